Background: an optimization exercise with open tools, aiming at small area. Do not read the settings as production practice. Where RTL was checked, it was by simulation tests only, not by an equivalence proof against the original. The runs stand in the order in which they began. Some may have run side by side, so a run need not build on the results above it, and the first need not be the original design. Some runs may be left out. An edit can pass the tests and still lose a function that they never use. No functional check of the RTL was part of runs 1 to 3. Power and IR drop assume default switching activity.

## flow/config.mk

```make
export PLATFORM = sky130hd
export DESIGN_NAME = operand_bank
export DESIGN_NICKNAME = operand_bank
export VERILOG_FILES = /design/flow/design.v
export SDC_FILE = /design/flow/constraint.sdc
export NUM_CORES = 4
export LEC_CHECK = 0
export CAP_MARGIN = 20
export CORE_MARGIN = 2
export CORE_UTILIZATION = 40
export SLEW_MARGIN = 20
```

## flow/constraint.sdc

```tcl
create_clock -name core_clock -period 5.0 [get_ports {CLK_IN}]
set_input_delay 1.0000 -clock core_clock [delete_from_list [all_inputs] [get_ports {CLK_IN}]]
set_output_delay 1.0000 -clock core_clock [all_outputs]
set_load 0.01 [all_outputs]
```

## flow/design.v

```verilog
package operand_bank_pkg;
  localparam logic [1:0] FIELD_M    = 2'd0;
  localparam logic [1:0] FIELD_E    = 2'd1;
  localparam logic [1:0] FIELD_N    = 2'd2;
  localparam logic [1:0] FIELD_RSVD = 2'd3;
  localparam logic [7:0] DEF_M = 8'h20;
  localparam logic [7:0] DEF_E = 8'h02;
  localparam logic [7:0] DEF_N = 8'h20;
  typedef enum logic [1:0] {
    W_IDLE    = 2'd0,
    W_COLLECT = 2'd1,
    W_COMMIT  = 2'd2
  } wr_state_e;
  typedef enum logic {
    L_IDLE  = 1'b0,
    L_VALID = 1'b1
  } ln_state_e;
endpackage
module word_assembler
#(
  parameter int DW     = 32,
  parameter int WIDTH  = 128,
  parameter int SLOT_W = 2
) (
  input  logic              clk,
  input  logic              rst,
  input  logic              wr_valid,
  output logic              wr_ready,
  input  logic [SLOT_W-1:0] wr_slot,
  input  logic [1:0]        wr_field,
  input  logic [DW-1:0]     wr_data,
  output logic              commit,
  output logic [SLOT_W-1:0] commit_slot,
  output logic [1:0]        commit_field,
  output logic [WIDTH-1:0]  commit_data
);
  localparam int WPO   = WIDTH / DW;
  localparam int CNT_W = $clog2(WPO + 1);
  operand_bank_pkg::wr_state_e state_r;
  logic [CNT_W-1:0]   cnt_r;
  logic [WIDTH-1:0]   shift_r;
  logic [SLOT_W-1:0]  slot_r;
  logic [1:0]         field_r;
  logic               ready_r;
  always_ff @(posedge clk or posedge rst) begin
    if (rst) begin
      state_r <= operand_bank_pkg::W_IDLE;
      cnt_r   <= '0;
      shift_r <= '0;
      slot_r  <= '0;
      field_r <= 2'd0;
      ready_r <= 1'b1;
    end else begin
      case (state_r)
        operand_bank_pkg::W_IDLE: begin
          if (wr_valid && ready_r) begin
            slot_r  <= wr_slot;
            field_r <= wr_field;
            shift_r <= WIDTH'(wr_data);
            cnt_r   <= CNT_W'(1);
            if (WPO == 1) begin
              state_r <= operand_bank_pkg::W_COMMIT;
              ready_r <= 1'b0;
            end else begin
              state_r <= operand_bank_pkg::W_COLLECT;
            end
          end
        end
        operand_bank_pkg::W_COLLECT: begin
          if (wr_valid) begin
            shift_r[int'(cnt_r)*DW +: DW] <= wr_data;
            cnt_r <= cnt_r + CNT_W'(1);
            if (cnt_r + CNT_W'(1) == CNT_W'(WPO)) begin
              state_r <= operand_bank_pkg::W_COMMIT;
              ready_r <= 1'b0;
            end
          end
        end
        operand_bank_pkg::W_COMMIT: begin
          state_r <= operand_bank_pkg::W_IDLE;
          cnt_r   <= '0;
          ready_r <= 1'b1;
        end
        default: begin
          state_r <= operand_bank_pkg::W_IDLE;
          cnt_r   <= '0;
          ready_r <= 1'b1;
        end
      endcase
    end
  end
  assign wr_ready     = ready_r;
  assign commit       = (state_r == operand_bank_pkg::W_COMMIT);
  assign commit_slot  = slot_r;
  assign commit_field = field_r;
  assign commit_data  = shift_r;
endmodule
module operand_bank
#(
  parameter int RSA_WIDTH          = 128,
  parameter int C_S_AXI_DATA_WIDTH = 32,
  parameter int NUM_SLOTS          = 4,
  parameter int SLOT_W             = $clog2(NUM_SLOTS)
) (
  input  logic                          CLK_IN,
  input  logic                          RST_IN,
  input  logic                          WR_VALID_IN,
  output logic                          WR_READY_OUT,
  input  logic [SLOT_W-1:0]             WR_SLOT_IN,
  input  logic [1:0]                    WR_FIELD_IN,
  input  logic [C_S_AXI_DATA_WIDTH-1:0] WR_DATA_IN,
  input  logic [C_S_AXI_DATA_WIDTH-1:0] SELECT_IN,
  input  logic                          START_IN,
  output logic [RSA_WIDTH-1:0]          M_OUT,
  output logic [RSA_WIDTH-1:0]          E_OUT,
  output logic [RSA_WIDTH-1:0]          N_OUT,
  output logic                          OUT_VALID_OUT,
  input  logic                          OUT_READY_IN,
  output logic                          ERR_OUT
);
  logic                  commit_s;
  logic [SLOT_W-1:0]     commit_slot_s;
  logic [1:0]            commit_field_s;
  logic [RSA_WIDTH-1:0]  commit_data_s;
  logic [RSA_WIDTH-1:0]  m_r [NUM_SLOTS];
  logic [RSA_WIDTH-1:0]  e_r [NUM_SLOTS];
  logic [RSA_WIDTH-1:0]  n_r [NUM_SLOTS];
  operand_bank_pkg::ln_state_e ln_state_r;
  logic                  launch_s;
  logic                  sel_oob_s;
  logic [SLOT_W-1:0]     sel_idx_s;
  word_assembler #(
    .DW     (C_S_AXI_DATA_WIDTH),
    .WIDTH  (RSA_WIDTH),
    .SLOT_W (SLOT_W)
  ) u_word_assembler (
    .clk          (CLK_IN),
    .rst          (RST_IN),
    .wr_valid     (WR_VALID_IN),
    .wr_ready     (WR_READY_OUT),
    .wr_slot      (WR_SLOT_IN),
    .wr_field     (WR_FIELD_IN),
    .wr_data      (WR_DATA_IN),
    .commit       (commit_s),
    .commit_slot  (commit_slot_s),
    .commit_field (commit_field_s),
    .commit_data  (commit_data_s)
  );
  always_comb begin
    launch_s  = (ln_state_r == operand_bank_pkg::L_IDLE) && START_IN;
    sel_oob_s = (SELECT_IN >= C_S_AXI_DATA_WIDTH'(NUM_SLOTS));
    if (sel_oob_s) begin
      sel_idx_s = '0;
    end else begin
      sel_idx_s = SELECT_IN[SLOT_W-1:0];
    end
  end
  always_ff @(posedge CLK_IN or posedge RST_IN) begin
    if (RST_IN) begin
      for (int i = 0; i < NUM_SLOTS; i++) begin
        m_r[i] <= RSA_WIDTH'(operand_bank_pkg::DEF_M);
        e_r[i] <= RSA_WIDTH'(operand_bank_pkg::DEF_E);
        n_r[i] <= RSA_WIDTH'(operand_bank_pkg::DEF_N);
      end
    end else if (commit_s) begin
      case (commit_field_s)
        operand_bank_pkg::FIELD_M: m_r[commit_slot_s] <= commit_data_s;
        operand_bank_pkg::FIELD_E: e_r[commit_slot_s] <= commit_data_s;
        operand_bank_pkg::FIELD_N: n_r[commit_slot_s] <= commit_data_s;
        default: ;
      endcase
    end
  end
  always_ff @(posedge CLK_IN or posedge RST_IN) begin
    if (RST_IN) begin
      ln_state_r    <= operand_bank_pkg::L_IDLE;
      M_OUT         <= RSA_WIDTH'(operand_bank_pkg::DEF_M);
      E_OUT         <= RSA_WIDTH'(operand_bank_pkg::DEF_E);
      N_OUT         <= RSA_WIDTH'(operand_bank_pkg::DEF_N);
      OUT_VALID_OUT <= 1'b0;
    end else begin
      case (ln_state_r)
        operand_bank_pkg::L_IDLE: begin
          if (launch_s) begin
            M_OUT         <= m_r[sel_idx_s];
            E_OUT         <= e_r[sel_idx_s];
            N_OUT         <= n_r[sel_idx_s];
            OUT_VALID_OUT <= 1'b1;
            ln_state_r    <= operand_bank_pkg::L_VALID;
          end
        end
        operand_bank_pkg::L_VALID: begin
          if (OUT_READY_IN) begin
            OUT_VALID_OUT <= 1'b0;
            ln_state_r    <= operand_bank_pkg::L_IDLE;
          end
        end
        default: begin
          OUT_VALID_OUT <= 1'b0;
          ln_state_r    <= operand_bank_pkg::L_IDLE;
        end
      endcase
    end
  end
  always_ff @(posedge CLK_IN or posedge RST_IN) begin
    if (RST_IN) begin
      ERR_OUT <= 1'b0;
    end else if ((launch_s && sel_oob_s) || (commit_s && commit_field_s == operand_bank_pkg::FIELD_RSVD)) begin
      ERR_OUT <= 1'b1;
    end
  end
endmodule
```

## flow/run.sh

```bash
#!/bin/bash
# synth_recipe.tcl (not shown) runs the flow's synth.tcl, then flattens the netlist and writes it again
# the make line also repeats each setting of config.mk as NAME=value (left out here)
make -C /OpenROAD-flow-scripts/flow DESIGN_CONFIG=/design/flow/config.mk WORK_HOME=/design/flow/orfs CLKGATE_MAP_FILE= SYNTH_SCRIPT=/design/flow/synth_recipe.tcl finish
```

==> results of run 1 <==
==> path summary, 6_finish.rpt <==
check | from | endpoint | depth (start not counted)
max | u_word_assembler.ready_r | WR_READY_OUT | 1
min | N_OUT[50] | N_OUT[50] | 2
max reg2reg | u_word_assembler.cnt_r[0] | u_word_assembler.shift_r[12] | 9
min reg2reg | N_OUT[50] | N_OUT[50] | 2
max in group asynchronous | RST_IN | n_r[3][75] | 6
min in group asynchronous | RST_IN | m_r[0][11] | 2
==> power by group <==
group,total [W],leakage [nW],switching (W),internal (W)
clock network,0.0168,3.70,0.00700,0.00977
logic,0.00386,18.3,0.00205,0.00181
registers,0.0183,28.0,0.000904,0.0174
==> per-layer routing <==
| layer | vias up | wire (um) | global-route usage [%] |
|---|---|---|---|
| li1 | 25344 | - | - |
| met1 | 31342 | 118000 | 32.3 |
| met2 | 1695 | 128000 | 38.8 |
| met3 | 404 | 13900 | 3.52 |
| met4 | 6 | 11500 | 10.1 |
| met5 | - | 35 | 0 |
==> through the flow <==
step,hold WS [ns],util (%)
6_report,0.480,47.2
5_1_grt,0.505,47.2
4_1_cts,0.487,47.2
3_5_place_dp,0.473,43.7
3_3_place_gp,0.470,43.7
2_1_floorplan,0.445,-
==> cells in the final DEF (no fill, tap or decap), types with 3 or more instances in the layout <==
cell type | netlist | final
nor2b_2 | 0 | 3
nand2_1 | 398 | 390
a221oi_1 | 377 | 377
inv_1 | 9 | 8
o21ai_0 | 380 | 380
clkinv_16 | 0 | 6
clkbuf_8 | 0 | 57
a21oi_1 | 8 | 4
clkbuf_1 | 394 | 49
mux2_2 | 1547 | 1547
dfrtp_1 | 2045 | 2045
clkinvlp_4 | 0 | 5
o31ai_1 | 7 | 7
nor4_1 | 14 | 14
clkbuf_16 | 0 | 221
clkinv_2 | 0 | 40
buf_16 | 0 | 5
ha_1 | 6 | 6
buf_12 | 0 | 83
clkdlybuf4s50_1 | 0 | 456
a31oi_1 | 384 | 384
diode_2 | 0 | 9
a22o_1 | 135 | 135
inv_16 | 0 | 3
buf_4 | 13 | 106
and3_4 | 0 | 3
nand4_1 | 3 | 3
inv_6 | 0 | 6
nor2b_1 | 20 | 16
nor2_1 | 389 | 389
a21oi_4 | 0 | 4
dfstp_2 | 16 | 16
mux2i_1 | 377 | 377
bufinv_16 | 0 | 15
nand2_4 | 0 | 8
==> tightest hold or removal path, cell delays in order, from the launching register on <==
cell     delay (ns)
dfrtp_1        0.34
nand2_1        0.05
o31ai_1        0.05
==> final cells by class <==
class | instances | area, um^2 | area share [%]
Clock inverter | 76 | 998 | 0.963
Tap cell | 2871 | 3590 | 3.47
Timing Repair Buffer | 653 | 7190 | 6.94
Clock buffer | 327 | 6500 | 6.27
Sequential cell | 2061 | 51600 | 49.8
Multi-Input combinational cell | 4072 | 33700 | 32.5
Inverter | 9 | 37.5 | 0.0362
Antenna cell | 9 | 22.5 | 0.0217
==> flip-flops by register name, indices dropped and copies added, names as in the netlist, 2 cells and up <==
| register | count |
|---|---|
| E_OUT | 128 |
| M_OUT | 128 |
| N_OUT | 128 |
| e_r | 512 |
| m_r | 512 |
| n_r | 512 |
| u_word_assembler.cnt_r | 3 |
| u_word_assembler.field_r | 2 |
| u_word_assembler.shift_r | 128 |
| u_word_assembler.slot_r | 2 |
| u_word_assembler.state_r | 2 |
==> cell families after synthesis <==
group / after synthesis / synth area share [%]
buffers and inverters: 716 / 3.50
AO/OA/AOI/OAI: 1295 / 10.1
flip-flops: 2061 / 58.5
AND/OR/NAND/NOR: 847 / 3.81
adder cells (fa/ha/maj): 6 / 0.0851
multiplexers: 1924 / 24.0
==> impl_metrics.py, run 1 <==
metrics = {
    "outcome": {
        "outcome": "complete, no violations",
    },
    "global_route": {
        "grt_pass1_wl_um": 406000,
        "overflow": 0,
        "antenna_found_initial": 12,
        "grt_usage_pct": 24.0,
        "grt_pass1_vias": 60684,
        "grt_max_degree": 143,
    },
    "logic_synthesis": {
        "syn-num-nets": 6928,
        "syn_area_per_cell_um2": 12.9,
        "ys_top_cells_by_count": "dfrtp_1, mux2_2, nand2_1, clkbuf_1, nor2_1",
        "synth.most_common_cell": "dfrtp_1",
        "syn_inst": 6849,
        "netlist_area_um2": 88200,
        "synth_top_area_share_pct": 58.0,
        "synth_warnings": 5,
        "synth-edff-count": 0,
        "async_flop_share_pct": 100,
        "yosys_register_bits": 2061,
        "ys_seq_area_share_pct": 58.5,
        "yosysUniqueCellTypes": 38,
        "synth-main-ff-cell": "dfrtp_1",
        "yosys.area.top_type": "dfrtp_1",
        "yosys-top-cells-area": "dfrtp_1, mux2_2, mux2i_1, a221oi_1, a31oi_1",
    },
    "sta": {
        "tightest_slew_ns": 1.11,
        "fin_crit_sh_pct": 62.9,
        "finalSetupTns_ns": 0,
        "rsz0062_at_grt": "no",
        "min_period_ns": 3.15,
        "hold_viol_final": 0,
        "setup_viol": 0,
        "skew_ns": 0.0615,
        "fmax_mhz": 318,
        "slew_violations": 0,
        "max_slew_margin_pct": 26.1,
        "setup_ws_ns": 1.85,
    },
    "placement": {
        "gp_congestion": 0.783,
        "pre_cts_slack_ns": 1.16,
        "place_area_um2": 96000,
        "portBuffers": 459,
        "dp_hpwl_um": 162000,
        "placedCellCount": 9662,
    },
    "setup_path": {
        "crit_required_ns": 4.00,
        "cp_max_fo": 5,
        "worstPathArrival_ns": 2.15,
        "slowest_delay_ns": 0.69,
        "critical_path_class": "flip-flop to primary output",
        "crit_path_end_kind": "primary output",
        "worstSetupStartpointType": "flip-flop",
        "cp_slowest_cell": "clkdlybuf4s50_1",
        "cp_cell_sequence": "clkdlybuf4s50_1",
        "worst-path-buf-inv": 1,
        "ff2ff_setup_slack_ns": 1.86,
        "path_delay_family": "buffers and inverters",
    },
    "clocking": {
        "cts_buffers": 218,
        "clk_latency_ns": 0.88,
        "cts_tree": "built",
        "path_clk_slew_ns": 0.06,
        "htreeDepth": 4,
        "root_buffer": "clkbuf_16",
        "clk_path_buf_depth": 3,
        "cts-hold-fix-buffers": 0,
        "cts.sinks": 2061,
        "ctsResizeCount": 0,
        "postCtsSetupBuffers": 0,
    },
    "floorplanning": {
        "io_pins": 460,
        "core_um2": 220000,
        "fp.dieW_um": 474,
        "initial_utilization_pct": 40.2,
        "die_area_um2": 224000,
        "rows": 172,
        "die_height_um": 474,
    },
    "detailed_routing": {
        "num_vias": 58791,
        "wl_per_cell_um": 27.0,
        "drc": 0,
        "dr.pass1.iters": 7,
        "drt_wl_total_um": 272000,
        "drt_iter0_markers": 4900,
        "viasPerCell": 5.83,
        "detail-route-antenna-nets": 0,
    },
    "pwr": {
        "power_leakage_nw": 49.9,
        "p_per_area_nw_per_um2": 375,
        "max-vdd-ir-drop_mv": 0.356,
        "finalPower_w": 0.0389,
    },
    "worst_hold_path": {
        "hp-class": "flip-flop to flip-flop",
    },
    "layout": {
        "instances_no_fill": 10078,
        "drive_above_1_share_pct": 29.8,
        "fillCellCount": 19342,
        "fin_area_um2": 104000,
        "areaGrowthSynthToFinish_pct": 17.5,
        "nNetsFinal": 7094,
    },
    "flow_run": {
        "maxCapViolations": 0,
    },
}
==> run 2, diff against run 1 <==
==> flow/design.v (replaced) <==
package operand_bank_pkg;
  localparam logic [1:0] FIELD_M    = 2'd0;
  localparam logic [1:0] FIELD_E    = 2'd1;
  localparam logic [1:0] FIELD_N    = 2'd2;
  localparam logic [1:0] FIELD_RSVD = 2'd3;
  localparam logic [7:0] DEF_M = 8'h20;
  localparam logic [7:0] DEF_E = 8'h02;
  localparam logic [7:0] DEF_N = 8'h20;
  typedef enum logic [1:0] {
    W_IDLE    = 2'd0,
    W_COLLECT = 2'd1,
    W_COMMIT  = 2'd2
  } wr_state_e;
  typedef enum logic {
    L_IDLE  = 1'b0,
    L_VALID = 1'b1
  } ln_state_e;
endpackage
module word_assembler
#(
  parameter int DW     = 32,
  parameter int WIDTH  = 128,
  parameter int SLOT_W = 2
) (
  input  logic              clk,
  input  logic              rst,
  input  logic              wr_valid,
  output logic              wr_ready,
  input  logic [SLOT_W-1:0] wr_slot,
  input  logic [1:0]        wr_field,
  input  logic [DW-1:0]     wr_data,
  output logic              commit,
  output logic [SLOT_W-1:0] commit_slot,
  output logic [1:0]        commit_field,
  output logic [WIDTH-1:0]  commit_data
);
  localparam int WPO   = WIDTH / DW;
  localparam int CNT_W = (WPO > 1) ? $clog2(WPO) : 1;
  localparam int HW    = WIDTH - DW;
  logic [CNT_W-1:0]   cnt_r;
  logic               commit_r;
  logic [HW-1:0]      hold_r;
  logic [DW-1:0]      last_r;
  logic [SLOT_W-1:0]  slot_r;
  logic [1:0]         field_r;
  logic               acc_s;
  logic               last_s;
  logic               shift_s;
  assign acc_s   = wr_valid && !commit_r;
  assign last_s  = (cnt_r == CNT_W'(WPO - 1));
  assign shift_s = acc_s && !last_s;
  always_ff @(posedge clk or posedge rst) begin
    if (rst) begin
      cnt_r    <= '0;
      commit_r <= 1'b0;
    end else begin
      commit_r <= acc_s && last_s;
      if (acc_s) cnt_r <= last_s ? '0 : cnt_r + CNT_W'(1);
    end
  end
  always_ff @(posedge clk) begin
    if (acc_s && cnt_r == '0) begin
      slot_r  <= wr_slot;
      field_r <= wr_field;
    end
  end
  logic [HW-1:0] hold_nx;
  generate
    if (WPO > 2) begin : g_sh
      assign hold_nx = ({HW{shift_s}} & {wr_data, hold_r[HW-1:DW]}) | ({HW{!shift_s}} & hold_r);
    end else begin : g_one
      assign hold_nx = ({HW{shift_s}} & wr_data) | ({HW{!shift_s}} & hold_r);
    end
  endgenerate
  always_ff @(posedge clk) begin
    hold_r <= hold_nx;
    last_r <= wr_data;
  end
  assign wr_ready     = !commit_r;
  assign commit       = commit_r;
  assign commit_slot  = slot_r;
  assign commit_field = field_r;
  assign commit_data  = {last_r, hold_r};
endmodule
module operand_bank
#(
  parameter int RSA_WIDTH          = 128,
  parameter int C_S_AXI_DATA_WIDTH = 32,
  parameter int NUM_SLOTS          = 4,
  parameter int SLOT_W             = $clog2(NUM_SLOTS)
) (
  input  logic                          CLK_IN,
  input  logic                          RST_IN,
  input  logic                          WR_VALID_IN,
  output logic                          WR_READY_OUT,
  input  logic [SLOT_W-1:0]             WR_SLOT_IN,
  input  logic [1:0]                    WR_FIELD_IN,
  input  logic [C_S_AXI_DATA_WIDTH-1:0] WR_DATA_IN,
  input  logic [C_S_AXI_DATA_WIDTH-1:0] SELECT_IN,
  input  logic                          START_IN,
  output logic [RSA_WIDTH-1:0]          M_OUT,
  output logic [RSA_WIDTH-1:0]          E_OUT,
  output logic [RSA_WIDTH-1:0]          N_OUT,
  output logic                          OUT_VALID_OUT,
  input  logic                          OUT_READY_IN,
  output logic                          ERR_OUT
);
  localparam int W  = RSA_WIDTH;
  localparam int NF = 3;
  logic                  commit_s;
  logic [SLOT_W-1:0]     commit_slot_s;
  logic [1:0]            commit_field_s;
  logic [W-1:0]          commit_data_s;
  logic [W-1:0]          st_r  [NF][NUM_SLOTS];
  logic [NUM_SLOTS-1:0]  wrt_r [NF];
  logic [W-1:0]          out_r [NF];
  logic [W-1:0]          def_c [NF];
  logic                  launch_s;
  logic                  sel_oob_s;
  logic [NUM_SLOTS-1:0]  sel_dec_s;
  assign def_c[0] = W'(operand_bank_pkg::DEF_M);
  assign def_c[1] = W'(operand_bank_pkg::DEF_E);
  assign def_c[2] = W'(operand_bank_pkg::DEF_N);
  word_assembler #(
    .DW     (C_S_AXI_DATA_WIDTH),
    .WIDTH  (RSA_WIDTH),
    .SLOT_W (SLOT_W)
  ) u_word_assembler (
    .clk          (CLK_IN),
    .rst          (RST_IN),
    .wr_valid     (WR_VALID_IN),
    .wr_ready     (WR_READY_OUT),
    .wr_slot      (WR_SLOT_IN),
    .wr_field     (WR_FIELD_IN),
    .wr_data      (WR_DATA_IN),
    .commit       (commit_s),
    .commit_slot  (commit_slot_s),
    .commit_field (commit_field_s),
    .commit_data  (commit_data_s)
  );
  always_comb begin
    launch_s  = !OUT_VALID_OUT && START_IN;
    sel_oob_s = (SELECT_IN >= C_S_AXI_DATA_WIDTH'(NUM_SLOTS));
    for (int i = 0; i < NUM_SLOTS; i++) begin
      sel_dec_s[i] = sel_oob_s ? (i == 0) : (SELECT_IN[SLOT_W-1:0] == SLOT_W'(i));
    end
  end
  genvar f, s;
  generate
    for (f = 0; f < NF; f++) begin : g_f
      logic [NUM_SLOTS-1:0] we_s;
      logic [NUM_SLOTS-1:0] rd_s;
      logic                 rd_def_s;
      logic [W-1:0]         out_nx;
      for (s = 0; s < NUM_SLOTS; s++) begin : g_s
        assign we_s[s] = commit_s && (commit_field_s == 2'(f)) && (commit_slot_s == SLOT_W'(s));
        always_ff @(posedge CLK_IN) begin
          st_r[f][s] <= ({W{we_s[s]}} & commit_data_s) | ({W{!we_s[s]}} & st_r[f][s]);
        end
      end
      always_ff @(posedge CLK_IN or posedge RST_IN) begin
        if (RST_IN) begin
          wrt_r[f] <= '0;
        end else begin
          wrt_r[f] <= wrt_r[f] | we_s;
        end
      end
      assign rd_s     = {NUM_SLOTS{!OUT_VALID_OUT}} & sel_dec_s & wrt_r[f];
      assign rd_def_s = !OUT_VALID_OUT && !(|(sel_dec_s & wrt_r[f]));
      always_comb begin
        out_nx = ({W{OUT_VALID_OUT}} & out_r[f]) | ({W{rd_def_s}} & def_c[f]);
        for (int i = 0; i < NUM_SLOTS; i++) begin
          out_nx = out_nx | ({W{rd_s[i]}} & st_r[f][i]);
        end
      end
      always_ff @(posedge CLK_IN) begin
        out_r[f] <= out_nx;
      end
    end
  endgenerate
  assign M_OUT = out_r[0];
  assign E_OUT = out_r[1];
  assign N_OUT = out_r[2];
  always_ff @(posedge CLK_IN or posedge RST_IN) begin
    if (RST_IN) begin
      OUT_VALID_OUT <= 1'b0;
    end else if (OUT_VALID_OUT) begin
      if (OUT_READY_IN) OUT_VALID_OUT <= 1'b0;
    end else if (START_IN) begin
      OUT_VALID_OUT <= 1'b1;
    end
  end
  always_ff @(posedge CLK_IN or posedge RST_IN) begin
    if (RST_IN) begin
      ERR_OUT <= 1'b0;
    end else if ((launch_s && sel_oob_s) || (commit_s && commit_field_s == operand_bank_pkg::FIELD_RSVD)) begin
      ERR_OUT <= 1'b1;
    end
  end
endmodule
==> run 2 against run 1 <==
Effect of this change: first-iteration DRC count down 13%; clock power down 8%; die area down 20%; clock skew down 0.031 ns; worst hold slack worse by 0.039 ns; register-to-register slack better by 0.21 ns; sequential power up 21%; critical path depth up 1; area after synthesis down 21%; synthesized cell count down 42%.
==> impl_metrics.py, run 2 <==
metrics = {
    "setup_path": {
        "worstPathArrival_ns": 2.73,
        "worst-path-buf-inv": 2,
        "cp_cell_sequence": "buf_4 > clkdlybuf4s50_1",
        "cp_slowest_cell": "dfrtp_4",
        "crit_path_end_kind": "primary output",
        "r2r_start": "OUT_VALID_OUT",
        "cp_max_fo": 35,
        "rr_worst_depth": 5,
        "worstSetupStartpointType": "flip-flop",
        "path_delay_family": "buffers and inverters",
        "slowest_delay_ns": 0.67,
        "crit_required_ns": 4.00,
        "cp.depth": 2,
        "critPathLaunch": "OUT_VALID_OUT",
        "critical_path_class": "flip-flop to primary output",
    },
    "logic_synthesis": {
        "netlist_area_um2": 70100,
        "ys_top_cells_by_count": "edfxtp_1, dfxtp_1, nand2_1, a22oi_1, clkbuf_1",
        "synth-edff-count": 1636,
        "syn-num-nets": 4069,
        "synth-main-ff-cell": "edfxtp_1",
        "yosys-top-cells-area": "edfxtp_1, dfxtp_1, a22oi_1, nand2_1, a221o_1",
        "yosys_register_bits": 2069,
        "async_flop_share_pct": 0.822,
        "yosys.area.top_type": "edfxtp_1",
        "synth_warnings": 6,
        "syn_inst": 3994,
        "synth_top_area_share_pct": 70.1,
        "synth.most_common_cell": "edfxtp_1",
        "ys_seq_area_share_pct": 82.6,
        "yosysUniqueCellTypes": 41,
        "syn_area_per_cell_um2": 17.6,
    },
    "worst_hold_path": {
        "hp-class": "flip-flop to flip-flop",
        "hold_depth": 2,
    },
    "clocking": {
        "cts_tree": "built",
        "postCtsSetupBuffers": 0,
        "ctsResizeCount": 0,
        "cts_buffers": 206,
        "clk_path_buf_depth": 3,
        "clk_latency_ns": 0.85,
        "htreeDepth": 4,
        "cts.sinks": 2069,
        "root_buffer": "clkbuf_16",
        "cts-hold-fix-buffers": 0,
        "path_clk_slew_ns": 0.06,
    },
    "sta": {
        "fin_crit_sh_pct": 74.7,
        "skew_ns": 0.0301,
        "slew_violations": 0,
        "max_slew_margin_pct": 12.6,
        "rsz0062_at_grt": "no",
        "setup_ws_ns": 1.27,
        "timing.hold.ws_ns": 0.441,
        "fmax_mhz": 268,
        "hold_viol_final": 0,
        "setup_viol": 0,
        "min_period_ns": 3.73,
        "tightest_slew_ns": 1.31,
    },
    "floorplanning": {
        "die_height_um": 423,
        "fp.dieW_um": 423,
        "rows": 153,
        "initial_utilization_pct": 40.3,
        "core_um2": 174000,
        "die_area_um2": 179000,
        "io_pins": 460,
    },
    "detailed_routing": {
        "drt_iter0_markers": 4287,
        "viasPerCell": 5.70,
        "num_vias": 39823,
        "drc": 0,
        "dr.pass1.iters": 9,
        "drt_wl_total_um": 206000,
        "wl_per_cell_um": 29.5,
        "detail-route-antenna-nets": 0,
    },
    "layout": {
        "fin_util_pct": 48.7,
        "instances_no_fill": 6982,
        "nNetsFinal": 4547,
        "final_common_cell": "edfxtp_1",
        "drive_above_1_share_pct": 9.24,
        "multi_input_area_um2": 11300,
        "areaGrowthSynthToFinish_pct": 21.0,
        "most-common-layout-cells": "edfxtp_1, clkdlybuf4s50_1, dfxtp_1",
        "final-seq-area_um2": 57900,
        "fillCellCount": 14421,
    },
    "global_route": {
        "overflow": 0,
        "antenna_found_initial": 8,
        "grt_usage_pct": 22.5,
        "grt_max_degree": 178,
        "grt_pass1_vias": 38769,
        "grt_pass1_wl_um": 291000,
    },
    "pwr": {
        "power_leakage_nw": 28.8,
        "p_per_area_nw_per_um2": 497,
        "max-vdd-ir-drop_mv": 0.389,
        "finalPower_w": 0.0421,
    },
    "placement": {
        "portBuffers": 459,
        "pre_cts_slack_ns": 1.01,
        "dp_hpwl_um": 114000,
        "gp_congestion": 0.779,
        "placedCellCount": 6589,
    },
    "outcome": {
        "outcome": "complete, no violations",
    },
    "flow_run": {
        "maxCapViolations": 0,
    },
}
run 2: logic make-up after synthesis:
family / synth area share [%]
buf+inv: 1.57
simple gates: 6.03
fa+ha+maj: 0.0357
flops: 82.6
compound gates: 9.75
mux: 0.0482
run 2: per-layer routing:
layer	vias up	wire [um]	GRT usage (%)
met5	-	0	0
met2	1611	102000	37.4
met1	20765	83000	29.6
li1	17141	-	-
met4	0	7830	8.87
met3	306	13000	3.52
run 2: worst reg2reg max path: cells and delay by family (launching register included):
family | cells | cell delay, ns
buf+inv | 2 | 1.08
compound gates | 2 | 1.03
flops | 1 | 0.64
simple gates | 1 | 0.12
run 2: cell type report:
cell class	instances	area share, %
Timing Repair Buffer	543	6.88
Clock buffer	317	6.99
Tap cell	2325	3.43
Inverter	5	0.0310
Antenna cell	3	0.00885
Sequential cell	2069	68.3
Clock inverter	73	1.05
Multi-Input combinational cell	1647	13.3
run 2: power breakdown:
group          internal [W]  switching (W)  total, W
clock network       0.00883        0.00659    0.0154
registers            0.0203        0.00187    0.0222
logic               0.00220        0.00227   0.00447
total                0.0314         0.0107    0.0421
run 2: path summary, 6_finish.rpt:
path | endpoint | slack (ns)
worst max-delay path | OUT_VALID_OUT | 1.27
worst min-delay path | out_r[2][18] | 0.44
worst max register to register | out_r[1][113] | 2.07
worst min register to register | out_r[2][18] | 0.44
max in group asynchronous | OUT_VALID_OUT | 3.77
min in group asynchronous | OUT_VALID_OUT | 0.63
run 2: metrics by stage:
stage	area (um^2)	setup TNS (ns)
CTS	84800	0
detailed placement	78000	0
finish	84800	0
global route	84800	0
floorplan	70100	-1016.40
global placement	78000	0
==> run 3, diff against run 2 <==
--- a/flow/config.mk
+++ b/flow/config.mk
@@ -8,4 +8,5 @@
 export CAP_MARGIN = 20
 export CORE_MARGIN = 2
-export CORE_UTILIZATION = 40
+export CORE_UTILIZATION = 60
+export CTS_BUF_LIST = sky130_fd_sc_hd__clkbuf_4
 export SLEW_MARGIN = 20
==> run 3 against run 2 <==
Effect of this change: non-clock buffer count shrank 12; first-iteration DRC count grew 7.0%; maximum frequency grew 0.25%; combinational power shrank 1%; clock skew grew 0.052 ns; clock-buffer cell count grew 540; clock power shrank 6%; utilization grew 23 points; cell count shrank 3.5%; routed wire length shrank 7.8%; critical endpoint unchanged; largest cell class unchanged.
==> impl_metrics.py, run 3 <==
metrics = {
    "worst_hold_path": {
        "hp-class": "input port to flip-flop",
        "hp-start": "WR_DATA_IN[9]",
        "hold_end": "u_word_assembler.last_r[9]",
        "hold_depth": 1,
    },
    "sta": {
        "fmax_mhz": 268,
        "timing.hold.ws_ns": 0.212,
        "fin_crit_sh_pct": 74.5,
        "min_period_ns": 3.73,
        "setup_ws_ns": 1.27,
        "tightest_slew_ns": 1.12,
        "hold_viol_final": 0,
        "max_slew_margin_pct": 25.2,
        "setup_viol": 0,
        "slew_violations": 0,
        "skew_ns": 0.0821,
        "rsz0062_at_grt": "no",
    },
    "clocking": {
        "root_buffer": "clkbuf_4",
        "clk_path_buf_depth": 4,
        "cts.sinks": 2069,
        "clk_latency_ns": 1.26,
        "path_clk_slew_ns": 0.07,
        "cts-hold-fix-buffers": 0,
        "cts_tree": "built",
        "ctsResizeCount": 0,
        "htreeDepth": 6,
        "cts_buffers": 537,
        "postCtsSetupBuffers": 0,
    },
    "detailed_routing": {
        "drt_iter0_markers": 4585,
        "drc": 0,
        "detail-route-antenna-nets": 0,
        "wl_per_cell_um": 28.2,
        "drt_wl_total_um": 190000,
        "num_vias": 41650,
        "viasPerCell": 6.18,
        "dr.pass1.iters": 8,
    },
    "global_route": {
        "antenna_found_initial": 7,
        "grt_usage_pct": 31.5,
        "grt_pass1_wl_um": 274000,
        "grt_max_degree": 172,
        "overflow": 0,
        "grt_pass1_vias": 41797,
    },
    "logic_synthesis": {
        "netlist_area_um2": 70100,
        "ys_top_cells_by_count": "edfxtp_1, dfxtp_1, nand2_1, a22oi_1, clkbuf_1",
        "syn_inst": 3994,
        "yosys.area.top_type": "edfxtp_1",
        "synth-edff-count": 1636,
        "syn_area_per_cell_um2": 17.6,
        "ys_seq_area_share_pct": 82.6,
        "synth.most_common_cell": "edfxtp_1",
        "yosys-top-cells-area": "edfxtp_1, dfxtp_1, a22oi_1, nand2_1, a221o_1",
        "syn-num-nets": 4069,
        "synth-main-ff-cell": "edfxtp_1",
        "async_flop_share_pct": 0.822,
        "synth_warnings": 6,
        "synth_top_area_share_pct": 70.1,
        "yosysUniqueCellTypes": 41,
        "yosys_register_bits": 2069,
    },
    "placement": {
        "gp_congestion": 0.799,
        "placedCellCount": 5776,
        "portBuffers": 459,
        "dp_hpwl_um": 102000,
        "pre_cts_slack_ns": 1.07,
    },
    "setup_path": {
        "rr_worst_depth": 5,
        "cp_cell_sequence": "clkdlybuf4s50_1",
        "path_delay_family": "flip-flops",
        "slowest_delay_ns": 0.86,
        "worst-path-buf-inv": 1,
        "crit_required_ns": 4.00,
        "critical_path_class": "flip-flop to primary output",
        "ff2ff_setup_slack_ns": 1.78,
        "cp_max_fo": 43,
        "cp_slowest_cell": "dfrtp_4",
        "worstSetupStartpointType": "flip-flop",
        "r2r_end": "out_r[2][42]",
        "worstPathArrival_ns": 2.73,
        "crit_path_end_kind": "primary output",
        "r2r_start": "OUT_VALID_OUT",
    },
    "pwr": {
        "power_leakage_nw": 29.6,
        "finalPower_w": 0.0410,
        "p_per_area_nw_per_um2": 490,
        "max-vdd-ir-drop_mv": 0.321,
    },
    "layout": {
        "final_common_cell": "edfxtp_1",
        "areaGrowthSynthToFinish_pct": 19.3,
        "drive_above_1_share_pct": 19.4,
        "fin_util_pct": 72.1,
        "instances_no_fill": 6735,
        "most-common-layout-cells": "edfxtp_1, clkbuf_4, clkdlybuf4s50_1",
        "nNetsFinal": 4866,
    },
    "floorplanning": {
        "initial_utilization_pct": 60.4,
        "die_area_um2": 120000,
        "fp.dieW_um": 346,
        "io_pins": 460,
        "rows": 125,
        "die_height_um": 346,
        "core_um2": 116000,
    },
    "outcome": {
        "outcome": "complete, no violations",
    },
    "flow_run": {
        "maxCapViolations": 0,
    },
}
==> run 3: cell counts after synthesis <==
No cell type changed its count.
==> run 3: cells by family (layout without fill, tap and decap cells) <==
logic type | Yosys count | count (layout) | share of synthesized area (%)
buffers and inverters | 278 | 1482 | 1.57
adders and majority gates | 2 | 2 | 0.0357
DFF | 2069 | 2069 | 82.6
other | 0 | 13 | 0
AOI/OAI and AO/OA | 786 | 786 | 9.75
and+or+nand+nor | 856 | 856 | 6.03
muxes | 3 | 3 | 0.0482
==> run 3: worst max-delay path by stage <==
stage                              startpoint  depth (start not counted)  slack [ns]             to
floorplan           u_word_assembler.commit_r                          4       -1.94    wrt_r[0][1]
global placement                SELECT_IN[18]                          8        1.11    out_r[2][4]
detailed placement               SELECT_IN[5]                          9        1.07   out_r[0][67]
CTS                             OUT_VALID_OUT                          1        1.16  OUT_VALID_OUT
global route                    OUT_VALID_OUT                          1        1.16  OUT_VALID_OUT
finish                          OUT_VALID_OUT                          1        1.27  OUT_VALID_OUT
==> run 3: report_power, final <==
part           switching [W]  leakage (nW)  internal, W
registers            0.00176          18.4       0.0203
clock network        0.00652          4.19      0.00795
logic                0.00224          6.99      0.00218
total                 0.0105          29.6       0.0305
==> run 3: area by class of cell <==
cell class | count | area, um^2
Inverter | 5 | 26.3
Sequential cell | 2069 | 57900
Clock inverter | 89 | 449
Timing Repair Buffer | 531 | 5570
Tap cell | 1524 | 1910
Multi-Input combinational cell | 1647 | 11300
Fill cell | 7651 | 32400
Clock buffer | 857 | 6430
Antenna cell | 13 | 32.5
==> run 3: metal layers <==
layer  GRT usage [%]  routed length (um)  vias up
li1                -                   -    18165
met1            41.5               73800    21016
met2            51.0               93200     2136
met3            7.63               16900      329
met4            12.2                5650        4
met5               0                  24        -
==> run 3: stage by stage <==
stage	instance area (um^2)	TNS [ns]
3_5_place_dp	76700	0
4_1_cts	83600	0
2_1_floorplan	70100	-1016.40
3_3_place_gp	76700	0
5_1_grt	83600	0
6_report	83600	0
==> run 4, diff against run 3 <==
--- a/flow/design.v
+++ b/flow/design.v
@@ -66,11 +66,13 @@
   end
   logic [HW-1:0] hold_nx;
+  logic [HW-1:0] hold_in;
   generate
     if (WPO > 2) begin : g_sh
-      assign hold_nx = ({HW{shift_s}} & {wr_data, hold_r[HW-1:DW]}) | ({HW{!shift_s}} & hold_r);
+      assign hold_in = {wr_data, hold_r[HW-1:DW]};
     end else begin : g_one
-      assign hold_nx = ({HW{shift_s}} & wr_data) | ({HW{!shift_s}} & hold_r);
+      assign hold_in = wr_data;
     end
   endgenerate
+  ob_load_mux #(.W(HW)) u_hold_mux (.load(shift_s), .keep(!shift_s), .d(hold_in), .q(hold_r), .nx(hold_nx));
   always_ff @(posedge clk) begin
     hold_r <= hold_nx;
@@ -82,4 +84,36 @@
   assign commit_field = field_r;
   assign commit_data  = {last_r, hold_r};
+endmodule
+module ob_load_mux
+#(
+  parameter int W = 128
+) (
+  input  logic         load,
+  input  logic         keep,
+  input  logic [W-1:0] d,
+  input  logic [W-1:0] q,
+  output logic [W-1:0] nx
+);
+  assign nx = ({W{load}} & d) | ({W{keep}} & q);
+endmodule
+module ob_out_mux
+#(
+  parameter int         W   = 128,
+  parameter int         NS  = 4,
+  parameter logic [7:0] DEF = 8'h00
+) (
+  input  logic          hold,
+  input  logic [NS-1:0] sel,
+  input  logic          sel_def,
+  input  logic [W-1:0]  q,
+  input  logic [NS-1:0][W-1:0] st,
+  output logic [W-1:0]  nx
+);
+  always_comb begin
+    nx = ({W{hold}} & q) | ({W{sel_def}} & W'(DEF));
+    for (int i = 0; i < NS; i++) begin
+      nx = nx | ({W{sel[i]}} & st[i]);
+    end
+  end
 endmodule
 module operand_bank
@@ -112,14 +146,10 @@
   logic [1:0]            commit_field_s;
   logic [W-1:0]          commit_data_s;
-  logic [W-1:0]          st_r  [NF][NUM_SLOTS];
+  logic [NUM_SLOTS-1:0][W-1:0] st_r [NF];
   logic [NUM_SLOTS-1:0]  wrt_r [NF];
   logic [W-1:0]          out_r [NF];
-  logic [W-1:0]          def_c [NF];
   logic                  launch_s;
   logic                  sel_oob_s;
   logic [NUM_SLOTS-1:0]  sel_dec_s;
-  assign def_c[0] = W'(operand_bank_pkg::DEF_M);
-  assign def_c[1] = W'(operand_bank_pkg::DEF_E);
-  assign def_c[2] = W'(operand_bank_pkg::DEF_N);
   word_assembler #(
     .DW     (C_S_AXI_DATA_WIDTH),
@@ -155,6 +185,8 @@
       for (s = 0; s < NUM_SLOTS; s++) begin : g_s
         assign we_s[s] = commit_s && (commit_field_s == 2'(f)) && (commit_slot_s == SLOT_W'(s));
+        logic [W-1:0] st_nx;
+        ob_load_mux #(.W(W)) u_ld (.load(we_s[s]), .keep(!we_s[s]), .d(commit_data_s), .q(st_r[f][s]), .nx(st_nx));
         always_ff @(posedge CLK_IN) begin
-          st_r[f][s] <= ({W{we_s[s]}} & commit_data_s) | ({W{!we_s[s]}} & st_r[f][s]);
+          st_r[f][s] <= st_nx;
         end
       end
@@ -168,10 +200,16 @@
       assign rd_s     = {NUM_SLOTS{!OUT_VALID_OUT}} & sel_dec_s & wrt_r[f];
       assign rd_def_s = !OUT_VALID_OUT && !(|(sel_dec_s & wrt_r[f]));
-      always_comb begin
-        out_nx = ({W{OUT_VALID_OUT}} & out_r[f]) | ({W{rd_def_s}} & def_c[f]);
-        for (int i = 0; i < NUM_SLOTS; i++) begin
-          out_nx = out_nx | ({W{rd_s[i]}} & st_r[f][i]);
-        end
-      end
+      ob_out_mux #(
+        .W   (W),
+        .NS  (NUM_SLOTS),
+        .DEF ((f == 0) ? operand_bank_pkg::DEF_M : (f == 1) ? operand_bank_pkg::DEF_E : operand_bank_pkg::DEF_N)
+      ) u_out (
+        .hold    (OUT_VALID_OUT),
+        .sel     (rd_s),
+        .sel_def (rd_def_s),
+        .q       (out_r[f]),
+        .st      (st_r[f]),
+        .nx      (out_nx)
+      );
       always_ff @(posedge CLK_IN) begin
         out_r[f] <= out_nx;
--- a/flow/config.mk
+++ b/flow/config.mk
@@ -8,5 +8,7 @@
 export CAP_MARGIN = 20
 export CORE_MARGIN = 2
-export CORE_UTILIZATION = 60
-export CTS_BUF_LIST = sky130_fd_sc_hd__clkbuf_4
+export CORE_UTILIZATION = 40
+export CTS_CLUSTER_DIAMETER = 80
+export CTS_CLUSTER_SIZE = 20
 export SLEW_MARGIN = 20
+export SYNTH_HIERARCHICAL = 1
==> run 4 against run 3 <==
Effect of this change: flip-flop and latch count did not move; via count grew 25%; sequential share of layout area is 15 points lower; maximum frequency rose by 10%; clock power decreased by 29%; synthesized cell count rose by 39%; critical endpoint is now st_r[0][104]; combinational power is 75% higher; still clean on timing, DRC and antenna; critical path depth up 4; power up 13%; die area is 48% higher.
==> impl_metrics.py, run 4 <==
metrics = {
    "outcome": {
        "outcome": "complete, no violations",
    },
    "layout": {
        "largest_register_ffs": 1536,
        "fin_area_um2": 77200,
        "drive_above_1_share_pct": 5.34,
        "nNetsFinal": 5723,
        "reg_top3": "st_r (1536), out_r (384), u_word_assembler.hold_r (96)",
        "most-common-layout-cells": "dfxtp_1, a22o_1, clkdlybuf4s50_1",
        "top_register": "st_r",
        "multi_input_area_um2": 23300,
        "final_common_cell": "dfxtp_1",
        "fillCellCount": 15661,
        "areaGrowthSynthToFinish_pct": 11.2,
        "final-seq-area_um2": 41500,
    },
    "logic_synthesis": {
        "syn_inst": 5535,
        "syn-num-nets": 5611,
        "netlist_area_um2": 69400,
        "ys_top_cells_by_count": "dfxtp_1, a22o_1, nand2_1, a22oi_1, a222oi_1",
        "yosys.area.top_type": "dfxtp_1",
        "synth-main-ff-cell": "dfxtp_1",
        "yosys_register_bits": 2069,
        "synth-edff-count": 4,
        "synth_warnings": 16,
        "yosys-top-cells-area": "dfxtp_1, a22o_1, a222oi_1, buf_6, a22oi_1",
        "async_flop_share_pct": 0.822,
        "synth.most_common_cell": "dfxtp_1",
        "yosysUniqueCellTypes": 34,
        "ys_seq_area_share_pct": 59.9,
        "synth_top_area_share_pct": 59.1,
        "syn_area_per_cell_um2": 12.5,
    },
    "setup_path": {
        "worstPathArrival_ns": 4.11,
        "slowest_delay_ns": 0.71,
        "crit_required_ns": 5.73,
        "critical_path_class": "flip-flop to flip-flop",
        "rr_worst_depth": 5,
        "worstSetupStartpointType": "flip-flop",
        "cp_max_fo": 68,
        "crit_path_end_kind": "flip-flop",
        "cp_slowest_cell": "nor3b_1",
        "cp_cell_sequence": "nor3b_1 > nand2_4 > inv_6 > buf_12 > a22o_1",
    },
    "floorplanning": {
        "core_um2": 172000,
        "rows": 152,
        "fp.dieW_um": 421,
        "die_area_um2": 177000,
        "io_pins": 460,
        "die_height_um": 421,
        "initial_utilization_pct": 40.4,
    },
    "pwr": {
        "seq_power_share_pct": 61.2,
        "p_per_area_nw_per_um2": 599,
        "power_leakage_nw": 30.7,
        "switchingPower_w": 0.0143,
        "comb_power_share_pct": 16.6,
        "swShare_pct": 30.9,
        "power.internal_w": 0.0320,
        "p_clk_share_pct": 22.2,
        "max-vdd-ir-drop_mv": 0.339,
    },
    "placement": {
        "portBuffers": 459,
        "place_area_um2": 73700,
        "gp_congestion": 0.813,
        "dp_hpwl_um": 140000,
    },
    "clocking": {
        "cts-hold-fix-buffers": 0,
        "path_clk_slew_ns": 0.09,
        "clk_path_buf_depth": 3,
        "cts_tree": "built",
        "htreeDepth": 3,
        "postCtsSetupBuffers": 0,
        "clk_latency_ns": 0.80,
        "cts_buffers": 119,
        "root_buffer": "clkbuf_16",
        "cts.sinks": 2069,
        "ctsResizeCount": 0,
    },
    "detailed_routing": {
        "top_layer": "met5",
        "met3WireLength_um": 21100,
        "drt_iter0_markers": 7495,
        "detail-route-antenna-nets": 0,
        "viasPerCell": 6.50,
        "dr_wl_met2_um": 110000,
        "wl_per_cell_um": 31.0,
        "num_vias": 51915,
        "drt_wl_total_um": 248000,
        "dr.pass1.iters": 10,
        "met1_length_um": 103000,
        "drc": 0,
    },
    "global_route": {
        "grt_pass1_wl_um": 356000,
        "grt_usage_pct": 26.8,
        "grt_max_degree": 152,
        "overflow": 0,
        "grt_pass1_vias": 49775,
        "antenna_found_initial": 8,
    },
    "sta": {
        "tightest_slew_ns": 1.16,
        "max_slew_margin_pct": 22.8,
        "skew_ns": 0.0532,
        "timing.hold.ws_ns": 0.444,
        "hold_viol_final": 0,
        "slew_violations": 0,
        "fin_crit_sh_pct": 67.5,
        "fmax_mhz": 296,
        "setup_viol": 0,
        "rsz0062_at_grt": "no",
        "min_period_ns": 3.38,
        "finalSetupTns_ns": 0,
    },
    "worst_hold_path": {
        "hp-class": "flip-flop to flip-flop",
        "hold_depth": 2,
    },
    "flow_run": {
        "maxCapViolations": 0,
    },
}
-- run 4: cell count changes in the layout (fill, tap and decap cells not counted), sizes merged, moves of 144 or more --
cell,before,now
a222oi,115,381
dfxtp,416,2048
nand3,148,4
clkbuf,857,135
edfxtp,1636,4
a22o,2,1632
-- run 4: cell type report --
type / instances / share of cell area (%)
inverter: 18 / 0.165
tap: 2310 / 3.74
antenna: 5 / 0.0162
multi-input combinational: 2877 / 30.1
sequential: 2069 / 53.8
timing repair buffer: 562 / 7.62
clock buffer: 135 / 4.13
clock inverter: 17 / 0.355
-- run 4: final timing paths --
check / from / endpoint / slack (ns)
worst max-delay path: u_word_assembler.commit_r / st_r[0][104] / 1.62
worst min-delay path: st_r[0][397] / out_r[0][13] / 0.44
worst max register to register: u_word_assembler.commit_r / st_r[0][104] / 1.62
worst min register to register: st_r[0][397] / out_r[0][13] / 0.44
max in group asynchronous: RST_IN / OUT_VALID_OUT / 3.72
min in group asynchronous: RST_IN / u_word_assembler.commit_r / 0.52
-- run 4: kinds of logic after synthesis --
kind of cell | share of synthesized area, %
buffers and inverters | 6.84
adder cells (fa/ha/maj) | 0.0541
multiplexers | 0.189
flip-flops | 59.9
AND/OR/NAND/NOR | 2.73
AO/OA/AOI/OAI | 30.3
-- run 4: critical path: cells and delay by family (launching register included) --
| kind | cells | cell delay, ns |
|---|---|---|
| AO/OA/AOI/OAI | 1 | 0.23 |
| buffers and inverters | 2 | 1.08 |
| flip-flops | 1 | 0.63 |
| AND/OR/NAND/NOR | 2 | 1.25 |
-- run 4: per-layer routing --
metal / up-vias / GRT usage, %
li1: 22128 / -
met1: 26496 / 36.0
met2: 2862 / 41.3
met3: 423 / 4.25
met4: 6 / 14.2
met5: - / 0
-- run 4: power by group through the flow --
stage	Combinational (W)	Sequential [W]	Clock (W)
after global placement	0.00739	0.0282	0
final	0.00770	0.0283	0.0103
after detailed placement	0.00764	0.0284	0
after global routing	0.00837	0.0289	0.0110
after CTS	0.00769	0.0281	0.0104
after floorplan	0.00561	0.0262	0
-- run 4: metrics by stage --
| stage | power (W) | instances | utilization [%] | setup WS [ns] |
|---|---|---|---|---|
| after global routing | 0.0482 | 7990 | 44.9 | 1.46 |
| after detailed placement | 0.0360 | 7836 | 42.9 | 0.894 |
| after CTS | 0.0462 | 7988 | 44.9 | 1.64 |
| after global placement | 0.0356 | 7836 | 42.9 | 0.885 |
| final | 0.0463 | 7993 | 44.9 | 1.62 |
| after floorplan | 0.0318 | 5535 | - | 2.31 |
==> run 5, diff against run 4 <==
==> flow/flow/run.sh (new file) <==
#!/bin/bash
# The standard layout, with two changes: the port buffers are the smallest buffer cell, and
# clock tree synthesis uses larger sink clusters and no dummy loads.
set -euo pipefail
bash standard.sh \
  BUFFER_PORTS_ARGS="-buffer_cell sky130_fd_sc_hd__buf_1" \
  CTS_ARGS="-sink_clustering_enable -repair_clock_nets -sink_clustering_size 20 -sink_clustering_max_diameter 80 -dont_use_dummy_load" \
  finish > flow_standard.log 2>&1
==> flow/standard.sh (new file) <==
#!/bin/bash
# synth_recipe.tcl (not shown) runs the flow's synth.tcl, then flattens the netlist and writes it again
# the make line also repeats each setting of config.mk as NAME=value (left out here)
make -C /OpenROAD-flow-scripts/flow DESIGN_CONFIG=/design/flow/config.mk WORK_HOME=/design/flow/orfs CLKGATE_MAP_FILE= SYNTH_SCRIPT=/design/flow/synth_recipe.tcl "${@:-finish}"
--- a/flow/config.mk
+++ b/flow/config.mk
@@ -9,6 +9,4 @@
 export CORE_MARGIN = 2
 export CORE_UTILIZATION = 40
-export CTS_CLUSTER_DIAMETER = 80
-export CTS_CLUSTER_SIZE = 20
 export SLEW_MARGIN = 20
 export SYNTH_HIERARCHICAL = 1
removed: flow/run.sh
==> run 5 against run 4 <==
Effect of this change: still clean on timing, DRC and antenna; sequential power about the same; via count shrank 0.45%; flip-flop and latch count unchanged; clock power decreased by 8%; cell count down 0.69%; critical path depth unchanged; non-clock buffer count shrank 19; clock-buffer cell count is 18 lower; routed wire length hardly changed; maximum frequency is 3.8% higher; area after synthesis unchanged; critical endpoint is now st_r[2][467].
==> impl_metrics.py, run 5 <==
metrics = {
    "floorplanning": {
        "core_um2": 172000,
        "die_height_um": 421,
        "initial_utilization_pct": 40.4,
        "io_pins": 460,
        "rows": 152,
        "die_area_um2": 177000,
        "fp.dieW_um": 421,
    },
    "clocking": {
        "cts.sinks": 2069,
        "cts-hold-fix-buffers": 0,
        "ctsResizeCount": 0,
        "root_buffer": "clkbuf_16",
        "postCtsSetupBuffers": 0,
        "htreeDepth": 3,
        "cts_tree": "built",
        "clk_latency_ns": 0.80,
        "path_clk_slew_ns": 0.08,
        "clk_path_buf_depth": 3,
        "cts_buffers": 117,
    },
    "pwr": {
        "power_leakage_nw": 29.2,
        "max-vdd-ir-drop_mv": 0.368,
        "p_per_area_nw_per_um2": 611,
    },
    "sta": {
        "fmax_mhz": 308,
        "setup_ws_ns": 1.75,
        "hold_viol_final": 0,
        "min_period_ns": 3.25,
        "rsz0062_at_grt": "no",
        "setup_viol": 0,
        "tightest_slew_ns": 1.15,
        "skew_ns": 0.115,
        "fin_crit_sh_pct": 65.0,
        "finalSetupTns_ns": 0,
        "max_slew_margin_pct": 23.4,
        "slew_violations": 0,
    },
    "detailed_routing": {
        "drt_wl_total_um": 248000,
        "dr.pass1.iters": 9,
        "num_vias": 51681,
        "viasPerCell": 6.51,
        "drt_iter0_markers": 8247,
        "detail-route-antenna-nets": 0,
        "drc": 0,
        "wl_per_cell_um": 31.2,
    },
    "outcome": {
        "outcome": "complete, no violations",
    },
    "layout": {
        "fin_util_pct": 42.8,
        "top_register": "st_r",
        "areaGrowthSynthToFinish_pct": 6.02,
        "final_common_cell": "dfxtp_1",
        "fin_area_um2": 73600,
        "drive_above_1_share_pct": 4.55,
        "nNetsFinal": 5702,
        "reg_top3": "st_r (1536), out_r (384), u_word_assembler.hold_r (96)",
        "most-common-layout-cells": "dfxtp_1, a22o_1, buf_1",
        "fillCellCount": 15976,
        "largest_register_ffs": 1536,
    },
    "setup_path": {
        "cp_slowest_cell": "nor2_4",
        "crit_path_end_kind": "flip-flop",
        "critical_path_class": "flip-flop to flip-flop",
        "crit_required_ns": 5.63,
        "cp_max_fo": 60,
        "slowest_delay_ns": 0.94,
        "worstSetupStartpointType": "flip-flop",
        "worstPathArrival_ns": 3.88,
        "cp_cell_sequence": "nand3_1 > nor2_4 > inv_6 > buf_4 > a22o_1",
    },
    "placement": {
        "dp_hpwl_um": 141000,
        "place_area_um2": 70700,
        "portBuffers": 459,
        "gp_congestion": 0.804,
        "pre_cts_slack_ns": 1.13,
    },
    "logic_synthesis": {
        "yosys_register_bits": 2069,
        "ys_seq_area_share_pct": 59.9,
        "syn_area_per_cell_um2": 12.5,
        "syn-num-nets": 5611,
        "yosys-top-cells-area": "dfxtp_1, a22o_1, a222oi_1, buf_6, a22oi_1",
        "yosys.area.top_type": "dfxtp_1",
        "netlist_area_um2": 69400,
        "syn_inst": 5535,
        "yosysUniqueCellTypes": 34,
        "ys_top_cells_by_count": "dfxtp_1, a22o_1, nand2_1, a22oi_1, a222oi_1",
        "synth-edff-count": 4,
        "synth_warnings": 16,
        "synth_top_area_share_pct": 59.1,
        "synth.most_common_cell": "dfxtp_1",
        "synth-main-ff-cell": "dfxtp_1",
        "async_flop_share_pct": 0.822,
    },
    "flow_run": {
        "maxCapViolations": 0,
    },
    "global_route": {
        "grt_max_degree": 137,
        "grt_usage_pct": 26.7,
        "grt_pass1_wl_um": 354000,
        "overflow": 0,
        "grt_pass1_vias": 49134,
        "antenna_found_initial": 3,
    },
    "worst_hold_path": {
        "hp-class": "input port to async pin",
    },
}
run 5: cell counts after synthesis:
No cell type changed its count.
run 5: final timing paths:
check                                                   end  slack [ns]  depth (start not counted)                      start
worst min register to register                 out_r[2][55]        0.42                          2               st_r[2][183]
min in group core_clock         u_word_assembler.last_r[23]        0.34                          1             WR_DATA_IN[23]
max in group asynchronous                     OUT_VALID_OUT        4.15                          2                     RST_IN
worst max-delay path                           st_r[2][467]        1.75                          5  u_word_assembler.commit_r
worst max register to register                 st_r[2][467]        1.75                          5  u_word_assembler.commit_r
worst min-delay path              u_word_assembler.cnt_r[0]        0.12                          2                     RST_IN
run 5: metal layers:
metal | wire length, um | vias to the layer above | share of wire [%] | track usage [%]
li1 | - | 22034 | - | -
met1 | 102000 | 26479 | 41 | 35.8
met2 | 111000 | 2776 | 45 | 41.8
met3 | 21200 | 392 | 8.5 | 4.22
met4 | 13100 | 0 | 5.3 | 13.5
met5 | 0 | - | 0 | 0
run 5: cell families after synthesis:
| group | count (synthesis) | synth area share [%] |
|---|---|---|
| buffers and inverters | 589 | 6.84 |
| multiplexers | 8 | 0.189 |
| adder cells (fa/ha/maj) | 3 | 0.0541 |
| flip-flops | 2069 | 59.9 |
| AND/OR/NAND/NOR | 457 | 2.73 |
| AO/OA/AOI/OAI | 2409 | 30.3 |
run 5: through the flow:
stage / total power, W / instances / hold WS (ns)
2_1_floorplan: 0.0318 / 5535 / 0.439
3_3_place_gp: 0.0350 / 7817 / 0.447
3_5_place_dp: 0.0355 / 7817 / 0.452
4_1_cts: 0.0448 / 7934 / 0.0628
5_1_grt: 0.0468 / 7936 / 0.109
6_report: 0.0450 / 7938 / 0.118
run 5: where the power goes:
part           internal (W)  switching (W)
logic               0.00421        0.00296
registers            0.0225        0.00574
clock network       0.00413        0.00538
total                0.0309         0.0141
run 5: cell type report:
class / count / area (um^2) / area share [%]
diodes: 4 / 10.0 / 0.0136
clock buffers: 117 / 2930 / 3.98
inverters: 18 / 128 / 0.173
multi-input cells: 2877 / 23300 / 31.6
flip-flops and latches: 2069 / 41500 / 56.5
well taps: 2310 / 2890 / 3.93
repair buffers: 543 / 2820 / 3.83
run 5: critical path: cells and delay by family (launching register included):
kind                   cells  cell delay (ns)
AOI/OAI and AO/OA          1             0.28
buffers and inverters      2             0.96
DFF                        1             0.53
and+or+nand+nor            2             1.25
==> run 6, diff against run 5 <==
==> flow/flow/run.sh (replaced) <==
#!/bin/bash
# The standard layout, with three changes: the port buffers are the smallest buffer cell,
# clock tree synthesis uses clkbuf_8 on clusters of up to 16 sinks and no dummy loads, and
# gates off the critical paths are downsized after global routing.
set -euo pipefail
bash standard.sh \
  BUFFER_PORTS_ARGS="-buffer_cell sky130_fd_sc_hd__buf_1" \
  CTS_ARGS="-sink_clustering_enable -repair_clock_nets -sink_clustering_size 16 -sink_clustering_max_diameter 60 -dont_use_dummy_load -buf_list sky130_fd_sc_hd__clkbuf_8" \
  RECOVER_POWER=100 \
  finish > flow_standard.log 2>&1
--- a/flow/config.mk
+++ b/flow/config.mk
@@ -8,5 +8,5 @@
 export CAP_MARGIN = 20
 export CORE_MARGIN = 2
-export CORE_UTILIZATION = 40
+export CORE_UTILIZATION = 70
 export SLEW_MARGIN = 20
 export SYNTH_HIERARCHICAL = 1
==> run 6 against run 5 <==
Effect of this change: now fails the layout checks on capacitance limit, slew limit; flip-flop and latch count stayed put; sequential share of layout area is 2.0 points higher; clock power is 19% lower; highest routed layer is now met5; sequential power hardly changed; largest cell class unchanged; synthesized cell count stayed put; area after synthesis stayed put; largest power group unchanged; cell area is 3.4% lower.
==> impl_metrics.py, run 6 <==
metrics = {
    "global_route": {
        "overflow": 0,
        "grt_max_degree": 185,
        "grt_usage_pct": 42.3,
        "antenna_found_initial": 8,
        "grt_pass1_wl_um": 329000,
        "grt_pass1_vias": 49719,
    },
    "detailed_routing": {
        "detail-route-antenna-nets": 0,
        "num_vias": 53024,
        "drc": 0,
        "viasPerCell": 7.64,
        "met3WireLength_um": 29800,
        "drt_wl_total_um": 224000,
        "top_layer": "met5",
        "drt_iter0_markers": 10062,
        "dr.pass1.iters": 12,
        "met1_length_um": 86500,
        "wl_per_cell_um": 32.3,
        "dr_wl_met2_um": 97100,
    },
    "clocking": {
        "htreeDepth": 4,
        "clk_latency_ns": 0.89,
        "path_clk_slew_ns": 0.10,
        "cts-hold-fix-buffers": 0,
        "root_buffer": "clkbuf_8",
        "clk_path_buf_depth": 3,
        "cts.sinks": 2069,
        "postCtsSetupBuffers": 0,
        "ctsResizeCount": 0,
        "cts_buffers": 149,
        "cts_tree": "built",
    },
    "setup_path": {
        "worstSetupStartpointType": "flip-flop",
        "cp_cell_sequence": "nor3b_1 > nand2b_4 > clkbuf_1 > a22o_1",
        "crit_required_ns": 5.82,
        "slowest_delay_ns": 2.31,
        "critical_path_class": "flip-flop to flip-flop",
        "cp_max_fo": 48,
        "cp_slowest_cell": "clkbuf_1",
        "worstPathArrival_ns": 4.93,
        "crit_path_end_kind": "flip-flop",
    },
    "logic_synthesis": {
        "async_flop_share_pct": 0.822,
        "synth.most_common_cell": "dfxtp_1",
        "yosys-top-cells-area": "dfxtp_1, a22o_1, a222oi_1, buf_6, a22oi_1",
        "synth-edff-count": 4,
        "syn_area_per_cell_um2": 12.5,
        "yosys_register_bits": 2069,
        "yosys.area.top_type": "dfxtp_1",
        "syn-num-nets": 5611,
        "synth_warnings": 16,
        "synth-main-ff-cell": "dfxtp_1",
        "ys_top_cells_by_count": "dfxtp_1, a22o_1, nand2_1, a22oi_1, a222oi_1",
        "ys_seq_area_share_pct": 59.9,
        "yosysUniqueCellTypes": 34,
        "netlist_area_um2": 69400,
        "synth_top_area_share_pct": 59.1,
        "syn_inst": 5535,
    },
    "flow_run": {
        "maxCapViolations": 18,
    },
    "floorplanning": {
        "die_height_um": 319,
        "initial_utilization_pct": 70.6,
        "fp.dieW_um": 319,
        "io_pins": 460,
        "rows": 115,
        "core_um2": 98300,
        "die_area_um2": 102000,
    },
    "sta": {
        "slew_violations": 1236,
        "max_slew_margin_pct": -112,
        "rsz0062_at_grt": "no",
        "min_period_ns": 4.11,
        "skew_ns": 0.0579,
        "setup_ws_ns": 0.889,
        "fin_crit_sh_pct": 82.2,
        "finalSetupTns_ns": 0,
        "setup_viol": 0,
        "tightest_slew_ns": 3.18,
        "hold_viol_final": 0,
        "fmax_mhz": 243,
    },
    "pwr": {
        "p_per_area_nw_per_um2": 605,
        "power_leakage_nw": 28.7,
        "finalPower_w": 0.0430,
        "seq_power_share_pct": 65.5,
        "swShare_pct": 31.6,
        "max-vdd-ir-drop_mv": 0.378,
        "switchingPower_w": 0.0136,
        "p_clk_share_pct": 17.9,
        "comb_power_share_pct": 16.6,
        "power.internal_w": 0.0294,
    },
    "layout": {
        "drive_above_1_share_pct": 4.62,
        "reg_top3": "st_r (1536), out_r (384), u_word_assembler.hold_r (96)",
        "fin_util_pct": 72.3,
        "top_register": "st_r",
        "final_common_cell": "dfxtp_1",
        "nNetsFinal": 5725,
        "fillCellCount": 7062,
        "largest_register_ffs": 1536,
        "most-common-layout-cells": "dfxtp_1, a22o_1, buf_1",
        "areaGrowthSynthToFinish_pct": 2.42,
    },
    "placement": {
        "portBuffers": 459,
        "dp_hpwl_um": 120000,
        "pre_cts_slack_ns": 1.22,
        "gp_congestion": 0.857,
    },
    "outcome": {
        "outcome": "failed layout checks",
        "failed_checks": "capacitance limit, slew limit",
    },
    "worst_hold_path": {
        "hp-class": "input port to async pin",
    },
}
-- run 6: cell count changes in the layout (fill, tap and decap cells not counted), moves of 10 or more --
cell and change:
buf_1 -29, clkbuf_1 +37, inv_6 -10, inv_4 +10, clkbuf_16 -117, clkbuf_2 +11
buf_4 -23, clkbuf_8 +149
-- run 6: power by group through the flow --
stage	sequential (W)	clock, W	combinational [W]
2_1_floorplan	0.0262	0	0.00561
3_3_place_gp	0.0280	0	0.00673
3_5_place_dp	0.0281	0	0.00704
4_1_cts	0.0278	0.00769	0.00708
5_1_grt	0.0287	0.00827	0.00773
6_report	0.0282	0.00769	0.00714
-- run 6: final timing paths --
check,from,end,slack (ns),depth (start not counted)
setup reg to reg,u_word_assembler.commit_r,st_r[2][77],0.89,4
hold reg to reg,st_r[1][391],out_r[1][7],0.45,2
min in group core_clock,WR_DATA_IN[7],u_word_assembler.last_r[7],0.26,1
max in group asynchronous,RST_IN,wrt_r[0][3],4.34,2
setup / recovery,u_word_assembler.commit_r,st_r[2][77],0.89,4
hold / removal,RST_IN,u_word_assembler.commit_r,0.06,2
-- run 6: cell type report --
cell class	instances	area (um^2)	share of cell area, %
inverters	18	103	0.144
multi-input cells	2877	23200	32.6
repair buffers	534	2580	3.63
well taps	1287	1610	2.27
flip-flops and latches	2069	41500	58.4
clock buffers	149	2050	2.88
diodes	3	7.51	0.0106
-- run 6: through the flow --
step | cell area [um^2] | hold slack, ns | instances
after global placement | 69300 | 0.446 | 6785
after CTS | 71300 | 0.00447 | 6934
after detailed placement | 69300 | 0.452 | 6785
final | 71100 | 0.0560 | 6937
after global routing | 71100 | 0.0594 | 6936
after floorplan | 69400 | 0.439 | 5535
-- run 6: kinds of logic (layout without fill, tap and decap cells) --
kind of cell               count (synthesis)  after routing  synth area share (%)
other                                      0              3                     0
and+or+nand+nor                          457            457                  2.73
adders and majority gates                  3              3                0.0541
buffers and inverters                    589            701                  6.84
muxes                                      8              8                 0.189
DFF                                     2069           2069                  59.9
AOI/OAI and AO/OA                       2409           2409                  30.3
-- run 6: per-layer routing --
metal	GRT usage, %	up-vias
li1	-	22028
met1	58.0	26297
met2	63.0	4128
met3	10.6	567
met4	19.6	4
met5	0	-
-- run 6: critical path: cells and delay by family, from the launching register on --
kind / cells / cell delay, ns
and+or+nand+nor: 2 / 0.81
buffers and inverters: 1 / 2.31
AOI/OAI and AO/OA: 1 / 0.37
DFF: 1 / 0.51
==> run 7, diff against run 6 <==
==> flow/flow/run.sh (replaced) <==
#!/bin/bash
# The standard layout, with two changes: the port buffers are the smallest buffer cell, and
# clock tree synthesis uses clkbuf_8 on clusters of up to 16 sinks and no dummy loads.
set -euo pipefail
bash standard.sh \
  BUFFER_PORTS_ARGS="-buffer_cell sky130_fd_sc_hd__buf_1" \
  CTS_ARGS="-sink_clustering_enable -repair_clock_nets -sink_clustering_size 16 -sink_clustering_max_diameter 60 -dont_use_dummy_load -buf_list sky130_fd_sc_hd__clkbuf_8" \
  finish > flow_standard.log 2>&1
--- a/flow/config.mk
+++ b/flow/config.mk
@@ -8,5 +8,5 @@
 export CAP_MARGIN = 20
 export CORE_MARGIN = 2
-export CORE_UTILIZATION = 70
+export CORE_UTILIZATION = 60
 export SLEW_MARGIN = 20
 export SYNTH_HIERARCHICAL = 1
==> run 7 against run 6 <==
Effect of this change: now clean on timing, DRC and antenna; first-iteration DRC count is 16% lower; clock skew increased by 0.025 ns; critical path depth increased by 1; sequential share of layout area is 0.42 points lower; register-to-register slack better by 0.63 ns; flip-flop and latch count unchanged; non-clock buffer count grew 3; sequential power about the same; critical endpoint is now st_r[0][77]; largest power group unchanged; highest routed layer unchanged.
==> impl_metrics.py, run 7 <==
metrics = {
    "clocking": {
        "clk_path_buf_depth": 3,
        "clk_latency_ns": 0.89,
        "cts.sinks": 2069,
        "cts_tree": "built",
        "root_buffer": "clkbuf_8",
        "path_clk_slew_ns": 0.10,
        "cts_buffers": 151,
        "ctsResizeCount": 0,
        "postCtsSetupBuffers": 0,
        "htreeDepth": 4,
    },
    "sta": {
        "finalSetupTns_ns": 0,
        "setup_ws_ns": 1.51,
        "rsz0062_at_grt": "no",
        "fin_crit_sh_pct": 69.7,
        "tightest_slew_ns": 1.24,
        "min_period_ns": 3.49,
        "max_slew_margin_pct": 17.5,
        "setup_viol": 0,
        "skew_ns": 0.0831,
        "timing.hold.ws_ns": 0.240,
        "hold_viol_final": 0,
        "slew_violations": 0,
        "fmax_mhz": 287,
    },
    "floorplanning": {
        "die_height_um": 344,
        "fp.dieW_um": 344,
        "core_um2": 115000,
        "rows": 124,
        "io_pins": 460,
        "die_area_um2": 118000,
        "initial_utilization_pct": 60.6,
    },
    "global_route": {
        "grt_usage_pct": 37.8,
        "antenna_found_initial": 4,
        "grt_pass1_wl_um": 337000,
        "grt_pass1_vias": 48885,
        "grt_max_degree": 165,
        "overflow": 0,
    },
    "logic_synthesis": {
        "synth_warnings": 16,
        "synth-main-ff-cell": "dfxtp_1",
        "yosys-top-cells-area": "dfxtp_1, a22o_1, a222oi_1, buf_6, a22oi_1",
        "synth_comb_area_leader": "compound AO/OA/AOI/OAI gates",
        "yosys.area.top_type": "dfxtp_1",
        "syn-num-nets": 5611,
        "ys_seq_area_share_pct": 59.9,
        "synth.most_common_cell": "dfxtp_1",
        "yosysUniqueCellTypes": 34,
        "synth-edff-count": 4,
        "async_flop_share_pct": 0.822,
        "syn_inst": 5535,
        "synth_fa_ha_area_share_pct": 0.0541,
        "ys_top_cells_by_count": "dfxtp_1, a22o_1, nand2_1, a22oi_1, a222oi_1",
        "yosys_register_bits": 2069,
        "synth_simple_gate_area_share_pct": 2.73,
        "muxShareOfSynthArea_pct": 0.189,
        "netlist_area_um2": 69400,
        "synth_top_area_share_pct": 59.1,
        "synth_xor_area_share_pct": 0,
        "syn_area_per_cell_um2": 12.5,
        "synth_compound_area_share_pct": 30.3,
    },
    "detailed_routing": {
        "wl_per_cell_um": 32.6,
        "num_vias": 52240,
        "detail-route-antenna-nets": 0,
        "dr.pass1.iters": 9,
        "drt_wl_total_um": 234000,
        "drt_iter0_markers": 8500,
        "viasPerCell": 7.29,
        "drc": 0,
    },
    "layout": {
        "most-common-layout-cells": "dfxtp_1, a22o_1, buf_1",
        "drive_above_1_share_pct": 5.04,
        "nNetsFinal": 5730,
        "largest_register_ffs": 1536,
        "fillCellCount": 9158,
        "areaGrowthSynthToFinish_pct": 3.17,
        "final_common_cell": "dfxtp_1",
        "reg_top3": "st_r (1536), out_r (384), u_word_assembler.hold_r (96)",
        "multi_input_area_um2": 23300,
        "top_register": "st_r",
        "final-seq-area_um2": 41600,
        "fin_area_um2": 71600,
    },
    "placement": {
        "dp_hpwl_um": 124000,
        "portBuffers": 459,
        "gp_congestion": 0.802,
        "pre_cts_slack_ns": 1.37,
        "place_area_um2": 69500,
    },
    "worst_hold_path": {
        "hold_depth": 1,
        "hp-class": "input port to flip-flop",
    },
    "outcome": {
        "outcome": "complete, no violations",
    },
    "pwr": {
        "power_leakage_nw": 28.8,
        "finalPower_w": 0.0432,
        "p_per_area_nw_per_um2": 603,
        "max-vdd-ir-drop_mv": 0.355,
    },
    "flow_run": {
        "maxCapViolations": 0,
    },
    "setup_path": {
        "worstPathArrival_ns": 4.29,
        "rr_worst_depth": 5,
        "crit_required_ns": 5.80,
        "cp_max_fo": 45,
        "critical_path_class": "flip-flop to flip-flop",
        "worstSetupStartpointType": "flip-flop",
        "crit_path_end_kind": "flip-flop",
    },
}
-- run 7: cell counts after synthesis --
No cell type changed its count.
-- run 7: where the power goes --
part           internal, W  switching, W  leakage [nW]  total (W)
logic              0.00421       0.00299          10.8    0.00720
registers           0.0225       0.00564          17.0     0.0282
clock network      0.00272       0.00512          1.09    0.00784
-- run 7: cell families after synthesis --
group	after synthesis
flops	2069
simple gates	457
fa+ha+maj	3
compound gates	2409
mux	8
buf+inv	589
-- run 7: final cells by class --
class	count	area share [%]
clock buffer	151	2.90
sequential	2069	58.0
inverter	18	0.168
timing repair buffer	537	3.77
antenna	3	0.0105
tap	1512	2.64
multi-input combinational	2877	32.5
-- run 7: critical path, cell delays in order (launching register included) --
cell and delay [ns]:
dfrtp_1 0.50, nor3b_1 0.72, nand2_4 0.63, inv_4 0.78, buf_4 0.51, a22o_1 0.23
-- run 7: what timing repair did --
action	CTS	global route
hold endpoints to repair	3	0
hold buffers	1	0
setup endpoints to repair	0	0
-- run 7: worst paths after layout --
kind | end | start | slack, ns
worst max-delay path | st_r[0][77] | u_word_assembler.commit_r | 1.51
worst min-delay path | u_word_assembler.last_r[9] | WR_DATA_IN[9] | 0.24
worst max register to register | st_r[0][77] | u_word_assembler.commit_r | 1.51
worst min register to register | out_r[1][17] | st_r[1][401] | 0.44
max in group asynchronous | OUT_VALID_OUT | RST_IN | 3.77
min in group asynchronous | u_word_assembler.cnt_r[0] | RST_IN | 0.58
-- run 7: through the flow --
step | std cells | util (%)
2_1_floorplan | 5535 | -
3_3_place_gp | 7012 | 60.7
3_5_place_dp | 7012 | 60.7
4_1_cts | 7164 | 62.5
5_1_grt | 7165 | 62.5
6_report | 7167 | 62.5
-- run 7: metal layers --
metal  global-route usage, %  part of all wire, %  vias up
met2                    55.0                   42     3447
li1                        -                    -    22058
met3                    9.35                   12      418
met5                       0               0.0056        -
met4                    14.9                  3.9        2
met1                    54.0                   41    26315
==> run 8, diff against run 7 <==
==> flow/flow/run.sh (replaced) <==
#!/bin/bash
# The standard layout, with two changes: the port buffers are the smallest buffer cell, and
# clock tree synthesis uses clkbuf_8 on clusters of up to 18 sinks and no dummy loads.
set -euo pipefail
bash standard.sh \
  BUFFER_PORTS_ARGS="-buffer_cell sky130_fd_sc_hd__buf_1" \
  CTS_ARGS="-sink_clustering_enable -repair_clock_nets -sink_clustering_size 18 -sink_clustering_max_diameter 50 -dont_use_dummy_load -buf_list sky130_fd_sc_hd__clkbuf_8" \
  finish > flow_standard.log 2>&1
--- a/flow/config.mk
+++ b/flow/config.mk
@@ -8,5 +8,5 @@
 export CAP_MARGIN = 20
 export CORE_MARGIN = 2
-export CORE_UTILIZATION = 60
+export CORE_UTILIZATION = 70
 export SLEW_MARGIN = 20
 export SYNTH_HIERARCHICAL = 1
==> run 8 against run 7 <==
Effect of this change: combinational power down 0.6%; setup slack improved by 0.20 ns; register-to-register slack better by 0.20 ns; non-clock buffer count shrank 3; largest power group unchanged; still clean on timing, DRC and antenna; critical endpoint is now st_r[0][254]; cell count shrank 3.2%.
==> impl_metrics.py, run 8 <==
metrics = {
    "clocking": {
        "clk_path_buf_depth": 3,
        "htreeDepth": 4,
        "cts.sinks": 2069,
        "cts_buffers": 147,
        "root_buffer": "clkbuf_8",
        "postCtsSetupBuffers": 0,
        "cts_tree": "built",
        "ctsResizeCount": 0,
        "cts-hold-fix-buffers": 0,
        "path_clk_slew_ns": 0.10,
        "clk_latency_ns": 0.90,
    },
    "sta": {
        "skew_ns": 0.0720,
        "max_slew_margin_pct": 16.8,
        "tightest_slew_ns": 1.25,
        "setup_viol": 0,
        "fmax_mhz": 304,
        "rsz0062_at_grt": "no",
        "slew_violations": 0,
        "min_period_ns": 3.29,
        "hold_viol_final": 0,
        "finalSetupTns_ns": 0,
        "fin_crit_sh_pct": 65.7,
        "timing.hold.ws_ns": 0.0704,
    },
    "layout": {
        "fin_area_um2": 71300,
        "final_common_cell": "dfxtp_1",
        "drive_above_1_share_pct": 4.91,
        "fin_util_pct": 72.5,
        "fillCellCount": 7013,
        "instances_no_fill": 6935,
        "areaGrowthSynthToFinish_pct": 2.70,
        "most-common-layout-cells": "dfxtp_1, a22o_1, buf_1",
        "top_register": "st_r",
        "largest_register_ffs": 1536,
        "reg_top3": "st_r (1536), out_r (384), u_word_assembler.hold_r (96)",
        "nNetsFinal": 5723,
    },
    "placement": {
        "gp_congestion": 0.857,
        "portBuffers": 459,
        "place_area_um2": 69300,
        "dp_hpwl_um": 120000,
        "placedCellCount": 6785,
    },
    "pwr": {
        "power_leakage_nw": 28.8,
        "p_per_area_nw_per_um2": 603,
        "max-vdd-ir-drop_mv": 0.399,
    },
    "global_route": {
        "grt_max_degree": 185,
        "overflow": 0,
        "use_met2_pct": 62.6,
        "busiest_layer": "met2",
        "grt_pass1_vias": 49723,
        "grt_pass1_wl_um": 328000,
        "use_met1_pct": 57.8,
        "met3_usage_pct": 11.1,
        "grt_usage_pct": 42.3,
        "antenna_found_initial": 6,
    },
    "setup_path": {
        "path_delay_family": "buffers and inverters",
        "worst-path-buf-inv": 2,
        "cp_cell_sequence": "nor2_1 > nand2b_4 > inv_4 > buf_4 > a22o_1",
        "critical_path_class": "flip-flop to flip-flop",
        "worstSetupStartpointType": "flip-flop",
        "crit_path_end_kind": "flip-flop",
        "cp_slowest_cell": "inv_4",
        "slowest_delay_ns": 0.93,
        "worstPathArrival_ns": 4.08,
        "crit_required_ns": 5.79,
        "cp_max_fo": 63,
    },
    "floorplanning": {
        "fp.dieW_um": 319,
        "io_pins": 460,
        "initial_utilization_pct": 70.6,
        "die_height_um": 319,
        "die_area_um2": 102000,
        "core_um2": 98300,
        "rows": 115,
    },
    "detailed_routing": {
        "detail-route-antenna-nets": 0,
        "wl_per_cell_um": 32.3,
        "viasPerCell": 7.62,
        "drt_iter0_markers": 10086,
        "dr.pass1.iters": 10,
        "drt_wl_total_um": 224000,
        "num_vias": 52838,
        "drc": 0,
    },
    "logic_synthesis": {
        "synth_warnings": 16,
        "syn_area_per_cell_um2": 12.5,
        "synth-main-ff-cell": "dfxtp_1",
        "syn-num-nets": 5611,
        "yosys_register_bits": 2069,
        "synth.most_common_cell": "dfxtp_1",
        "ys_top_cells_by_count": "dfxtp_1, a22o_1, nand2_1, a22oi_1, a222oi_1",
        "synth_top_area_share_pct": 59.1,
        "yosysUniqueCellTypes": 34,
        "yosys.area.top_type": "dfxtp_1",
        "netlist_area_um2": 69400,
        "ys_seq_area_share_pct": 59.9,
        "syn_inst": 5535,
        "synth-edff-count": 4,
        "yosys-top-cells-area": "dfxtp_1, a22o_1, a222oi_1, buf_6, a22oi_1",
        "async_flop_share_pct": 0.822,
    },
    "flow_run": {
        "maxCapViolations": 0,
    },
    "worst_hold_path": {
        "hp-class": "input port to async pin",
    },
    "outcome": {
        "outcome": "complete, no violations",
    },
}
## run 8: cell counts after synthesis
No cell type changed its count.
## run 8: cell type report
type / count / area [um^2] / area share [%]
Timing Repair Buffer: 534 / 2720 / 3.82
Antenna cell: 3 / 7.51 / 0.0105
Sequential cell: 2069 / 41500 / 58.3
Inverter: 18 / 103 / 0.144
Tap cell: 1287 / 1610 / 2.26
Multi-Input combinational cell: 2877 / 23300 / 32.6
Clock buffer: 147 / 2020 / 2.84
## run 8: stage by stage
stage,total power (W),worst slack [ns]
after floorplan,0.0318,2.31
after global placement,0.0347,1.25
after detailed placement,0.0352,1.22
after CTS,0.0425,1.82
after global routing,0.0446,1.67
final,0.0430,1.71
## run 8: final timing paths
kind                                             startpoint                          to  slack [ns]  cells past startpoint
worst max-delay path            u_word_assembler.field_r[0]                st_r[0][254]        1.71                      5
worst min-delay path                                 RST_IN   u_word_assembler.commit_r        0.07                      2
worst max register to register  u_word_assembler.field_r[0]                st_r[0][254]        1.71                      5
worst min register to register                 st_r[1][391]                 out_r[1][7]        0.45                      2
max in group asynchronous                            RST_IN                 wrt_r[0][3]        4.32                      2
min in group core_clock                       WR_DATA_IN[7]  u_word_assembler.last_r[7]        0.25                      1
## run 8: cells by family (layout without fill, tap and decap cells)
family                     after synthesis  after routing  share of synthesized area, %
DFF                                   2069           2069                          59.9
and+or+nand+nor                        457            457                          2.73
other                                    0              3                             0
muxes                                    8              8                         0.189
buffers and inverters                  589            699                          6.84
AOI/OAI and AO/OA                     2409           2409                          30.3
adders and majority gates                3              3                        0.0541
## run 8: routing by layer
layer,share of wire [%],vias up
met2,43,4107
met5,0.095,-
met1,39,26180
met3,13,542
met4,4.8,12
li1,-,21997
## run 8: where the power goes
part | leakage, nW | internal [W] | switching (W)
combinational | 10.8 | 0.00420 | 0.00295
clock | 1.06 | 0.00265 | 0.00500
sequential | 17.0 | 0.0225 | 0.00565

re-timing with driven ports:
Ports are ideal in the flow. The routed layouts listed here were re-timed in OpenROAD. Step 1 assumes that a clkbuf_16 drives the clock port and a buf_2 every other input. Step 2 moves the port delays by t, midway between the first and last clock arrival at a register: inputs arrive t later, outputs are due t later. That takes back most of the time a late clock gives input paths. Slacks: ideal / step 1 / step 2; pairs: ideal / step 1.
run | t, ns | setup WS [ns] | worst hold slack (ns) | slew at the worst register clock pin (ns) | worst slew at a driven data input, ns | pins driven straight from the clock port
run 1 | 0.939 | 1.854 / 1.768 / 0.994 | 0.480 / 0.480 / 0.480 | 0.07 / 0.07 | 0.21 | 1
run 2 | 0.916 | 1.265 / 1.190 / 0.908 | 0.441 / 0.441 / 0.441 | 0.06 / 0.06 | 0.08 | 1
run 3 | 1.295 | 1.274 / 1.202 / 0.977 | 0.212 / 0.161 / 0.425 | 0.08 / 0.08 | 0.07 | 1
run 4 | 0.859 | 1.625 / 1.625 / 0.869 | 0.444 / 0.444 / 0.444 | 0.09 / 0.09 | 0.17 | 1
run 5 | 0.828 | 1.749 / 1.749 / 1.130 | 0.118 / 0.102 / 0.417 | 0.09 / 0.09 | 0.17 | 1
run 6 | 0.937 | 0.889 / 0.889 / 0.604 | 0.056 / -0.004 / 0.448 | 0.11 / 0.11 | 0.07 | 1
run 7 | 0.925 | 1.514 / 1.514 / 1.298 | 0.240 / 0.200 / 0.442 | 0.11 / 0.11 | 0.16 | 1
run 8 | 0.944 | 1.713 / 1.713 / 1.121 | 0.070 / 0.011 / 0.453 | 0.11 / 0.11 | 0.07 | 1
For run 1, which loses most, drivers alone change the setup slack by -0.086 ns; drivers and shift together by -0.860 ns.
